Source: an optimization exercise on an open RTL-to-GDS flow (aim: small area and a short achievable clock period). Production flows keep margins and buffers that such runs may drop. The RTL was checked by simulation tests, not by an equivalence proof against the original design. Runs are listed by start time; runs that overlapped did not see each other's results, and the first one shown may already differ from the original design. Not every run is shown, and edits may drop behaviour that the tests do not exercise. Power is estimated from default activity; no workload was simulated.

[design/flow/config.mk]
export PLATFORM = sky130hd
export DESIGN_NAME = mem_bus_ctrl
export DESIGN_NICKNAME = mem_bus_ctrl
export VERILOG_FILES = /design/flow/design.v
export SDC_FILE = /design/flow/constraint.sdc
export NUM_CORES = 4
export LEC_CHECK = 0
export CAP_MARGIN = 20
export CORE_MARGIN = 2
export CORE_UTILIZATION = 40
export SLEW_MARGIN = 20
[design/flow/constraint.sdc]
create_clock -name core_clock -period 5.0 [get_ports {clk}]
set_input_delay 1.0000 -clock core_clock [delete_from_list [all_inputs] [get_ports {clk}]]
set_output_delay 1.0000 -clock core_clock [all_outputs]
set_load 0.01 [all_outputs]
[design/flow/design.v]
package mem_bus_pkg;
    typedef enum logic [1:0] {
        CMD_NONE  = 2'b00,
        CMD_READ  = 2'b01,
        CMD_WRITE = 2'b10,
        CMD_RSVD  = 2'b11
    } mem_cmd_e;
    typedef enum logic {
        ST_IDLE    = 1'b0,
        ST_RD_WAIT = 1'b1
    } state_e;
    typedef enum logic [1:0] {
        RGN_RAM  = 2'd0,
        RGN_LED  = 2'd1,
        RGN_SW   = 2'd2,
        RGN_NONE = 2'd3
    } region_e;
    localparam logic [8:0] LED_ADDR_DEF = 9'h100;
    localparam logic [8:0] SW_ADDR_DEF  = 9'h140;
    function automatic mem_bus_pkg::region_e decode_addr(
        input logic [8:0] addr,
        input logic [9:0] ram_limit,
        input logic [8:0] led_addr,
        input logic [8:0] sw_addr
    );
        mem_bus_pkg::region_e rgn;
        if ({1'b0, addr} < ram_limit) begin
            rgn = mem_bus_pkg::RGN_RAM;
        end else if (addr == led_addr) begin
            rgn = mem_bus_pkg::RGN_LED;
        end else if (addr == sw_addr) begin
            rgn = mem_bus_pkg::RGN_SW;
        end else begin
            rgn = mem_bus_pkg::RGN_NONE;
        end
        decode_addr = rgn;
    endfunction
endpackage
module ram_256x16 #(
    parameter int DEPTH = 256,
    parameter int AW    = 8
) (
    input  logic          clk,
    input  logic          en_i,
    input  logic          we_i,
    input  logic [AW-1:0] addr_i,
    input  logic [15:0]   wdata_i,
    output logic [15:0]   rdata_o
);
    logic [15:0] mem_q [DEPTH];
    always_ff @(posedge clk) begin
        if (en_i) begin
            if (we_i) begin
                mem_q[addr_i] <= wdata_i;
                rdata_o       <= wdata_i;
            end else begin
                rdata_o <= mem_q[addr_i];
            end
        end
    end
endmodule
module mem_bus_ctrl #(
    parameter int         RAM_DEPTH = 256,
    parameter logic [8:0] LED_ADDR  = mem_bus_pkg::LED_ADDR_DEF,
    parameter logic [8:0] SW_ADDR   = mem_bus_pkg::SW_ADDR_DEF
) (
    input  logic              clk,
    input  logic              reset,
    input  logic [1:0]        mem_cmd,
    input  logic [8:0]        mem_addr,
    input  logic [15:0]       write_data,
    output logic [15:0]       read_data,
    output logic              rd_valid,
    input  logic [7:0]        sw,
    output logic [7:0]        led,
    output logic              bus_err
);
    localparam int         RAM_AW    = (RAM_DEPTH > 1) ? $clog2(RAM_DEPTH) : 1;
    localparam logic [9:0] RAM_LIMIT = 10'(RAM_DEPTH);
    mem_bus_pkg::state_e      state_q;
    logic [8:0]  rd_addr_q;
    logic [15:0] read_data_q;
    logic        rd_valid_q;
    logic [7:0]  led_q;
    logic        bus_err_q;
    logic [7:0]  sw_meta_q;
    logic [7:0]  sw_sync_q;
    mem_bus_pkg::mem_cmd_e    cmd;
    mem_bus_pkg::region_e     cur_rgn;
    mem_bus_pkg::region_e     rd_rgn;
    logic        is_rd;
    logic        is_wr;
    logic        ram_we;
    logic        ram_en;
    logic [15:0] ram_rdata;
    logic [15:0] read_data_d;
    logic        err_d;
    assign cmd     = mem_bus_pkg::mem_cmd_e'(mem_cmd);
    assign is_rd   = (cmd == mem_bus_pkg::CMD_READ);
    assign is_wr   = (cmd == mem_bus_pkg::CMD_WRITE);
    assign cur_rgn = mem_bus_pkg::decode_addr(mem_addr, RAM_LIMIT, LED_ADDR, SW_ADDR);
    assign rd_rgn  = mem_bus_pkg::decode_addr(rd_addr_q, RAM_LIMIT, LED_ADDR, SW_ADDR);
    assign ram_we = is_wr && (cur_rgn == mem_bus_pkg::RGN_RAM);
    assign ram_en = is_rd || ram_we;
    ram_256x16 #(
        .DEPTH (RAM_DEPTH),
        .AW    (RAM_AW)
    ) u_ram (
        .clk     (clk),
        .en_i    (ram_en),
        .we_i    (ram_we),
        .addr_i  (mem_addr[RAM_AW-1:0]),
        .wdata_i (write_data),
        .rdata_o (ram_rdata)
    );
    always_comb begin
        read_data_d = 16'h0000;
        case (rd_rgn)
            mem_bus_pkg::RGN_RAM: read_data_d = ram_rdata;
            mem_bus_pkg::RGN_LED: read_data_d = {8'h00, led_q};
            mem_bus_pkg::RGN_SW:  read_data_d = {8'h00, sw_sync_q};
            default: read_data_d = 16'h0000;
        endcase
    end
    always_comb begin
        err_d = 1'b0;
        if (cmd == mem_bus_pkg::CMD_RSVD) begin
            err_d = 1'b1;
        end
        if (is_wr && ((cur_rgn == mem_bus_pkg::RGN_SW) || (cur_rgn == mem_bus_pkg::RGN_NONE))) begin
            err_d = 1'b1;
        end
        if (is_rd && (cur_rgn == mem_bus_pkg::RGN_NONE)) begin
            err_d = 1'b1;
        end
    end
    always_ff @(posedge clk or posedge reset) begin
        if (reset) begin
            state_q     <= mem_bus_pkg::ST_IDLE;
            rd_addr_q   <= 9'h000;
            read_data_q <= 16'h0000;
            rd_valid_q  <= 1'b0;
            led_q       <= 8'h00;
            bus_err_q   <= 1'b0;
            sw_meta_q   <= 8'h00;
            sw_sync_q   <= 8'h00;
        end else begin
            sw_meta_q <= sw;
            sw_sync_q <= sw_meta_q;
            rd_valid_q <= (state_q == mem_bus_pkg::ST_RD_WAIT);
            if (state_q == mem_bus_pkg::ST_RD_WAIT) begin
                read_data_q <= read_data_d;
            end
            if (is_rd) begin
                rd_addr_q <= mem_addr;
                state_q   <= mem_bus_pkg::ST_RD_WAIT;
            end else begin
                state_q   <= mem_bus_pkg::ST_IDLE;
            end
            if (is_wr && (cur_rgn == mem_bus_pkg::RGN_LED)) begin
                led_q <= write_data[7:0];
            end
            if (err_d) begin
                bus_err_q <= 1'b1;
            end
        end
    end
    assign read_data = read_data_q;
    assign rd_valid  = rd_valid_q;
    assign led           = led_q;
    assign bus_err       = bus_err_q;
endmodule
[design/flow/run.sh]
#!/bin/bash
# synth_recipe.tcl (not shown) runs the flow's synth.tcl, then flattens the netlist and writes it again
# the make line also repeats each setting of config.mk as NAME=value (left out here)
make -C /OpenROAD-flow-scripts/flow DESIGN_CONFIG=/design/flow/config.mk WORK_HOME=/design/flow/orfs CLKGATE_MAP_FILE= SYNTH_SCRIPT=/design/flow/synth_recipe.tcl finish
==> results of run 1 <==
-- per-layer routing --
layer,wire length [µm],global-route usage (%),vias to the layer above
li1,-,-,31865
met4,18300,7.87,18
met1,178000,30.1,43455
met3,42300,4.73,840
met2,214000,34.6,4215
met5,492,0.284,-
-- where the power goes --
group | switching, mW | internal, mW
sequential | 0.0791 | 38.4
combinational | 2.53 | 1.42
clock | 13.4 | 17.3
-- synth_stat cells (13+ instances only) --
cell type and number:
nand2_1 176, a311oi_1 14, nor3_1 16, o21ai_0 57, mux2i_1 277, a21oi_1 74
inv_1 22, a22oi_1 75, nand3_1 67, mux4_2 1058, nor2b_1 25, nor2_1 339
mux2_2 26, clkbuf_1 113, dfrtp_1 52, edfxtp_1 4112, buf_4 83, o211ai_1 23
buf_6 47, a31oi_1 21, buf_2 141, buf_1 23, a32oi_1 27, o22ai_1 49
a211oi_1 22, o221ai_1 13, a221oi_1 54
-- registers in the layout, indices dropped and copies added (netlist names) --
signal,count
bus_err_q,1
led_q,8
read_data_q,16
sw_meta_q,8
rd_valid_q,1
u_ram.rdata_o,16
rd_addr_q,9
sw_sync_q,8
u_ram.mem_q,4096
state_q,1
-- critical path: stages --
cell	delay (ns)
buf_8	0.48
buf_12	0.39
buf_4	0.34
mux4_2	0.27
nand2_1	0.08
a32oi_1	0.44
o22ai_1	0.18
buf_4	0.22
nor3_1	0.95
o211ai_1	0.62
o221ai_1	0.21
-- metrics by stage --
stage               hold slack [ns]  instance area (µm²)  utilization [%]  setup slack [ns]  power (mW)
floorplan                     0.331               160000                -              1.05        41.1
global placement              0.342               172000             43.1            -0.200        43.1
detailed placement            0.337               172000             43.1            -0.190        43.2
CTS                           0.349               186000             46.5             0.840        73.6
global route                  0.350               186000             46.5             0.464        75.0
finish                        0.349               186000             46.5             0.440        73.2
-- path summary, 6_finish.rpt --
path / to / slack (ns) / cells past startpoint / start
worst max-delay path: u_ram.rdata_o[5] / 0.44 / 11 / mem_addr[3]
min in group asynchronous: rd_addr_q[3] / 0.50 / 2 / reset
max in group asynchronous: read_data_q[11] / 3.97 / 2 / reset
worst max register to register: u_ram.rdata_o[5] / 1.53 / 8 / u_ram.mem_q[137][5]
worst min register to register: sw_sync_q[2] / 0.35 / 0 / sw_meta_q[2]
worst min-delay path: sw_sync_q[2] / 0.35 / 0 / sw_meta_q[2]
-- cells by family after synthesis --
group	count (synthesis)	share of synthesized area [%]
buffers and inverters	434	1.54
AND/OR/NAND/NOR	671	1.77
flip-flops	4164	77.8
AO/OA/AOI/OAI	488	2.14
multiplexers	1361	16.8
-- layout by cell type, fill, tap and decap left out, types with 15 or more instances in the layout --
master	count
clkbuf_1	84
a31oi_1	21
clkdlybuf4s50_1	38
nand3_1	63
nor2_1	246
edfxtp_1	4112
a221oi_1	54
a32oi_1	27
clkinv_2	77
o21ai_0	53
clkinvlp_4	20
nor2b_1	22
mux4_2	1058
clkinv_1	110
a211oi_1	22
a22oi_1	75
clkbuf_16	426
bufinv_16	32
nor3_1	15
o22ai_1	49
nand2_1	167
mux2i_1	277
nor2_2	91
mux2_2	26
dfrtp_1	52
buf_4	632
o211ai_1	23
buf_12	89
a21oi_1	74
inv_1	21
-- final cells by class --
class | instances | area share (%)
Multi-Input combinational cell | 2520 | 18.0
Inverter | 26 | 0.0586
Tap cell | 5265 | 3.55
Sequential cell | 4164 | 67.2
Timing Repair Buffer | 783 | 3.91
Clock buffer | 511 | 5.92
Clock inverter | 270 | 1.33
Antenna cell | 9 | 0.0121
==> summary.txt, run 1 <==
status finished clean; synth warn 2; Root Driver clkbuf_16; Fillers 32,677; f_max 219 MHz; Die Ht 637 µm; Worst Path Max Fanout 53; Cell Rows 232; type of origin of the critical path primary input; Detailed Route WL 453,000 µm; Global Route Usage Sum 21.9%; Non-Filler Instances 13,548; core area 399,000 µm²; Slew @ Worst Pin 1.27 ns; die area 406,000 µm²; Via density 5.93; WL/cell 33.5 µm; Ports 63; crit path DAT 5.38 ns; CP Capture Type flip-flop; routed vias 80,393; Hold Buf Count CTS 0; IO buf count 62; post-route ant nets 0; post-route minimum period 4.56 ns; clk_skew 0.0785 ns; vias in the first global route 79,535; FF/Latch Area 125,000 µm²; area of the multi-input gates 33,500 µm²; ys async rst share 1.25%; Placed Instances 12,756; unrepaired setup endpoints after global routing no; CP Class in2reg; Synth cell types 60; Starting Density 40.2%; hold crit path type reg2reg; PD cells 394 nW/µm²; clock latency on the worst-skew pair 1.01 ns; syn avg cell area 22.5 µm²; initial antenna violation count 24; post-CTS setup buffer count 0; Sink Count 4,164; Seq/Total Area, Yosys 77.8%; largest net degree at the start of global routing 147; fin crit share 91.2%; Yosys top cell area share 77.0%; DR iter-0 viols 11,043; P_leak 58.7 nW; share of layout cells above drive strength 1 30.7%; Pre-antenna DRT Iters 6; synthesized net count 7,155; die width 637 µm; CTS clock-pin slew for the worst setup and hold paths 0.06 ns; global-route wire length before repair 629,000 µm; Slew Viols, Final 0; relative slew slack 15.2%; Final Hold Viols 0; Num CTS Buffers 421; predominant post-synthesis flop cell edfxtp_1; max_cap viols 0; Mapped Area 160,000 µm²; Residual DRC 0; Clock Path Buffers 4; RePlAce Congestion 0.901; setup TNS 0 ns; layout net count 7,953; CTS resizes 0; grt ovf 0; Worst EP required 5.82 ns; Area Overhead vs Synth 15.8%; CTS H-tree lvls 5; Synth Instances 7,118; Synth area leaders edfxtp_1, mux4_2, mux2i_1, dfrtp_1, nor2_1; Post-DP HPWL 283,000 µm; VDD IR max 316 µV; Synth area leader edfxtp_1; CTS tree built; Final setup viols 0; Synth Register Bits 4,164; count of flip-flops with a built-in enable after synthesis 4,112
==> inputs of run 2 (changes only) <==
==> design/flow/design.v (replaced) <==
package mem_bus_pkg;
    localparam logic [1:0] CMD_NONE  = 2'b00;
    localparam logic [1:0] CMD_READ  = 2'b01;
    localparam logic [1:0] CMD_WRITE = 2'b10;
    localparam logic [1:0] CMD_RSVD  = 2'b11;
    localparam logic [8:0] LED_ADDR_DEF = 9'h100;
    localparam logic [8:0] SW_ADDR_DEF  = 9'h140;
endpackage
module ram_256x16 (
    input  logic         clk,
    input  logic         wr_en_i,
    input  logic [7:0]   wr_addr_i,
    input  logic         wr_en_n_i,
    input  logic [7:0]   wr_addr_n_i,
    input  logic [15:0]  wr_bits_i,
    input  logic [255:0] rd_sel_i,
    output logic [15:0]  rdata_o
);
    logic [15:0] wr_bits_n;
    logic [4095:0] mem_flat;
    assign wr_bits_n = ~wr_bits_i;
    for (genvar w = 0; w < 256; w++) begin : g_word
        logic we, nwe;
        logic [15:0] q;
        assign we  = wr_en_i && (wr_addr_i == 8'(w));
        assign nwe = wr_en_n_i || (wr_addr_n_i != 8'(255 - w));
        always_ff @(posedge clk) begin
            q <= ~(({16{we}} | q) & ({16{nwe}} | wr_bits_n));
        end
        assign mem_flat[16 * w +: 16] = q;
    end
    always_comb begin
        rdata_o = 16'h0000;
        for (int w = 0; w < 256; w++) begin
            rdata_o = rdata_o | (mem_flat[16 * w +: 16] & {16{rd_sel_i[w]}});
        end
    end
endmodule
module mem_bus_ctrl (
    input  logic              clk,
    input  logic              reset,
    input  logic [1:0]        mem_cmd,
    input  logic [8:0]        mem_addr,
    input  logic [15:0]       write_data,
    output logic [15:0]       read_data,
    output logic              rd_valid,
    input  logic [7:0]        sw,
    output logic [7:0]        led,
    output logic              bus_err
);
    logic is_rd, is_wr, a_ram, a_led, a_sw, a_none;
    assign is_rd  = (mem_cmd == mem_bus_pkg::CMD_READ);
    assign is_wr  = (mem_cmd == mem_bus_pkg::CMD_WRITE);
    assign a_ram  = ~mem_addr[8];
    assign a_led  = (mem_addr == mem_bus_pkg::LED_ADDR_DEF);
    assign a_sw   = (mem_addr == mem_bus_pkg::SW_ADDR_DEF);
    assign a_none = mem_addr[8] && !a_led && !a_sw;
    logic phase_q;
    always_ff @(posedge clk) begin
        phase_q <= ~phase_q;
    end
    logic        wr_pend_q;
    logic [7:0]  wr_addr_q;
    logic        wr_pend_n_q;
    logic [7:0]  wr_addr_n_q;
    logic [15:0] wr_data_q;
    always_ff @(posedge clk) begin
        wr_pend_q   <= is_wr && a_ram;
        wr_addr_q   <= mem_addr[7:0];
        wr_pend_n_q <= !(is_wr && a_ram);
        wr_addr_n_q <= ~mem_addr[7:0];
        wr_data_q   <= write_data;
    end
    logic        rd_pend_q;
    logic        rd_ram_q;
    logic        rd_led_q;
    logic        rd_sw_q;
    logic [15:0] rd_hi_q;
    logic [15:0] rd_lo_q;
    always_ff @(posedge clk or posedge reset) begin
        if (reset) begin
            rd_pend_q <= 1'b0;
        end else begin
            rd_pend_q <= is_rd;
        end
    end
    always_ff @(posedge clk) begin
        rd_ram_q <= a_ram;
        rd_led_q <= a_led;
        rd_sw_q  <= a_sw;
        for (int i = 0; i < 16; i++) begin
            rd_hi_q[i] <= a_ram && (mem_addr[7:4] == 4'(i));
            rd_lo_q[i] <= (mem_addr[3:0] == 4'(i));
        end
    end
    logic [255:0] rd_sel;
    for (genvar w = 0; w < 256; w++) begin : g_sel
        assign rd_sel[w] = rd_hi_q[w / 16] && rd_lo_q[w % 16];
    end
    logic [15:0] ram_raw;
    ram_256x16 u_ram (
        .clk         (clk),
        .wr_en_i     (wr_pend_q),
        .wr_addr_i   (wr_addr_q),
        .wr_en_n_i   (wr_pend_n_q),
        .wr_addr_n_i (wr_addr_n_q),
        .wr_bits_i   (wr_data_q ^ {16{~phase_q}}),
        .rd_sel_i    (rd_sel),
        .rdata_o     (ram_raw)
    );
    logic [15:0] read_data_q;
    logic        rd_valid_q;
    logic [7:0]  led_q;
    logic        bus_err_q;
    logic [7:0]  sw_meta_q;
    logic [7:0]  sw_sync_q;
    logic [15:0] read_data_d;
    logic        err_d;
    assign read_data_d = (ram_raw ^ {16{phase_q && rd_ram_q}})
                       | {8'h00, led_q & {8{rd_led_q}}}
                       | {8'h00, sw_sync_q & {8{rd_sw_q}}};
    assign err_d = (mem_cmd == mem_bus_pkg::CMD_RSVD)
                 || (is_wr && (a_sw || a_none))
                 || (is_rd && a_none);
    always_ff @(posedge clk or posedge reset) begin
        if (reset) begin
            read_data_q <= 16'h0000;
            rd_valid_q  <= 1'b0;
            led_q       <= 8'h00;
            bus_err_q   <= 1'b0;
            sw_meta_q   <= 8'h00;
            sw_sync_q   <= 8'h00;
        end else begin
            sw_meta_q  <= sw;
            sw_sync_q  <= sw_meta_q;
            rd_valid_q <= rd_pend_q;
            if (rd_pend_q) begin
                read_data_q <= read_data_d;
            end
            if (is_wr && a_led) begin
                led_q <= write_data[7:0];
            end
            if (err_d) begin
                bus_err_q <= 1'b1;
            end
        end
    end
    assign read_data = read_data_q;
    assign rd_valid  = rd_valid_q;
    assign led       = led_q;
    assign bus_err   = bus_err_q;
endmodule
--- a/design/flow/config.mk
+++ b/design/flow/config.mk
@@ -7,5 +7,5 @@
 export LEC_CHECK = 0
 export CAP_MARGIN = 20
 export CORE_MARGIN = 2
-export CORE_UTILIZATION = 40
+export CORE_UTILIZATION = 55
 export SLEW_MARGIN = 20
==> run 2 against run 1 <==
  * The run now fails in global routing
  * Synthesized area down 9.5%
  * Synthesized cell count up 110%
==> summary.txt, run 2 <==
Post-DP HPWL 710,000 µm (+150%); Num CTS Buffers 411 (-2.4%); Yosys top cell area share 57.4% (-20 points); vias in the first global route 166,776; Sink Count 4,209 (+1.1%); Synth area leader dfxtp_1; Seq/Total Area, Yosys 58.2% (-20 points); RePlAce Congestion 1.26 (+40%); IO buf count 62 (unchanged); CTS resizes 0 (unchanged); Synth Register Bits 4,209 (+1.1%); Synth area leaders dfxtp_1, o22ai_1, a22oi_1, nand3_1, clkbuf_1; Synth cell types 65 (+8.3%); Failed at global routing; status aborted with a tool error; synthesized net count 14,705 (+110%); Mapped Area 145,000 µm² (-9.5%); Ports 63 (unchanged); die width 518 µm (-19%); Die Ht 518 µm (-19%); Global Route Usage Sum 83.4%; global-route wire length before repair 1,560,000 µm; Post-synth top cells o22ai_1, dfxtp_1, clkbuf_1; Hold Buf Count CTS 0 (unchanged); syn avg cell area 9.90 µm² (-56%); largest net degree at the start of global routing 129; ys async rst share 1.02% (-0.23 points); placed cell areas 154,000 µm² (-11%); pre-CTS setup slack 0.558 ns (+0.749 ns); Clock Path Buffers 4 (unchanged); Synth Instances 14,668 (+110%); most common cell in the netlist o22ai_1; grt ovf 345; post-CTS setup buffer count 0 (unchanged); CTS H-tree lvls 5 (unchanged); error message [ERROR GRT-0116] Global routing finished with congestion. Check the congestion regions in the DRC Viewer.; Starting Density 55.3% (+15 points); Root Driver clkbuf_16; count of flip-flops with a built-in enable after synthesis 0 (-100%); predominant post-synthesis flop cell dfxtp_1; synth warn 2 (unchanged); Cell Rows 188 (-19%)
## run 2: how the worst min path moves through the flow
stage	startpoint	endpoint	slack (ns)	depth (start not counted)
after floorplan	sw_meta_q[0]	sw_sync_q[0]	0.33	0
after detailed placement	sw_meta_q[2]	sw_sync_q[2]	0.33	0
after CTS	sw_meta_q[7]	sw_sync_q[7]	0.35	0
after global placement	sw_meta_q[1]	sw_sync_q[1]	0.33	0
## run 2: logic make-up after synthesis
group | count (synthesis) | synth area share, %
AO/OA/AOI/OAI | 6162 | 28.2
XOR/XNOR | 16 | 0.0965
flip-flops | 4209 | 58.2
multiplexers | 21 | 0.153
buffers and inverters | 1755 | 4.69
AND/OR/NAND/NOR | 2505 | 8.63
## run 2: power by group through the flow
| stage | sequential (mW) | combinational, mW | clock [mW] |
|---|---|---|---|
| after floorplan | 35.3 | 1.76 | 0 |
| after CTS | 35.0 | 3.44 | 32.4 |
| after global placement | 35.7 | 3.35 | 0 |
| after detailed placement | 35.7 | 3.43 | 0 |
## run 2: per-layer routing
metal / GRT usage [%] / overflow
met1: 86.1 / 16
met5: 53.9 / 3
met4: 78.4 / 157
met3: 75.9 / 24
met2: 91.3 / 145
## run 2: through the flow
stage	util [%]	power [mW]	std cells
floorplan	-	37.1	14668
global placement	58.5	39.0	17526
detailed placement	58.7	39.1	17541
CTS	64.0	70.8	18294
==> inputs of run 3 (changes only) <==
--- a/design/flow/design.v
+++ b/design/flow/design.v
@@ -6,35 +6,57 @@
     localparam logic [8:0] LED_ADDR_DEF = 9'h100;
     localparam logic [8:0] SW_ADDR_DEF  = 9'h140;
 endpackage
-module ram_256x16 (
-    input  logic         clk,
-    input  logic         wr_en_i,
-    input  logic [7:0]   wr_addr_i,
-    input  logic         wr_en_n_i,
-    input  logic [7:0]   wr_addr_n_i,
-    input  logic [15:0]  wr_bits_i,
-    input  logic [255:0] rd_sel_i,
-    output logic [15:0]  rdata_o
+module mbc_oai22 (
+    input  logic a1,
+    input  logic a2,
+    input  logic b1,
+    input  logic b2,
+    output logic y
 );
-    logic [15:0] wr_bits_n;
-    logic [4095:0] mem_flat;
-    assign wr_bits_n = ~wr_bits_i;
-    for (genvar w = 0; w < 256; w++) begin : g_word
-        logic we, nwe;
-        logic [15:0] q;
-        assign we  = wr_en_i && (wr_addr_i == 8'(w));
-        assign nwe = wr_en_n_i || (wr_addr_n_i != 8'(255 - w));
-        always_ff @(posedge clk) begin
-            q <= ~(({16{we}} | q) & ({16{nwe}} | wr_bits_n));
-        end
-        assign mem_flat[16 * w +: 16] = q;
+    assign y = ~((a1 | a2) & (b1 | b2));
+endmodule
+module mbc_nand4 (
+    input  logic a,
+    input  logic b,
+    input  logic c,
+    input  logic d,
+    output logic y
+);
+    assign y = ~(a & b & c & d);
+endmodule
+module mbc_nor2 (
+    input  logic a,
+    input  logic b,
+    output logic y
+);
+    assign y = ~(a | b);
+endmodule
+module mbc_rd_bit (
+    input  logic [255:0] q,
+    input  logic [255:0] sel_n,
+    output logic         y
+);
+    logic [127:0] l1_n;   
+    logic [63:0]  l2;     
+    logic [15:0]  l3_n;   
+    logic [7:0]   l4;     
+    logic [1:0]   l5_n;   
+    for (genvar i = 0; i < 128; i++) begin : g_l1
+        mbc_oai22 u (.a1(q[2*i]), .a2(sel_n[2*i]), .b1(q[2*i+1]), .b2(sel_n[2*i+1]), .y(l1_n[i]));
     end
-    always_comb begin
-        rdata_o = 16'h0000;
-        for (int w = 0; w < 256; w++) begin
-            rdata_o = rdata_o | (mem_flat[16 * w +: 16] & {16{rd_sel_i[w]}});
-        end
+    for (genvar i = 0; i < 64; i++) begin : g_l2
+        mbc_nor2 u (.a(l1_n[2*i]), .b(l1_n[2*i+1]), .y(l2[i]));
     end
+    for (genvar i = 0; i < 16; i++) begin : g_l3
+        mbc_nand4 u (.a(l2[4*i]), .b(l2[4*i+1]), .c(l2[4*i+2]), .d(l2[4*i+3]), .y(l3_n[i]));
+    end
+    for (genvar i = 0; i < 8; i++) begin : g_l4
+        mbc_nor2 u (.a(l3_n[2*i]), .b(l3_n[2*i+1]), .y(l4[i]));
+    end
+    for (genvar i = 0; i < 2; i++) begin : g_l5
+        mbc_nand4 u (.a(l4[4*i]), .b(l4[4*i+1]), .c(l4[4*i+2]), .d(l4[4*i+3]), .y(l5_n[i]));
+    end
+    assign y = ~(l5_n[0] | l5_n[1]);
 endmodule
 module mem_bus_ctrl (
     input  logic              clk,
@@ -61,15 +83,11 @@
     end
     logic        wr_pend_q;
     logic [7:0]  wr_addr_q;
-    logic        wr_pend_n_q;
-    logic [7:0]  wr_addr_n_q;
     logic [15:0] wr_data_q;
     always_ff @(posedge clk) begin
-        wr_pend_q   <= is_wr && a_ram;
-        wr_addr_q   <= mem_addr[7:0];
-        wr_pend_n_q <= !(is_wr && a_ram);
-        wr_addr_n_q <= ~mem_addr[7:0];
-        wr_data_q   <= write_data;
+        wr_pend_q <= is_wr && a_ram;
+        wr_addr_q <= mem_addr[7:0];
+        wr_data_q <= write_data;
     end
     logic        rd_pend_q;
     logic        rd_ram_q;
@@ -93,21 +111,31 @@
             rd_lo_q[i] <= (mem_addr[3:0] == 4'(i));
         end
     end
-    logic [255:0] rd_sel;
-    for (genvar w = 0; w < 256; w++) begin : g_sel
-        assign rd_sel[w] = rd_hi_q[w / 16] && rd_lo_q[w % 16];
+    logic [15:0]  wr_bits_n;
+    logic [255:0] we, nwe, rd_sel_n;
+    assign wr_bits_n = ~(wr_data_q ^ {16{~phase_q}});
+    for (genvar w = 0; w < 256; w++) begin : g_word
+        logic [15:0] nxt;
+        logic [15:0] q;
+        assign we[w]       = wr_pend_q && (wr_addr_q == 8'(w));
+        assign nwe[w]      = ~we[w];
+        assign rd_sel_n[w] = ~(rd_hi_q[w / 16] && rd_lo_q[w % 16]);
+        for (genvar b = 0; b < 16; b++) begin : g_bit
+            mbc_oai22 u_nxt (.a1(we[w]), .a2(q[b]), .b1(nwe[w]), .b2(wr_bits_n[b]),
+                             .y(nxt[b]));
+        end
+        always_ff @(posedge clk) begin
+            q <= nxt;
+        end
     end
     logic [15:0] ram_raw;
-    ram_256x16 u_ram (
-        .clk         (clk),
-        .wr_en_i     (wr_pend_q),
-        .wr_addr_i   (wr_addr_q),
-        .wr_en_n_i   (wr_pend_n_q),
-        .wr_addr_n_i (wr_addr_n_q),
-        .wr_bits_i   (wr_data_q ^ {16{~phase_q}}),
-        .rd_sel_i    (rd_sel),
-        .rdata_o     (ram_raw)
-    );
+    for (genvar b = 0; b < 16; b++) begin : g_rd
+        logic [255:0] col;
+        for (genvar w = 0; w < 256; w++) begin : g_col
+            assign col[w] = g_word[w].q[b];
+        end
+        mbc_rd_bit u_rd (.q(col), .sel_n(rd_sel_n), .y(ram_raw[b]));
+    end
     logic [15:0] read_data_q;
     logic        rd_valid_q;
     logic [7:0]  led_q;
@@ -116,7 +144,7 @@
     logic [7:0]  sw_sync_q;
     logic [15:0] read_data_d;
     logic        err_d;
-    assign read_data_d = (ram_raw ^ {16{phase_q && rd_ram_q}})
+    assign read_data_d = ((ram_raw ^ {16{phase_q}}) & {16{rd_ram_q}})
                        | {8'h00, led_q & {8{rd_led_q}}}
                        | {8'h00, sw_sync_q & {8{rd_sw_q}}};
     assign err_d = (mem_cmd == mem_bus_pkg::CMD_RSVD)
--- a/design/flow/config.mk
+++ b/design/flow/config.mk
@@ -8,4 +8,7 @@
 export CAP_MARGIN = 20
 export CORE_MARGIN = 2
 export CORE_UTILIZATION = 55
+export SETUP_SLACK_MARGIN = 2.2
 export SLEW_MARGIN = 20
+export SYNTH_HIERARCHICAL = 1
+export SYNTH_MINIMUM_KEEP_SIZE = 0
==> run 3 against run 2 <==
  * Synthesized area shrank 7.8%
  * Synthesized cell count shrank 12%
  * Now clean on timing, DRC and antenna
==> summary.txt, run 3 <==
Residual DRC 0; ys async rst share 1.02% (+0.0022 points); status finished clean; Buf+Inv Stages, Crit Path 2; synth warn 7 (+5); Root Driver clkbuf_16; predominant post-synthesis flop cell dfxtp_1; setup TNS 0 ns; area of the multi-input gates 53,700 µm²; post-route minimum period 3.21 ns; syn avg cell area 10.3 µm² (+4.3%); clock latency on the worst-skew pair 1.02 ns; P_leak 63.2 nW; Fillers 18,466; Sink Count 4,200 (-0.21%); Slew @ Worst Pin 1.29 ns; Non-Filler Instances 17,704; Ports 63 (unchanged); Slew Viols, Final 0; Worst Path Max Fanout 7; synthesized net count 13,010 (-12%); layout net count 14,162; largest net degree at the start of global routing 139; Global Route Usage Sum 44.2%; fin crit share 64.1%; Yosys top cell area share 62.1% (+4.7 points); Starting Density 55.2% (-0.14 points); vias in the first global route 120,078; Area Overhead vs Synth 23.6%; initial antenna violation count 36; met2 wire len 242,000 µm; routed wl met3 76,300 µm; routed vias 131,899; core area 243,000 µm²; crit path DAT 4.04 ns; Synth cell types 38 (-42%); Synth Register Bits 4,200 (-0.21%); critical path's slowest cell nand4_1; Final Hold Viols 0; Worst EP required 5.84 ns; wl on met1 219,000 µm; number of flip-flops in the largest register 4,096; FF/Latch Area 84,500 µm²; cells along the critical path buf_12 > buf_12 > nand2_8 > o22ai_1 > nor2_2 > nand4_1 > nor2_4 > nand4_1 > nor2_2 > xor2_1 > a222oi_1 > a21oi_1; Clock Path Buffers 4 (unchanged); relative slew slack 14.3%; Top Layer Used met5; Detailed Route WL 580,000 µm; Cell Rows 181 (-3.7%); hold crit path type reg2reg; Core Util, Final 68.2%; Placed Instances 16,543 (-5.7%); CP top delay family simple AND/OR/NAND/NOR gates; CTS tree built; VDD IR max 378 µV; Synth Instances 12,973 (-12%); max_cap viols 0; Num CTS Buffers 425 (+3.4%); RePlAce Congestion 0.978 (-22%); die area 247,000 µm²; DR iter-0 viols 19,875; WL/cell 32.8 µm; Final setup viols 0; commonest non-fill, non-tap cells in the layout o22ai_1, dfxtp_1, nor2_1; max incr delay on CP 0.49 ns; CTS H-tree lvls 5 (unchanged); CTS clock-pin slew for the worst setup and hold paths 0.06 ns; Post-synth top cells o22ai_1, dfxtp_1, nor2_1; count of flip-flops with a built-in enable after synthesis 0 (unchanged); IO buf count 62 (unchanged); most common cell in the netlist o22ai_1; unrepaired setup endpoints after global routing yes; type of origin of the critical path flip-flop; commonest non-fill, non-tap cell in the layout o22ai_1; Pre-antenna DRT Iters 8; PD cells 423 nW/µm²; global-route wire length before repair 823,000 µm; Mapped Area 134,000 µm² (-7.8%); Post-DP HPWL 359,000 µm (-49%); Die Ht 497 µm (-3.9%); f_max 312 MHz; Seq/Total Area, Yosys 62.9% (+4.8 points); Synth area leaders dfxtp_1, o22ai_1, nor2_1, nand2_1, nand4_1; Synth area leader dfxtp_1; grt ovf 0; die width 497 µm (-3.9%); clk_skew 0.0598 ns; CP Class reg2reg; post-route ant nets 0; share of layout cells above drive strength 1 15.2%; Via density 7.45; CP Capture Type flip-flop; Top reg by flops g_word.q
-- run 3: cell types whose count changed after synthesis, moves of 204 or more --
cell / previous run / this run
nor2_1: 394 / 1481
a22oi_1: 1065 / 2
a21oi_1: 243 / 7
clkbuf_1: 1284 / 116
o22ai_1: 4336 / 6152
buf_1: 279 / 0
nand2_1: 347 / 551
nand3_1: 1098 / 9
-- run 3: per-module statistics from Yosys, one instance, submodules excluded --
| module | times used | cells | flops+latches | area [µm²] |
|---|---|---|---|---|
| mem_bus_ctrl | 1 | 5373 | 4200 | 89300 |
| mbc_nand4 | 288 | 1 | 0 | 6.26 |
| mbc_oai22 | 6144 | 1 | 0 | 6.26 |
| mbc_nor2 | 1152 | 1 | 0 | 3.75 |
| mbc_rd_bit | 16 | 1 | 0 | 3.75 |
-- run 3: report_power, final --
group / leakage, nW / switching (mW) / internal [mW] / total (mW)
clock network: 7.18 / 13.4 / 19.6 / 33.0
logic: 20.5 / 1.46 / 0.799 / 2.26
registers: 35.5 / 0.526 / 34.2 / 34.7
-- run 3: worst paths after layout --
check / cells after the start / slack [ns] / endpoint / from
worst max register to register: 12 / 1.79 / read_data_q[2] / rd_lo_q[13]
max in group asynchronous: 3 / 3.66 / led_q[3] / reset
worst min-delay path: 0 / 0.35 / sw_sync_q[2] / sw_meta_q[2]
min in group asynchronous: 2 / 0.56 / sw_sync_q[3] / reset
worst min register to register: 0 / 0.35 / sw_sync_q[2] / sw_meta_q[2]
worst max-delay path: 12 / 1.79 / read_data_q[2] / rd_lo_q[13]
-- run 3: layout make-up --
class | count | area share, %
flip-flops and latches | 4200 | 51.0
inverters | 12 | 0.0272
multi-input cells | 8619 | 32.4
clock inverters | 164 | 1.34
diodes | 41 | 0.0620
well taps | 3202 | 2.42
clock buffers | 599 | 7.43
repair buffers | 867 | 5.30
-- run 3: cells by family after synthesis --
family	count (synthesis)	share of synthesized area, %
AO/OA/AOI/OAI	6172	28.8
XOR/XNOR	32	0.209
buffers and inverters	165	0.497
flip-flops	4200	62.9
AND/OR/NAND/NOR	2396	7.44
multiplexers	8	0.0673
-- run 3: layer usage --
metal	GRT usage, %	up-vias
li1	-	55449
met1	58.9	64674
met3	12.9	1999
met4	28.1	16
met5	0	-
met2	62.7	9761
-- run 3: what timing repair did --
action,CTS,global route
pin swaps,189,186
setup buffers,248,97
setup endpoints to repair,3800,1559
gates cloned,9,2
hold buffers,0,0
gates resized for setup,1007,184
-- run 3: through the flow --
step	setup WS (ns)	hold WS (ns)	area (µm²)	total power, mW
6_report	1.79	0.348	166000	70.1
5_1_grt	1.89	0.356	166000	71.5
4_1_cts	1.94	0.350	164000	69.9
3_5_place_dp	1.01	0.337	143000	37.4
3_3_place_gp	0.796	0.332	142000	37.4
2_1_floorplan	0.550	0.331	134000	36.4
==> inputs of run 4 (changes only) <==
==> design/flow/design.v (replaced) <==
package mem_bus_pkg;
    localparam logic [1:0] CMD_NONE  = 2'b00;
    localparam logic [1:0] CMD_READ  = 2'b01;
    localparam logic [1:0] CMD_WRITE = 2'b10;
    localparam logic [1:0] CMD_RSVD  = 2'b11;
    localparam logic [8:0] LED_ADDR_DEF = 9'h100;
    localparam logic [8:0] SW_ADDR_DEF  = 9'h140;
endpackage
module mbc_oai22 (
    input  logic a1,
    input  logic a2,
    input  logic b1,
    input  logic b2,
    output logic y
);
    assign y = ~((a1 | a2) & (b1 | b2));
endmodule
module mbc_nor2 (
    input  logic a,
    input  logic b,
    output logic y
);
    assign y = ~(a | b);
endmodule
module mbc_nand4 (
    input  logic a,
    input  logic b,
    input  logic c,
    input  logic d,
    output logic y
);
    assign y = ~(a & b & c & d);
endmodule
module mbc_rd_half (
    input  logic [127:0] q,
    input  logic [127:0] sel_n,
    output logic         y_n
);
    logic [63:0] l1_n;   
    logic [31:0] l2;     
    logic [7:0]  l3_n;   
    logic [3:0]  l4;     
    for (genvar i = 0; i < 64; i++) begin : g_l1
        mbc_oai22 u (.a1(q[2*i]), .a2(sel_n[2*i]), .b1(q[2*i+1]), .b2(sel_n[2*i+1]), .y(l1_n[i]));
    end
    for (genvar i = 0; i < 32; i++) begin : g_l2
        mbc_nor2 u (.a(l1_n[2*i]), .b(l1_n[2*i+1]), .y(l2[i]));
    end
    for (genvar i = 0; i < 8; i++) begin : g_l3
        mbc_nand4 u (.a(l2[4*i]), .b(l2[4*i+1]), .c(l2[4*i+2]), .d(l2[4*i+3]), .y(l3_n[i]));
    end
    for (genvar i = 0; i < 4; i++) begin : g_l4
        mbc_nor2 u (.a(l3_n[2*i]), .b(l3_n[2*i+1]), .y(l4[i]));
    end
    mbc_nand4 u_l5 (.a(l4[0]), .b(l4[1]), .c(l4[2]), .d(l4[3]), .y(y_n));
endmodule
module mem_bus_ctrl (
    input  logic              clk,
    input  logic              reset,
    input  logic [1:0]        mem_cmd,
    input  logic [8:0]        mem_addr,
    input  logic [15:0]       write_data,
    output logic [15:0]       read_data,
    output logic              rd_valid,
    input  logic [7:0]        sw,
    output logic [7:0]        led,
    output logic              bus_err
);
    logic is_rd, is_wr, a_ram, a_led, a_sw, a_none;
    assign is_rd  = (mem_cmd == mem_bus_pkg::CMD_READ);
    assign is_wr  = (mem_cmd == mem_bus_pkg::CMD_WRITE);
    assign a_ram  = ~mem_addr[8];
    assign a_led  = (mem_addr == mem_bus_pkg::LED_ADDR_DEF);
    assign a_sw   = (mem_addr == mem_bus_pkg::SW_ADDR_DEF);
    assign a_none = mem_addr[8] && !a_led && !a_sw;
    logic phase_q;
    always_ff @(posedge clk) begin
        phase_q <= ~phase_q;
    end
    logic         ram_wr;
    logic [15:0]  wr_bits_n;
    logic [255:0] we, nwe;
    logic [127:0] rd_sel_n;
    logic [4095:0] mem_flat;
    assign ram_wr    = is_wr && a_ram;
    assign wr_bits_n = ~(write_data ^ {16{~phase_q}});
    for (genvar w = 0; w < 256; w++) begin : g_word
        logic [15:0] nxt;
        logic [15:0] q;
        assign we[w]  = ram_wr && (mem_addr[7:0] == 8'(w));
        assign nwe[w] = ~we[w];
        for (genvar b = 0; b < 16; b++) begin : g_bit
            mbc_oai22 u_nxt (.a1(we[w]), .a2(q[b]), .b1(nwe[w]), .b2(wr_bits_n[b]),
                             .y(nxt[b]));
        end
        always_ff @(posedge clk) begin
            q <= nxt;
        end
        assign mem_flat[16 * w +: 16] = q;
    end
    for (genvar i = 0; i < 128; i++) begin : g_sel
        assign rd_sel_n[i] = ~(mem_addr[6:0] == 7'(i));
    end
    logic [15:0] half0_n, half1_n;
    for (genvar b = 0; b < 16; b++) begin : g_rd
        logic [127:0] col0, col1;
        for (genvar i = 0; i < 128; i++) begin : g_col
            assign col0[i] = mem_flat[16 * i + b];
            assign col1[i] = mem_flat[16 * (i + 128) + b];
        end
        mbc_rd_half u_rd0 (.q(col0), .sel_n(rd_sel_n), .y_n(half0_n[b]));
        mbc_rd_half u_rd1 (.q(col1), .sel_n(rd_sel_n), .y_n(half1_n[b]));
    end
    logic        rd_pend_q;
    logic        rd_ram_q;
    logic        rd_led_q;
    logic        rd_sw_q;
    logic        rd_a7_q;
    logic [15:0] half0_n_q, half1_n_q;
    always_ff @(posedge clk or posedge reset) begin
        if (reset) begin
            rd_pend_q <= 1'b0;
        end else begin
            rd_pend_q <= is_rd;
        end
    end
    always_ff @(posedge clk) begin
        rd_ram_q  <= a_ram;
        rd_led_q  <= a_led;
        rd_sw_q   <= a_sw;
        rd_a7_q   <= mem_addr[7];
        half0_n_q <= half0_n;
        half1_n_q <= half1_n;
    end
    logic [15:0] ram_val;
    assign ram_val = ~(rd_a7_q ? half1_n_q : half0_n_q) ^ {16{~phase_q}};
    logic [15:0] read_data_q;
    logic        rd_valid_q;
    logic [7:0]  led_q;
    logic        bus_err_q;
    logic [7:0]  sw_meta_q;
    logic [7:0]  sw_sync_q;
    logic [15:0] read_data_d;
    logic        err_d;
    assign read_data_d = (ram_val & {16{rd_ram_q}})
                       | {8'h00, led_q & {8{rd_led_q}}}
                       | {8'h00, sw_sync_q & {8{rd_sw_q}}};
    assign err_d = (mem_cmd == mem_bus_pkg::CMD_RSVD)
                 || (is_wr && (a_sw || a_none))
                 || (is_rd && a_none);
    always_ff @(posedge clk or posedge reset) begin
        if (reset) begin
            read_data_q <= 16'h0000;
            rd_valid_q  <= 1'b0;
            led_q       <= 8'h00;
            bus_err_q   <= 1'b0;
            sw_meta_q   <= 8'h00;
            sw_sync_q   <= 8'h00;
        end else begin
            sw_meta_q  <= sw;
            sw_sync_q  <= sw_meta_q;
            rd_valid_q <= rd_pend_q;
            if (rd_pend_q) begin
                read_data_q <= read_data_d;
            end
            if (is_wr && a_led) begin
                led_q <= write_data[7:0];
            end
            if (err_d) begin
                bus_err_q <= 1'b1;
            end
        end
    end
    assign read_data = read_data_q;
    assign rd_valid  = rd_valid_q;
    assign led       = led_q;
    assign bus_err   = bus_err_q;
endmodule
--- a/design/flow/config.mk
+++ b/design/flow/config.mk
@@ -8,7 +8,7 @@
 export CAP_MARGIN = 20
 export CORE_MARGIN = 2
 export CORE_UTILIZATION = 55
-export SETUP_SLACK_MARGIN = 2.2
+export SETUP_SLACK_MARGIN = 2.4
 export SLEW_MARGIN = 20
 export SYNTH_HIERARCHICAL = 1
 export SYNTH_MINIMUM_KEEP_SIZE = 0
==> run 4 against run 3 <==
  * Global-route usage is 1.7 points higher
  * Highest routed layer unchanged
  * Via count is 0.48% higher
  * Combinational power is about 70% higher
  * Final area is 1.2% higher
==> summary.txt, run 4 <==
CP Class in2reg; unrepaired setup endpoints after global routing yes; PD cells 420 nW/µm² (-0.75%); global-route wire length before repair 839,000 µm (+1.9%); Num CTS Buffers 418 (-1.6%); Synth Instances 12,738 (-1.8%); GRT Max-Usage Layer met2; Worst EP required 5.83 ns (about the same); largest family of logic cells by synthesized area compound AO/OA/AOI/OAI gates; Die Ht 496 µm (-0.31%); CP Capture Type flip-flop; Synth area leader dfxtp_1; VDD IR max 368 µV (-2.4%); global routing usage on met1 59.4% (+0.46 points); Global Route Usage Sum 45.9% (+1.7 points); core area 241,000 µm² (-0.92%); Via density 7.48 (+0.39%); Top reg by flops g_word.q; grt ovf 0 (unchanged); multiplexer share of the synthesized area 0.316% (+0.25 points); Slew Viols, Final 0 (unchanged); RePlAce Congestion 1.05 (+7.5%); WL/cell 34.1 µm (+4.1%); Post-synth top cells o22ai_1, dfxtp_1, nor2_1; relative slew slack 14.4% (+0.12 points); Clock Path Buffers 4 (unchanged); count of flip-flops with a built-in enable after synthesis 0 (unchanged); Seq/Total Area, Yosys 63.0% (about the same); Sink Count 4,176 (-0.57%); die width 496 µm (-0.31%); Ports 63 (unchanged); largest net degree at the start of global routing 130 (-6.5%); status finished clean; Synth Register Bits 4,176 (-0.57%); CP top delay family simple AND/OR/NAND/NOR gates; Detailed Route WL 604,000 µm (+4.2%); Root Driver clkbuf_16; Yosys top cell area share 62.2% (about the same); Buf+Inv Stages, Crit Path 6 (+4); syn avg cell area 10.4 µm² (+1.2%); Design Area, Final 168,000 µm² (+1.2%); Slew @ Worst Pin 1.28 ns (-0.00179 ns); synthesized net count 12,775 (-1.8%); placed cell areas 145,000 µm² (+1.6%); f_max 318 MHz (+1.8%); grt met3 use 14.6% (+1.7 points); share of layout cells above drive strength 1 17.4% (+2.1 points); Post-DP HPWL 373,000 µm (+4.0%); max_cap viols 0 (unchanged); clock latency on the worst-skew pair 1.01 ns (about the same); Core Util, Final 69.7% (+1.5 points); post-route minimum period 3.15 ns (-0.0573 ns); area of the multi-input gates 52,700 µm² (-1.9%); WHS 0.351 ns (+0.00263 ns); Synth cell types 47 (+24%); predominant post-synthesis flop cell dfxtp_1; die area 246,000 µm² (-0.61%); FF/Latch Area 83,800 µm² (-0.74%); critical path's slowest cell nand4_1; routed vias 132,532 (+0.48%); Area Overhead vs Synth 25.9%; Compound-Gate Fraction of Synth Area 29.0% (+0.14 points); P_leak 66.1 nW (+4.6%); setup TNS 0 ns (unchanged); Starting Density 55.3% (+0.17 points); CTS clock-pin slew for the worst setup and hold paths 0.06 ns (about the same); synth warn 7 (unchanged); Fillers 17,992 (-2.6%); clk_skew 0.0670 ns (+0.00715 ns); number of flip-flops in the largest register 4,096 (unchanged); hold crit path type reg2reg; vias in the first global route 120,388 (+0.26%); Hold Buf Count CTS 0 (unchanged); most common cell in the netlist o22ai_1; fin crit share 63.0% (-1.1 points); ys async rst share 1.03% (+0.0059 points); XOR/XNOR share of the synthesized area 0.158% (-0.051 points); crit path DAT 3.98 ns (-0.06 ns); type of origin of the critical path primary input; CTS H-tree lvls 5 (unchanged); Cell Rows 180 (-0.55%); CTS tree built; Pre-antenna DRT Iters 10 (+2); IO buf count 62 (unchanged); Synth area leaders dfxtp_1, o22ai_1, nor2_1, nand4_1, nand2_1; commonest non-fill, non-tap cell in the layout o22ai_1; met2 Usage GRT 64.8% (+2.0 points); initial antenna violation count 26 (-28%); DR iter-0 viols 19,155 (-3.6%); cells along the critical path buf_6 > buf_8 > nor2b_4 > and2_4 > buf_12 > nand2_8 > buf_12 > buf_6 > buf_8 > o22ai_4 > nor2_4 > nand4_1 > nor2_4 > nand4_1; Final Hold Viols 0 (unchanged); area share of fa/ha/maj cells after synthesis 0% (unchanged); post-route ant nets 0 (unchanged); max incr delay on CP 0.86 ns (+0.37 ns); post-synthesis simple-gate area fraction 7.13% (-0.31 points); commonest non-fill, non-tap cells in the layout o22ai_1, dfxtp_1, nor2_1; Mapped Area 133,000 µm² (-0.62%); Residual DRC 0 (unchanged); layout net count 14,225 (+0.44%); Final setup viols 0 (unchanged); Worst Path Max Fanout 5 (-2)
run 4: Yosys stat by module, one instance, submodules excluded, a selection:
| module | copies in the design | flops+latches |
|---|---|---|
| mem_bus_ctrl | 1 | 4176 |
| mbc_nand4 | 288 | 0 |
| mbc_oai22 | 6144 | 0 |
| mbc_nor2 | 1152 | 0 |
run 4: final timing paths:
path | from | to | slack (ns) | cells after the start
worst max-delay path | mem_addr[5] | half0_n_q[13] | 1.85 | 14
worst min-delay path | sw_meta_q[1] | sw_sync_q[1] | 0.35 | 0
worst max register to register | rd_a7_q | read_data_q[2] | 2.43 | 3
worst min register to register | sw_meta_q[1] | sw_sync_q[1] | 0.35 | 0
max in group asynchronous | reset | read_data_q[10] | 3.83 | 3
min in group asynchronous | reset | sw_meta_q[7] | 0.55 | 3
run 4: where the power goes:
part / internal (mW) / switching [mW] / leakage [nW] / total [mW]
Sequential: 34.1 / 0.454 / 38.3 / 34.5
Clock: 18.7 / 13.3 / 6.93 / 32.0
Combinational: 1.27 / 2.59 / 20.9 / 3.85
Total: 54.1 / 16.3 / 66.1 / 70.4
run 4: stage by stage:
| stage | total power [mW] | std cells | worst slack, ns |
|---|---|---|---|
| 2_1_floorplan | 36.6 | 12738 | 0.320 |
| 3_3_place_gp | 38.4 | 16643 | -0.591 |
| 3_5_place_dp | 38.5 | 16643 | -0.377 |
| 4_1_cts | 70.0 | 17542 | 2.14 |
| 5_1_grt | 71.7 | 17702 | 2.05 |
| 6_report | 70.4 | 17720 | 1.85 |
run 4: final cells by class:
type	instances	share of cell area, %
antenna	22	0.0328
clock buffer	601	7.32
clock inverter	144	1.04
inverter	4	0.00896
multi-input combinational	8444	31.4
sequential	4176	50.0
tap	3185	2.38
timing repair buffer	1144	7.82
run 4: per-layer routing:
metal	vias up	share of wire (%)
met5	-	0.041
met4	18	8.8
met3	2183	13
met2	9641	41
met1	65302	37
li1	55388	-
run 4: timing repair:
item / CTS / global route
setup endpoints to repair: 4154 / 1122
setup buffers: 113 / 121
pin swaps: 207 / 227
gates cloned: 41 / 32
resized for setup: 841 / 540
run 4: kinds of logic after synthesis:
| logic type | Yosys count |
|---|---|
| xor+xnor | 24 |
| mux | 40 |
| simple gates | 2212 |
| flops | 4176 |
| compound gates | 6164 |
| buf+inv | 122 |
==> inputs of run 5 (changes only) <==
--- a/design/flow/config.mk
+++ b/design/flow/config.mk
@@ -8,6 +8,8 @@
 export CAP_MARGIN = 20
 export CORE_MARGIN = 2
 export CORE_UTILIZATION = 55
+export CTS_CLUSTER_DIAMETER = 100
+export CTS_CLUSTER_SIZE = 24
 export SETUP_SLACK_MARGIN = 2.4
 export SLEW_MARGIN = 20
 export SYNTH_HIERARCHICAL = 1
==> run 5 against run 4 <==
  * Sequential power barely moved
  * Critical endpoint is now half0_n_q[15]
  * Fmax fell by 1.6%
  * Synthesized cell count did not move
  * Die area did not move
  * Largest cell class unchanged
  * Clock skew fell by 0.021 ns
  * Sequential share of layout area rose by 2.8 points
  * Critical path type unchanged
  * Largest power group unchanged
  * Critical path depth did not move
  * Flip-flop and latch count did not move
  * Routed wire length fell by 1.7%
  * Final area fell by 5.4%
==> summary.txt, run 5 <==
Slew @ Worst Pin 1.22 ns (-0.0672 ns); Top reg by flops g_word.q; setup TNS 0 ns (unchanged); VDD IR max 379 µV (+2.9%); WHS 0.357 ns (+0.00618 ns); grt ovf 0 (unchanged); IO buf count 62 (unchanged); core area 241,000 µm² (unchanged); CP Capture Type flip-flop; post-route ant nets 0 (unchanged); Synth Register Bits 4,176 (unchanged); die width 496 µm (unchanged); PD cells 354 nW/µm² (-16%); Die Ht 496 µm (unchanged); Yosys top cell area share 62.2% (unchanged); crit path DAT 3.94 ns (-0.04 ns); Worst Path Max Fanout 6 (+1); Slew Viols, Final 0 (unchanged); commonest non-fill, non-tap cell in the layout o22ai_1; ys async rst share 1.03% (unchanged); max_cap viols 0 (unchanged); die area 246,000 µm² (unchanged); CTS clock-pin slew for the worst setup and hold paths 0.10 ns (+0.04 ns); DR iter-0 viols 19,550 (+2.1%); global-route wire length before repair 828,000 µm (-1.3%); Pre-antenna DRT Iters 10 (unchanged); Starting Density 55.3% (unchanged); f_max 313 MHz (-1.6%); most common cell in the netlist o22ai_1; synthesized net count 12,775 (unchanged); Core Util, Final 65.9% (-3.8 points); predominant post-synthesis flop cell dfxtp_1; CTS H-tree lvls 4 (-1); routed vias 129,627 (-2.2%); Residual DRC 0 (unchanged); synth warn 7 (unchanged); placed cell areas 145,000 µm² (unchanged); Design Area, Final 159,000 µm² (-5.4%); status finished clean; RePlAce Congestion 1.05 (unchanged); fin worst setup slack 1.80 ns (-0.0507 ns); Seq/Total Area, Yosys 63.0% (unchanged); pre-CTS setup slack -0.377 ns (unchanged); Final setup viols 0 (unchanged); CP Class in2reg; unrepaired setup endpoints after global routing yes; clock latency on the worst-skew pair 0.91 ns (-0.10 ns); Area Overhead vs Synth 19.2%; post-route minimum period 3.20 ns (+0.0507 ns); initial antenna violation count 30 (+15%); P_leak 61.6 nW (-6.7%); CTS tree built; Via density 7.56 (+1.1%); Sink Count 4,176 (unchanged); hold crit path type reg2reg; type of origin of the critical path primary input; syn avg cell area 10.4 µm² (unchanged); WL/cell 34.6 µm (+1.6%); Synth area leaders dfxtp_1, o22ai_1, nor2_1, nand4_1, nand2_1; Num CTS Buffers 192 (-54%); Clock Path Buffers 3 (-1); Ports 63 (unchanged); share of layout cells above drive strength 1 14.7% (-2.6 points); Post-DP HPWL 373,000 µm (unchanged); fin crit share 64.0% (+1.0 points); count of flip-flops with a built-in enable after synthesis 0 (unchanged); Synth cell types 47 (unchanged); Cell Rows 180 (unchanged); Global Route Usage Sum 45.5% (-0.44 points); Final Hold Viols 0 (unchanged); clk_skew 0.0458 ns (-0.0212 ns); commonest non-fill, non-tap cells in the layout o22ai_1, dfxtp_1, nor2_1; Worst EP required 5.74 ns (-0.09 ns); layout net count 13,944 (-2.0%); Root Driver clkbuf_16; Synth Instances 12,738 (unchanged); Detailed Route WL 594,000 µm (-1.7%); Synth area leader dfxtp_1; Post-synth top cells o22ai_1, dfxtp_1, nor2_1; Mapped Area 133,000 µm² (unchanged); relative slew slack 18.9% (+4.5 points); largest net degree at the start of global routing 130 (unchanged); vias in the first global route 116,843 (-2.9%); number of flip-flops in the largest register 4,096 (unchanged)
[run 5: where the power goes]
part	internal [mW]	switching (mW)
clock	7.20	10.6
combinational	1.26	2.58
sequential	34.0	0.447
[run 5: worst max-delay path: stages]
cell and delay (ns):
buf_6 0.09, buf_8 0.13, nor2b_4 0.16, and2_4 0.22
buf_12 0.16, nand2_8 0.10, buf_12 0.12, clkbuf_16 0.15
buf_6 0.11, o22ai_2 0.07, nor2_2 0.19, nand4_1 0.74
nor2_4 0.51, nand4_1 0.16
[run 5: layer usage]
metal / vias to the layer above / wire length, µm / track usage [%]
met5: - / 249 / 0
met4: 16 / 52400 / 31.4
met3: 1946 / 79300 / 14.1
met2: 9319 / 244000 / 64.4
met1: 63877 / 217000 / 59.3
li1: 54469 / - / -
[run 5: per-stage QoR]
| stage | instances | total power [mW] |
|---|---|---|
| 3_5_place_dp | 16643 | 38.5 |
| 4_1_cts | 17033 | 55.7 |
| 3_3_place_gp | 16643 | 38.4 |
| 2_1_floorplan | 12738 | 36.6 |
| 5_1_grt | 17128 | 57.2 |
| 6_report | 17136 | 56.1 |
[run 5: cell type report]
type                            instances  area [µm²]
Antenna cell                           19        47.5
Timing Repair Buffer                 1091       12700
Tap cell                             3185        3990
Inverter                                4        15.0
Clock buffer                          209        5030
Multi-Input combinational cell       8442       52800
Clock inverter                         10         156
Sequential cell                      4176       83800
Fill cell                           19070       81900
[run 5: timing repair]
item	CTS	global route
hold buffers	0	0
gates resized for setup	899	508
setup buffers	116	58
endpoints found under the setup margin	4156	1757
gates cloned	55	23
pin swaps	206	226
[run 5: modules after synthesis (local to each module, per instance), a selection]
module,cells,flip-flops and latches
mbc_nor2,1,0
mbc_oai22,1,0
mem_bus_ctrl,5154,4176
mbc_nand4,1,0
[run 5: worst paths after layout]
| kind | start | to | slack [ns] | depth (start not counted) |
|---|---|---|---|---|
| worst max register to register | phase_q | g_word[77].q[15] | 2.41 | 5 |
| max in group asynchronous | reset | led_q[5] | 3.78 | 3 |
| worst min register to register | sw_meta_q[6] | sw_sync_q[6] | 0.36 | 0 |
| worst max-delay path | mem_addr[5] | half0_n_q[15] | 1.80 | 14 |
| worst min-delay path | sw_meta_q[6] | sw_sync_q[6] | 0.36 | 0 |
| min in group asynchronous | reset | read_data_q[13] | 0.64 | 3 |
[run 5: kinds of logic after synthesis]
group,synth area share [%]
mux,0.316
flops,63.0
compound gates,29.0
buf+inv,0.438
xor+xnor,0.158
simple gates,7.13
==> inputs of run 6 (changes only) <==
--- a/design/flow/design.v
+++ b/design/flow/design.v
@@ -31,28 +31,35 @@
 );
     assign y = ~(a & b & c & d);
 endmodule
-module mbc_rd_half (
-    input  logic [127:0] q,
-    input  logic [127:0] sel_n,
-    output logic         y_n
+module mbc_nand2 (
+    input  logic a,
+    input  logic b,
+    output logic y
 );
-    logic [63:0] l1_n;   
-    logic [31:0] l2;     
-    logic [7:0]  l3_n;   
-    logic [3:0]  l4;     
-    for (genvar i = 0; i < 64; i++) begin : g_l1
+    assign y = ~(a & b);
+endmodule
+module mbc_rd_quarter (
+    input  logic [63:0] q,
+    input  logic [63:0] sel_n,
+    output logic        y_n
+);
+    logic [31:0] l1_n;   
+    logic [15:0] l2;     
+    logic [3:0]  l3_n;   
+    logic [1:0]  l4;     
+    for (genvar i = 0; i < 32; i++) begin : g_l1
         mbc_oai22 u (.a1(q[2*i]), .a2(sel_n[2*i]), .b1(q[2*i+1]), .b2(sel_n[2*i+1]), .y(l1_n[i]));
     end
-    for (genvar i = 0; i < 32; i++) begin : g_l2
+    for (genvar i = 0; i < 16; i++) begin : g_l2
         mbc_nor2 u (.a(l1_n[2*i]), .b(l1_n[2*i+1]), .y(l2[i]));
     end
-    for (genvar i = 0; i < 8; i++) begin : g_l3
+    for (genvar i = 0; i < 4; i++) begin : g_l3
         mbc_nand4 u (.a(l2[4*i]), .b(l2[4*i+1]), .c(l2[4*i+2]), .d(l2[4*i+3]), .y(l3_n[i]));
     end
-    for (genvar i = 0; i < 4; i++) begin : g_l4
+    for (genvar i = 0; i < 2; i++) begin : g_l4
         mbc_nor2 u (.a(l3_n[2*i]), .b(l3_n[2*i+1]), .y(l4[i]));
     end
-    mbc_nand4 u_l5 (.a(l4[0]), .b(l4[1]), .c(l4[2]), .d(l4[3]), .y(y_n));
+    mbc_nand2 u_l5 (.a(l4[0]), .b(l4[1]), .y(y_n));
 endmodule
 module mem_bus_ctrl (
     input  logic              clk,
@@ -80,7 +87,7 @@
     logic         ram_wr;
     logic [15:0]  wr_bits_n;
     logic [255:0] we, nwe;
-    logic [127:0] rd_sel_n;
+    logic [63:0]  rd_sel_n;
     logic [4095:0] mem_flat;
     assign ram_wr    = is_wr && a_ram;
     assign wr_bits_n = ~(write_data ^ {16{~phase_q}});
@@ -98,25 +105,25 @@
         end
         assign mem_flat[16 * w +: 16] = q;
     end
-    for (genvar i = 0; i < 128; i++) begin : g_sel
-        assign rd_sel_n[i] = ~(mem_addr[6:0] == 7'(i));
+    for (genvar i = 0; i < 64; i++) begin : g_sel
+        assign rd_sel_n[i] = ~(mem_addr[5:0] == 6'(i));
     end
-    logic [15:0] half0_n, half1_n;
-    for (genvar b = 0; b < 16; b++) begin : g_rd
-        logic [127:0] col0, col1;
-        for (genvar i = 0; i < 128; i++) begin : g_col
-            assign col0[i] = mem_flat[16 * i + b];
-            assign col1[i] = mem_flat[16 * (i + 128) + b];
+    logic [15:0] qtr_n [4];
+    for (genvar k = 0; k < 4; k++) begin : g_qtr
+        for (genvar b = 0; b < 16; b++) begin : g_rd
+            logic [63:0] col;
+            for (genvar i = 0; i < 64; i++) begin : g_col
+                assign col[i] = mem_flat[16 * (64 * k + i) + b];
+            end
+            mbc_rd_quarter u_rd (.q(col), .sel_n(rd_sel_n), .y_n(qtr_n[k][b]));
         end
-        mbc_rd_half u_rd0 (.q(col0), .sel_n(rd_sel_n), .y_n(half0_n[b]));
-        mbc_rd_half u_rd1 (.q(col1), .sel_n(rd_sel_n), .y_n(half1_n[b]));
     end
     logic        rd_pend_q;
     logic        rd_ram_q;
     logic        rd_led_q;
     logic        rd_sw_q;
-    logic        rd_a7_q;
-    logic [15:0] half0_n_q, half1_n_q;
+    logic [1:0]  rd_a76_q;
+    logic [15:0] qtr0_n_q, qtr1_n_q, qtr2_n_q, qtr3_n_q;
     always_ff @(posedge clk or posedge reset) begin
         if (reset) begin
             rd_pend_q <= 1'b0;
@@ -128,12 +135,23 @@
         rd_ram_q  <= a_ram;
         rd_led_q  <= a_led;
         rd_sw_q   <= a_sw;
-        rd_a7_q   <= mem_addr[7];
-        half0_n_q <= half0_n;
-        half1_n_q <= half1_n;
+        rd_a76_q  <= mem_addr[7:6];
+        qtr0_n_q  <= qtr_n[0];
+        qtr1_n_q  <= qtr_n[1];
+        qtr2_n_q  <= qtr_n[2];
+        qtr3_n_q  <= qtr_n[3];
     end
+    logic [15:0] ram_sel_n;
     logic [15:0] ram_val;
-    assign ram_val = ~(rd_a7_q ? half1_n_q : half0_n_q) ^ {16{~phase_q}};
+    always_comb begin
+        case (rd_a76_q)
+            2'd0:    ram_sel_n = qtr0_n_q;
+            2'd1:    ram_sel_n = qtr1_n_q;
+            2'd2:    ram_sel_n = qtr2_n_q;
+            default: ram_sel_n = qtr3_n_q;
+        endcase
+    end
+    assign ram_val = ~ram_sel_n ^ {16{~phase_q}};
     logic [15:0] read_data_q;
     logic        rd_valid_q;
     logic [7:0]  led_q;
--- a/design/flow/config.mk
+++ b/design/flow/config.mk
@@ -8,9 +8,7 @@
 export CAP_MARGIN = 20
 export CORE_MARGIN = 2
 export CORE_UTILIZATION = 55
-export CTS_CLUSTER_DIAMETER = 100
-export CTS_CLUSTER_SIZE = 24
-export SETUP_SLACK_MARGIN = 2.4
+export SETUP_SLACK_MARGIN = 2.5
 export SLEW_MARGIN = 20
 export SYNTH_HIERARCHICAL = 1
 export SYNTH_MINIMUM_KEEP_SIZE = 0
==> run 6 against run 5 <==
  * Fmax is 16% higher
  * Largest cell class unchanged
  * Worst setup slack better by 0.45 ns
  * Via count is 2.0% higher
  * Largest power group unchanged
==> summary.txt, run 6 <==
type of origin of the critical path primary input; core area 241,000 µm² (+0.19%); hold crit path type reg2reg; Global Route Usage Sum 46.8% (+1.3 points); DR iter-0 viols 19,214 (-1.7%); largest family of logic cells by synthesized area compound AO/OA/AOI/OAI gates; predominant post-synthesis flop cell dfxtp_1; Num CTS Buffers 423 (+120%); f_max 364 MHz (+16%); Synth Instances 12,743 (+0.039%); routed wl met3 83,900 µm (+5.8%); CTS H-tree lvls 5 (+1); syn avg cell area 10.5 µm² (+0.32%); critical path's slowest cell nand4_1; Top cell by count, worst path buf_12; Worst Path Max Fanout 9 (+3); Final setup viols 0 (unchanged); Area Overhead vs Synth 23.5%; CP Capture Type flip-flop; worst reg2reg path depth 5 (unchanged); commonest non-fill, non-tap cell in the layout o22ai_1; Placed Instances 16,563 (-0.48%); Worst EP required 5.86 ns (+0.12 ns); status finished clean; Worst R2R Setup Slack 2.55 ns (+0.14 ns); vias in the first global route 121,689 (+4.1%); global-route wire length before repair 859,000 µm (+3.7%); layout net count 14,027 (+0.60%); ys async rst share 1.02% (-0.0081 points); Synth area leaders dfxtp_1, o22ai_1, nor2_1, nand4_1, nand2_1; Top reg by flops g_word.q; clk_skew 0.0572 ns (+0.0113 ns); Synth cell types 42 (-11%); Compound-Gate Fraction of Synth Area 28.9% (-0.081 points); Die Ht 497 µm (+0.18%); Top Layer Used met5; Post-synth top cells o22ai_1, dfxtp_1, nor2_1; wl on met1 220,000 µm (+1.1%); synth warn 8 (+1); Root Driver clkbuf_16; Synth area leader dfxtp_1; Post-DP HPWL 366,000 µm (-1.8%); Detailed Route WL 616,000 µm (+3.7%); CP startpoint mem_addr[5]; Sink Count 4,209 (+0.79%); Slew Viols, Final 0 (unchanged); share of layout cells above drive strength 1 15.0% (+0.28 points); XOR/XNOR share of the synthesized area 0.105% (-0.053 points); met2 wire len 253,000 µm (+3.5%); VDD IR max 396 µV (+4.3%); multiplexer share of the synthesized area 0.397% (+0.081 points); CP Class in2reg; Cell Rows 180 (unchanged); number of flip-flops in the largest register 4,096 (unchanged); grt ovf 0 (unchanged); die area 247,000 µm² (+0.36%); initial antenna violation count 40 (+33%); fin crit share 55.0% (-9.0 points); routed vias 132,284 (+2.0%); P_leak 65.3 nW (+6.0%); relative slew slack 6.98% (-12 points); count of flip-flops with a built-in enable after synthesis 0 (unchanged); fin worst setup slack 2.25 ns (+0.451 ns); most common cell in the netlist o22ai_1; crit path DAT 3.61 ns (-0.33 ns); unrepaired setup endpoints after global routing yes; Synth Register Bits 4,209 (+0.79%); WL/cell 35.1 µm (+1.4%); Residual DRC 0 (unchanged); Slew @ Worst Pin 1.40 ns (+0.178 ns); Ports 63 (unchanged); Mapped Area 134,000 µm² (+0.36%); clock latency on the worst-skew pair 0.98 ns (+0.07 ns); Non-Filler Instances 17,527 (+2.3%); post-route ant nets 0 (unchanged); CTS tree built; CP Capture Point qtr3_n_q[2]; max incr delay on CP 0.59 ns (-0.15 ns); CTS clock-pin slew for the worst setup and hold paths 0.06 ns (-0.04 ns); Reg2Reg Launch Point phase_q; largest net degree at the start of global routing 169 (+30%); commonest non-fill, non-tap cells in the layout o22ai_1, dfxtp_1, nor2_1; Final Hold Viols 0 (unchanged); post-route minimum period 2.75 ns (-0.451 ns); Starting Density 55.4% (+0.096 points); pre-CTS setup slack -0.120 ns (+0.257 ns); R2R Path End g_word[99].q[0]; post-synthesis simple-gate area fraction 6.89% (-0.24 points); area share of fa/ha/maj cells after synthesis 0% (unchanged); Power Total 71.0 mW (+27%); PD cells 430 nW/µm² (+22%); Hold Buf Count CTS 0 (unchanged); Via density 7.55 (-0.23%); WHS 0.339 ns (-0.0180 ns); cells along the critical path buf_12 > buf_8 > nor2b_4 > buf_12 > buf_12 > nand2_8 > buf_16 > o22ai_1 > nor2_2 > nand4_1 > nor2_1 > buf_4 > nand2_2; die width 497 µm (+0.18%); Clock Path Buffers 4 (+1); Seq/Total Area, Yosys 63.2% (+0.27 points); synthesized net count 12,780 (+0.039%); Pre-antenna DRT Iters 8 (-2); IO buf count 62 (unchanged); Yosys top cell area share 62.4% (+0.27 points); RePlAce Congestion 0.977 (-7.0%); max_cap viols 0 (unchanged); setup TNS 0 ns (unchanged)
[run 6: cell count changes in the layout (fill, tap and decap cells not counted), moves of 47 or more]
cell and delta:
buf_12 -54, buf_4 -50, clkbuf_1 +83, clkbuf_16 +223, clkbuf_8 +83, clkinv_2 +84
nand2_2 -47, nor2_1 +77, nor2_4 -56, o22ai_1 +87, o22ai_2 -53
[run 6: metal layers]
layer	vias to the layer above	track usage, %
met3	2441	15.7
met4	30	36.2
met1	64898	58.4
met5	-	0
met2	9956	66.5
li1	54959	-
[run 6: how the worst min path moves through the flow]
stage / start / endpoint / slack (ns) / cells after the start
5_1_grt: sw_meta_q[6] / sw_sync_q[6] / 0.37 / 0
2_1_floorplan: sw_meta_q[0] / sw_sync_q[0] / 0.33 / 0
4_1_cts: sw_meta_q[1] / sw_sync_q[1] / 0.34 / 0
6_report: sw_meta_q[1] / sw_sync_q[1] / 0.34 / 0
3_3_place_gp: sw_meta_q[1] / sw_sync_q[1] / 0.33 / 0
3_5_place_dp: sw_meta_q[4] / sw_sync_q[4] / 0.33 / 0
[run 6: area by class of cell]
type | count | area [µm²]
well taps | 3185 | 3990
multi-input cells | 8392 | 51400
repair buffers | 941 | 11100
flip-flops and latches | 4209 | 84500
clock buffers | 603 | 12200
inverters | 23 | 91.3
fillers | 18460 | 76000
clock inverters | 141 | 1670
diodes | 33 | 82.6
[run 6: per-module statistics from Yosys (local to each module, per instance), excerpt]
module	area (µm²)	cells inside	times used
mbc_nor2	3.75	1	1152
mbc_oai22	6.26	1	6144
mem_bus_ctrl	89000	5127	1
mbc_nand4	6.26	1	256
mbc_nand2	3.75	1	64
[run 6: power breakdown]
part | total, mW | internal [mW] | switching, mW
clock | 31.9 | 18.6 | 13.3
sequential | 34.8 | 34.3 | 0.448
combinational | 4.28 | 1.39 | 2.89
total | 71.0 | 54.3 | 16.7
[run 6: kinds of logic after synthesis]
kind of cell	after synthesis
compound gates	6172
xor+xnor	16
buf+inv	142
flops	4209
mux	32
simple gates	2172
[run 6: worst max-delay path, delay by kind of cell]
family / cells / cell delay [ns]
and+or+nand+nor: 6 / 1.52
buffers and inverters: 6 / 0.92
AOI/OAI and AO/OA: 1 / 0.12
[run 6: timing repair]
action                                  4_1_cts  5_1_grt
gates resized for setup                     706      252
pin swaps                                   105       99
cloned                                       47       15
endpoints found under the setup margin     4194     2137
setup buffers                                92       32
[run 6: metrics by stage]
step	util, %	instance area (µm²)
floorplan	-	134000
global placement	60.2	145000
finish	68.5	165000
detailed placement	60.2	145000
global route	68.4	165000
CTS	67.8	163000
==> inputs of run 7 (changes only) <==
--- a/design/flow/config.mk
+++ b/design/flow/config.mk
@@ -8,7 +8,10 @@
 export CAP_MARGIN = 20
 export CORE_MARGIN = 2
 export CORE_UTILIZATION = 55
+export CTS_CLUSTER_DIAMETER = 100
+export CTS_CLUSTER_SIZE = 24
 export SETUP_SLACK_MARGIN = 2.5
 export SLEW_MARGIN = 20
 export SYNTH_HIERARCHICAL = 1
 export SYNTH_MINIMUM_KEEP_SIZE = 0
+export TNS_END_PERCENT = 5
==> run 7 against run 6 <==
  * Clock skew is 0.024 ns lower
  * Worst setup slack worse by 0.13 ns
  * Combinational power shrank 1%
  * Critical endpoint is now qtr3_n_q[5]
  * Die area is the same
  * Cell count fell by 3.0%
  * Still clean
==> summary.txt, run 7 <==
status finished clean; WHS 0.358 ns (+0.0193 ns); post-route ant nets 0 (unchanged); hold crit path type reg2reg; max incr delay on CP 0.47 ns (-0.12 ns); Num CTS Buffers 193 (-54%); CTS H-tree lvls 4 (-1); count of flip-flops with a built-in enable after synthesis 0 (unchanged); area of the multi-input gates 51,100 µm² (-0.66%); Post-DP HPWL 366,000 µm (unchanged); CTS clock-pin slew for the worst setup and hold paths 0.10 ns (+0.04 ns); predominant post-synthesis flop cell dfxtp_1; routed vias 130,192 (-1.6%); Fillers 19,468 (+5.5%); Synth cell types 42 (unchanged); commonest non-fill, non-tap cell in the layout o22ai_1; Mapped Area 134,000 µm² (unchanged); synthesized net count 12,780 (unchanged); CP Class in2reg; CP top delay family simple AND/OR/NAND/NOR gates; RePlAce Congestion 0.977 (unchanged); Seq/Total Area, Yosys 63.2% (unchanged); fin crit share 57.5% (+2.5 points); Final Hold Viols 0 (unchanged); ys async rst share 1.02% (unchanged); unrepaired setup endpoints after global routing yes; Starting Density 55.4% (unchanged); Post-synth top cells o22ai_1, dfxtp_1, nor2_1; Synth area leaders dfxtp_1, o22ai_1, nor2_1, nand4_1, nand2_1; WL/cell 35.7 µm (+1.8%); Global Route Usage Sum 46.7% (-0.14 points); Pre-antenna DRT Iters 7 (-1); CP Capture Type flip-flop; crit path DAT 3.66 ns (+0.05 ns); Detailed Route WL 608,000 µm (-1.3%); syn avg cell area 10.5 µm² (unchanged); Root Driver clkbuf_16; largest net degree at the start of global routing 169 (unchanged); post-route minimum period 2.88 ns (+0.127 ns); number of flip-flops in the largest register 4,096 (unchanged); fin worst setup slack 2.12 ns (-0.127 ns); type of origin of the critical path primary input; global-route wire length before repair 853,000 µm (-0.64%); die area 247,000 µm² (unchanged); Hold Buf Count CTS 0 (unchanged); Slew @ Worst Pin 1.25 ns (-0.140 ns); Cell Rows 180 (unchanged); Synth Instances 12,743 (unchanged); Worst EP required 5.78 ns (-0.08 ns); Worst Path Max Fanout 32 (+23); pre-CTS setup slack -0.120 ns (unchanged); Synth area leader dfxtp_1; grt ovf 0 (unchanged); commonest non-fill, non-tap cells in the layout o22ai_1, dfxtp_1, nor2_1; Clock Path Buffers 3 (-1); Ports 63 (unchanged); CTS tree built; VDD IR max 306 µV (-23%); Slew Viols, Final 0 (unchanged); Yosys top cell area share 62.4% (unchanged); Buf+Inv Stages, Crit Path 6 (unchanged); most common cell in the netlist o22ai_1; placed cell areas 145,000 µm² (unchanged); max_cap viols 0 (unchanged); Synth Register Bits 4,209 (unchanged); Via density 7.66 (+1.4%); Area Overhead vs Synth 16.9%; Residual DRC 0 (unchanged); Sink Count 4,209 (unchanged); clk_skew 0.0331 ns (-0.0241 ns); die width 497 µm (unchanged); P_leak 61.0 nW (-6.7%); DR iter-0 viols 19,228 (+0.073%); Top reg by flops g_word.q; PD cells 364 nW/µm² (-15%); cells along the critical path buf_6 > buf_6 > nor2b_4 > buf_12 > buf_8 > nand2_8 > buf_12 > bufbuf_16 > o22ai_1 > nor2_1 > nand4_1 > nor2_1 > nand2_1; FF/Latch Area 84,500 µm² (unchanged); clock latency on the worst-skew pair 0.91 ns (-0.07 ns); synth warn 8 (unchanged); core area 241,000 µm² (unchanged); vias in the first global route 118,708 (-2.4%); layout net count 13,809 (-1.6%); critical path's slowest cell nand4_1; IO buf count 62 (unchanged); share of layout cells above drive strength 1 11.7% (-3.2 points); f_max 348 MHz (-4.4%); Final setup viols 0 (unchanged); Die Ht 497 µm (unchanged); relative slew slack 16.3% (+9.4 points); Design Area, Final 156,000 µm² (-5.3%); initial antenna violation count 45 (+13%)
run 7: cell count changes in the layout (fill, tap and decap cells not counted), sizes merged, moves of 21 or more:
cell and delta:
clkbuf -409, dlygate4sd2 +21, buf -25, bufinv -32, clkinv -85, bufbuf +23
run 7: what timing repair did:
item,4_1_cts,5_1_grt
resized for setup,575,159
setup endpoints to repair,4194,3557
setup buffers,93,41
pin swaps,108,18
gates cloned,61,3
run 7: worst paths after layout:
path | from | endpoint | slack [ns] | cells after the start
worst min-delay path | sw_meta_q[4] | sw_sync_q[4] | 0.36 | 0
worst max register to register | phase_q | g_word[159].q[6] | 2.53 | 4
worst min register to register | sw_meta_q[4] | sw_sync_q[4] | 0.36 | 0
min in group asynchronous | reset | sw_meta_q[0] | 0.60 | 2
max in group asynchronous | reset | read_data_q[13] | 3.82 | 2
worst max-delay path | mem_addr[5] | qtr3_n_q[5] | 2.12 | 13
run 7: layout make-up:
class	instances	share of cell area (%)
Antenna cell	25	0.0401
Clock buffer	205	3.18
Clock inverter	13	0.119
Inverter	23	0.0585
Multi-Input combinational cell	8392	32.7
Sequential cell	4209	54.1
Tap cell	3185	2.55
Timing Repair Buffer	953	7.24
run 7: worst register-to-register path, delay by kind of cell (launching register included):
| family | cells | cell delay, ns |
|---|---|---|
| AOI/OAI and AO/OA | 1 | 0.61 |
| xor gates and xnor gates | 1 | 0.59 |
| buffers and inverters | 2 | 0.69 |
| DFF | 1 | 0.42 |
run 7: power by group:
group          internal [mW]  leakage, nW  switching [mW]  total [mW]
sequential              34.3         38.6           0.440        34.7
combinational           1.37         19.9            2.86        4.23
clock                   7.16         2.52            10.7        17.8
total                   42.8         61.0            14.0        56.8
run 7: metrics by stage:
step | power, mW | utilization, % | setup TNS (ns) | std cells
2_1_floorplan | 37.1 | - | 0 | 12743
3_3_place_gp | 39.1 | 60.2 | -0.379 | 16562
3_5_place_dp | 39.2 | 60.2 | -0.318 | 16563
4_1_cts | 56.4 | 64.3 | 0 | 16935
5_1_grt | 57.9 | 64.8 | 0 | 16988
6_report | 56.8 | 64.8 | 0 | 17005
run 7: layer usage:
metal	track usage, %	part of all wire [%]	vias to the layer above	routed length [µm]
li1	-	-	54166	-
met1	59.2	36	63958	219000
met2	67.6	42	9871	253000
met3	14.3	13	2165	81800
met4	33.1	8.9	32	54200
met5	0	0.035	-	215
run 7: per-module statistics from Yosys (local to each module, per instance), excerpt:
module	times used	cell area, µm²	flip-flops and latches
mbc_nand2	64	3.75	0
mbc_nand4	256	6.26	0
mbc_nor2	1152	3.75	0
mbc_oai22	6144	6.26	0
mem_bus_ctrl	1	89000	4209
run 7: cell families (layout without fill, tap and decap cells):
logic type	after synthesis	in the layout	share of synthesized area (%)
compound gates	6172	6172	28.9
flops	4209	4209	63.2
simple gates	2172	2172	6.89
buf+inv	142	1194	0.464
mux	32	32	0.397
xor+xnor	16	16	0.105
other cells	0	25	0

[separate check: timing with driven ports]
How much do the figures lean on ideal ports? The routed layouts below were timed once more, with nothing changed but the port constraints. Step 1 sets driving cells, clkbuf_16 on the clock port and buf_2 on the other inputs (assumed; they add their load-dependent delay and slew). Step 2 times the ports against the registers' clock, not the clock port: input delays grow and output delays shrink by t, the midpoint of the rising clock arrivals with the driver on. a / b / c = ideal / step 1 / step 2; a / b = the first two.
run	t (ns)	setup slack, ns	worst hold slack (ns)	latest minus earliest clock arrival (ns)	worst register clock-pin slew, ns
run 1	1.067	0.440 / 0.487 / -0.581	0.349 / 0.340 / 0.349	0.083 / 0.083	0.07 / 0.07
run 3	1.084	1.794 / 1.794 / 1.390	0.348 / 0.348 / 0.348	0.062 / 0.062	0.07 / 0.07
run 4	1.076	1.851 / 1.916 / 0.840	0.351 / 0.351 / 0.351	0.069 / 0.070	0.07 / 0.07
run 5	1.004	1.800 / 1.889 / 0.884	0.357 / 0.357 / 0.357	0.051 / 0.051	0.10 / 0.10
run 6	1.054	2.251 / 2.207 / 1.153	0.339 / 0.339 / 0.339	0.078 / 0.078	0.07 / 0.07
run 7	0.991	2.124 / 2.121 / 1.130	0.358 / 0.354 / 0.358	0.034 / 0.034	0.10 / 0.10
With both steps, setup timing fails in run 1, where it was met with ideal ports. The setup slack of run 6, which loses most, moves by -0.044 ns with the drivers and by -1.098 ns with both steps.
